What follows belongs to an exercise in optimizing a design on an open flow for a short achievable clock period and few clock cycles per item; a production flow would make more cautious choices. Where RTL was checked, it was by simulation tests only, not by an equivalence proof against the original. Runs are listed by start time; runs that overlapped did not see each other's results, and the first one shown may already differ from the original design. The series may have gaps, and a smaller design here may also do less where the tests do not look. Only the layout flow was run in runs 1 to 4, 6 and 9; the RTL was not checked for function there. Power and IR drop assume default switching activity.

$ cat design/flow/config.mk
export PLATFORM = sky130hd
export DESIGN_NAME = rvPipeCore
export DESIGN_NICKNAME = rvPipeCore
export VERILOG_FILES = /design/flow/design.v
export SDC_FILE = /design/flow/constraint.sdc
export NUM_CORES = 4
export LEC_CHECK = 0
export CAP_MARGIN = 20
export CORE_MARGIN = 2
export CORE_UTILIZATION = 40
export SETUP_SLACK_MARGIN = 5
export SLEW_MARGIN = 20
export TNS_END_PERCENT = 100
$ cat design/flow/design.v
`default_nettype none
package rvPipePkg;
    typedef struct packed {
        logic [6:0]         funct7;
        logic [5-1:0] rs2;
        logic [5-1:0] rs1;
        logic [2:0]         funct3;
        logic [5-1:0] rd;
        logic [6:0]         opcode;
    } rFieldsT;
    typedef struct packed {
        logic [6:0]         immHigh;
        logic [5-1:0] rs2;
        logic [5-1:0] rs1;
        logic [2:0]         funct3;
        logic [4:0]         immLow;
        logic [6:0]         opcode;
    } sFieldsT;
    typedef union packed {
        rFieldsT rFields;
        sFieldsT sFields;
    } instrWord;
    typedef enum logic [3:0] {
        aluAdd, aluSub, aluSll, aluSlt, aluSltu, aluXor,
        aluSrl, aluSra, aluOr, aluAnd, aluPassB
    } aluOp;
endpackage
`default_nettype wire
`default_nettype none
module executeUnit (
    input  logic [32-1:0] a,         
    input  logic [32-1:0] as,        
    input  logic [32-1:0] b,
    input  logic [4:0]       shL,
    input  logic [4:0]       shR,
    input  logic             selAdd,
    input  logic             selSub,
    input  logic             selSll,
    input  logic             selSlt,
    input  logic             selSltu,
    input  logic             selXor,
    input  logic             selSr,     
    input  logic             selSra,
    input  logic             selOr,
    input  logic             selAnd,
    input  logic             selB,      
    output logic [32-1:0] result
);
    function automatic logic [32:0] ksCarry(input logic [31:0] g0, input logic [31:0] p0,
                                            input logic cin);
        logic [31:0] g, p, gn, pn;
        g = g0;
        p = p0;
        g[0] = g0[0] | (p0[0] & cin);
        for (int d = 1; d < 32; d = d * 2) begin
            for (int i = 0; i < 32; i++) begin
                if (i >= d) begin
                    gn[i] = g[i] | (p[i] & g[i-d]);
                    pn[i] = p[i] & p[i-d];
                end
                else begin
                    gn[i] = g[i];
                    pn[i] = p[i];
                end
            end
            g = gn;
            p = pn;
        end
        ksCarry = {g, cin};
    endfunction
    logic [31:0] pAdd, gAdd, pSub, gSub, sum, diff;
    logic [32:0] cAdd, cSub;
    assign pAdd = a ^ b;
    assign gAdd = a & b;
    assign pSub = ~(a ^ b);
    assign gSub = a & ~b;
    assign cAdd = ksCarry(gAdd, pAdd, 1'b0);
    assign cSub = ksCarry(gSub, pSub, 1'b1);
    assign sum  = pAdd ^ cAdd[31:0];
    assign diff = pSub ^ cSub[31:0];
    logic ltu, lt;
    assign ltu = ~cSub[32];
    assign lt  = ltu ^ a[31] ^ b[31];
    logic [31:0] shl, shr;
    logic [32:0] shrIn;
    assign shl   = as << shL;
    assign shrIn = {selSra & as[31], as};
    assign shr   = 32'($signed(shrIn) >>> shR);
    assign result = ({32{selAdd}} & sum) | ({32{selSub}} & diff) | ({32{selSll}} & shl) |
                    ({32{selSr}} & shr) | {31'd0, (selSlt & lt) | (selSltu & ltu)} |
                    ({32{selXor}} & (a ^ b)) | ({32{selOr}} & (a | b)) |
                    ({32{selAnd}} & (a & b)) | ({32{selB}} & b);
endmodule
`default_nettype wire
`default_nettype none
module rvPipeCore (
    input  logic                CLK,
    input  logic                rst,
    input  logic [32-1:0]    instr,
    output logic [10-1:0] instrAddr,
    output logic [10-1:0] ramAddr,
    output logic [32-1:0]    ramWData,
    output logic                ramWe,
    input  logic [32-1:0]    ramRData,
    output logic [32-1:0]    gpio
);
    logic [31:0] eA, eAs, eB, eSD;
    logic [4:0]  eShL, eShR;
    logic [4:0]  eRd;
    logic        eWe, eLd, eRamWe, eGpioWe;
    logic [9:0]  eRamAddr;
    logic        eAdd, eSub, eSll, eSlt, eSltu, eXor, eSr, eSra, eOr, eAnd, eLui;
    logic [31:0] aluRes, res;
    logic [31:0] wRes;
    logic [4:0]  wRd;
    logic        wWe;
    logic [10-1:0] pc;
    logic                stall;
    always_ff @(posedge CLK) begin
        if (rst)         pc <= '0;
        else if (!stall) pc <= pc + 1'b1;
    end
    assign instrAddr = pc;
    logic [31:0] dI;
    logic [31:1] dH1, dH2;           
    logic        fE1, fW1, fE2, fW2;  
    logic        dWe;
    logic [4:0]  dRd;
    logic [4:0]  iRs1, iRs2;
    assign iRs1 = instr[19:15];
    assign iRs2 = instr[24:20];
    always_ff @(posedge CLK) begin
        if (rst) begin
            dI  <= 32'h0000_0013;
            dH1 <= '0;
            dH2 <= '0;
            fE1 <= 1'b0;
            fW1 <= 1'b0;
            fE2 <= 1'b0;
            fW2 <= 1'b0;
        end
        else if (!stall) begin
            dI <= instr;
            for (int k = 1; k < 32; k++) begin
                dH1[k] <= iRs1 == 5'(k);
                dH2[k] <= iRs2 == 5'(k);
            end
            fE1 <= dWe && dRd == iRs1;
            fW1 <= eWe && eRd == iRs1;
            fE2 <= dWe && dRd == iRs2;
            fW2 <= eWe && eRd == iRs2;
        end
        else begin
            fE1 <= 1'b0;
            fW1 <= fE1;
            fE2 <= 1'b0;
            fW2 <= fE2;
        end
    end
    logic [6:0] dOp;
    logic [2:0] dF3;
    logic       dAlt;
    assign dOp  = dI[6:0];
    assign dRd  = dI[11:7];
    assign dF3  = dI[14:12];
    assign dAlt = dI[30];
    logic dIsR, dIsI, dIsL, dIsS, dIsU, dAlu;
    assign dIsR = dOp == 7'h33;
    assign dIsI = dOp == 7'h13;
    assign dIsL = dOp == 7'h03;
    assign dIsS = dOp == 7'h23;
    assign dIsU = dOp == 7'h37;
    assign dAlu = dIsR | dIsI;
    assign dWe  = (dAlu | dIsL | dIsU) && dRd != 5'd0;
    logic [31:0] immI, immS, immU;
    assign immI = {{20{dI[31]}}, dI[31:20]};
    assign immS = {{20{dI[31]}}, dI[31:25], dI[11:7]};
    assign immU = {dI[31:12], 12'b0};
    logic [31:0] rf [1:31];
    always_ff @(posedge CLK) begin
        if (wWe) rf[wRd] <= wRes;
    end
    logic [31:0] rfA, rfB;
    always_comb begin
        rfA = '0;
        rfB = '0;
        for (int k = 1; k < 32; k++) begin
            rfA = rfA | ({32{dH1[k]}} & rf[k]);
            rfB = rfB | ({32{dH2[k]}} & rf[k]);
        end
    end
    logic [31:0] oldA, oldB, fwdA, fwdB;
    assign oldA = fW1 ? wRes : rfA;
    assign oldB = fW2 ? wRes : rfB;
    assign fwdA = fE1 ? res : oldA;
    assign fwdB = fE2 ? res : oldB;
    logic [11:0] mA, mB, dAddr;
    logic        dHit, c2;
    logic [11:2] zOk;
    assign mA    = oldA[11:0];
    assign mB    = dIsS ? immS[11:0] : immI[11:0];
    assign dAddr = mA + mB;
    assign c2     = (mA[1] & mB[1]) | ((mA[1] | mB[1]) & mA[0] & mB[0]);
    assign zOk[2] = (mA[2] ^ mB[2]) == c2;
    for (genvar i = 3; i < 12; i++) begin : gZero
        assign zOk[i] = (mA[i] ^ mB[i]) == (mA[i-1] | mB[i-1]);
    end
    assign dHit  = &zOk;
    assign stall = (dIsL | dIsS) && fE1;
    always_ff @(posedge CLK) begin
        eA   <= fwdA;
        eAs  <= fwdA;
        eB   <= dIsR ? fwdB : (dIsU ? immU : immI);
        eSD  <= fwdB;
        eShL <= dIsR ? fwdB[4:0] : immI[4:0];
        eShR <= dIsR ? fwdB[4:0] : immI[4:0];
        eRd  <= dRd;
        eRamAddr <= dAddr[11:2];
        if (rst || stall) begin
            eWe     <= 1'b0;
            eLd     <= 1'b0;
            eRamWe  <= 1'b0;
            eGpioWe <= 1'b0;
            eAdd    <= 1'b0;
            eSub    <= 1'b0;
            eSll    <= 1'b0;
            eSlt    <= 1'b0;
            eSltu   <= 1'b0;
            eXor    <= 1'b0;
            eSr     <= 1'b0;
            eSra    <= 1'b0;
            eOr     <= 1'b0;
            eAnd    <= 1'b0;
            eLui    <= 1'b0;
        end
        else begin
            eWe     <= dWe;
            eLd     <= dIsL;
            eRamWe  <= dIsS && !dHit;
            eGpioWe <= dIsS && dHit;
            eAdd    <= dAlu && dF3 == 3'd0 && !(dIsR && dAlt);
            eSub    <= dIsR && dF3 == 3'd0 && dAlt;
            eSll    <= dAlu && dF3 == 3'd1;
            eSlt    <= dAlu && dF3 == 3'd2;
            eSltu   <= dAlu && dF3 == 3'd3;
            eXor    <= dAlu && dF3 == 3'd4;
            eSr     <= dAlu && dF3 == 3'd5;
            eSra    <= dAlu && dF3 == 3'd5 && dAlt;
            eOr     <= dAlu && dF3 == 3'd6;
            eAnd    <= dAlu && dF3 == 3'd7;
            eLui    <= dIsU;
        end
    end
    executeUnit alu (
        .a(eA), .as(eAs), .b(eB), .shL(eShL), .shR(eShR),
        .selAdd(eAdd), .selSub(eSub), .selSll(eSll), .selSlt(eSlt), .selSltu(eSltu),
        .selXor(eXor), .selSr(eSr), .selSra(eSra), .selOr(eOr), .selAnd(eAnd), .selB(eLui),
        .result(aluRes)
    );
    assign res = aluRes | ({32{eLd}} & ramRData);
    assign ramAddr  = eRamAddr;
    assign ramWe    = eRamWe;
    assign ramWData = eSD;
    always_ff @(posedge CLK) begin
        if (rst)          gpio <= '0;
        else if (eGpioWe) gpio <= eSD;
    end
    always_ff @(posedge CLK) begin
        wRes <= res;
        wRd  <= eRd;
        if (rst) wWe <= 1'b0;
        else     wWe <= eWe;
    end
endmodule
`default_nettype wire
$ cat design/flow/run.sh
#!/bin/bash
# synth_recipe.tcl (not shown) runs the flow's synth.tcl, then flattens the netlist and writes it again
# the make line also repeats each setting of config.mk as NAME=value (left out here)
make -C /OpenROAD-flow-scripts/flow DESIGN_CONFIG=/design/flow/config.mk WORK_HOME=/design/flow/orfs CLKGATE_MAP_FILE= SYNTH_SCRIPT=/design/flow/synth_recipe.tcl finish
$ cat design/flow/constraint.sdc
create_clock -name core_clock -period 8.0 [get_ports {CLK}]
set_input_delay 1.6000 -clock core_clock [delete_from_list [all_inputs] [get_ports {CLK}]]
set_output_delay 1.6000 -clock core_clock [all_outputs]
set_load 0.01 [all_outputs]
==> results.toml, run 1 <==
[clocking]
cts.sinks = 1301
holdBufCountCts = 0
cts_root_buffer = "clkbuf_16"
cts_buffer_depth = 3
cts_max_level = 4
cts_tree = "built"
clk_pin_slew_ns = 0.07
clock_latency_ns = 0.81
cts_made_buffers = 140

[timing]
maxSlewViolCount = 0
setup_viol = 0
worst_slew_pin_slew_ns = 1.22
rsz0062_at_grt = "true"
fin_skew_ns = 0.0315
period_share = 0.432
hold_ws_ns = 0.411
period_minus_slack_ns = 3.46
max_freq_mhz = 289
setup_tns_ns = 0
final_hold_viol_count = 0
relSlewSlack = 0.184

[setup_path]
crit_path_start = "eShR[1]"
cp_slowest_cell = "o211ai_1"
worstSetupPathType = "flop to flop"
crit_buf_inv = 4
r2r_cells = 12
reg2reg_to = "eB[9]"
regToRegSetupSlack_ns = 4.54
cp.arrival_ns = 4.15
cp-start-kind = "flop"
endpoint = "eB[9]"
crit_path_max_incr_delay_ns = 0.68
cp.depth = 12
crit_path_max_fanout = 7
critical_path.cell_chain = "buf_16, buf_12, buf_6, buf_6, mux4_2, mux2_4, o211ai_1, o21ai_2, a221oi_2, o21ai_2, mux2_4, a21o_1"
worstPathRequired_ns = 8.70
path_delay_family = "compound AO/OA/AOI/OAI gates"
reg2reg_from = "eShR[1]"
end_kind = "flop"

[floorplan]
die_area_um2 = 156000
core_um2 = 152000
dieWidth_um = 395
die_h_um = 395
start_util = 0.402
rows = 143
io_pins = 151

[placement]
routabilityCongestion = 1.02
port_buffers = 150
dp_hpwl_um = 175000

[cells_and_area]
layout.nets = 5616
regArea_um2 = 36400
multiInputGateArea_um2 = 26000
drive_gt1_frac = 0.284
area_growth_pct = 26.0
final.fill_count = 13100

[power]
ir_drop_uv = 168
p_per_area_nw_per_um2 = 219
power_leakage_uw = 0.0267

[global_routing]
grt_pass1_vias = 52800
globalRouteTotalUtil = 0.395
grt_pass1_wl_um = 430000
grt_remaining_overflow = 0
antenna_found_initial = 16
grt_max_degree = 79

[detailed_routing]
drc = 0
first_iter_violations = 12500
dr.pass1.iters = 11
via_count = 56400
avgRoutedWirePerCell_um = 42.4
wl_um = 322000
routed_via_density = 7.44
final_antenna_net_count = 0

[yosys]
syn_area_per_cell_um2 = 12.3
synth_edf_count = 992
synth_cell_types = 100
synth_ff_type = "edfxtp_1"
async_reset_ff_frac = 0
synthCells = 4969
yosys.area.top_type = "edfxtp_1"
synth_top_area_frac = 0.488
ys_ff_latch = 1301
syn_area_um2 = 61100
yosysSeqAreaShare = 0.589
syn-num-nets = 5154
yosys_warnings = 2
ys_top_cells_by_area = "edfxtp_1 49%, dfxtp_1 10%, a221oi_1 4.7%, a22o_1 4.6%, a22oi_1 4.3%"

[run]
cap_viol_max_count = 0

[worst_hold_path]
hp-start = "eRd[0]"
min_path_type = "flop to flop"

[run_status]
status = "finished clean"
[worst min-delay path by stage]
stage,endpoint,slack (ns),cells past startpoint
after floorplan,wRd[2],0.37,0
after global placement,wRd[0],0.40,0
after detailed placement,wRd[1],0.39,0
after CTS,wRd[0],0.41,0
after global routing,wRd[0],0.43,0
final,wRd[0],0.41,0
[kinds of logic (layout without fill, tap and decap cells)]
group	Yosys count	in the layout	share of synthesized area
DFF	1301	1301	0.589
other	0	8	0
adders and majority gates	119	119	0.0246
muxes	162	162	0.0408
xor gates and xnor gates	70	70	0.0100
and+or+nand+nor	1018	1018	0.0792
buffers and inverters	531	1110	0.0352
AOI/OAI and AO/OA	1768	1768	0.221
[sequential cells by signal, summed over array words and instances (netlist names), 10 cells and up]
name      flops
dI           32
dH2          31
gpio         32
eAs          32
eB           32
dH1          31
wRes         32
pc           10
rf          992
eRamAddr     10
eSD          32
[routing by layer]
metal	share of wire	vias to the layer above	GRT usage	wire, um
met5	0.0013	-	0.00462	415
met4	0.10	35	0.297	32500
met3	0.17	1878	0.185	55700
met2	0.40	6178	0.558	129000
met1	0.32	27200	0.465	104000
li1	-	21100	-	-
[power by group]
part | internal [uW] | switching, uW
Sequential | 7430 | 258
Combinational | 1060 | 1520
Clock | 3670 | 2880
Total | 12200 | 4650
[placed cells by master (no fill, tap or decap), drive strengths merged, types with 33 or more instances in the layout]
cell           count
inv              153
clkdlybuf4s15     33
clkinv            56
nand3             99
a22oi            349
a21oi            241
nand2            270
clkbuf           188
o211ai            38
nor2             289
dfxtp            309
mux2i             71
xnor2             36
a221oi           328
o32ai             38
edfxtp           992
mux4              65
nand4            150
ha               117
nor3              77
xor2              34
a21o              50
a22o             323
buf              585
o21ai            149
clkdlybuf4s50     63
[what timing repair did]
| action | CTS | global route |
|---|---|---|
| pin swaps | 149 | 142 |
| setup buffers | 294 | 95 |
| cloned | 17 | 3 |
| setup endpoints to repair | 304 | 131 |
| resized for setup | 984 | 245 |
[Yosys cell counts, types with 34 or more instances]
cell type	number
a21o_1	50
a21oi_1	241
a221oi_1	327
a22o_1	323
a22oi_1	349
buf_1	47
buf_2	36
clkbuf_1	290
dfxtp_1	309
edfxtp_1	992
ha_1	117
inv_1	139
mux2i_1	71
mux4_2	58
nand2_1	270
nand3_1	98
nand4_1	150
nor2_1	289
nor3_1	75
o211ai_1	37
o21ai_0	132
o32ai_1	38
xnor2_1	36
xor2_1	34
[worst register-to-register path: cells and delay by family (launching register included)]
kind / cells / cell delay [ns]
AOI/OAI and AO/OA: 5 / 1.47
muxes: 3 / 0.96
buffers and inverters: 4 / 0.53
DFF: 1 / 0.39
[stage by stage]
stage	instances	setup slack, ns	cell area (um2)	power (uW)	util
3_5_place_dp	6910	3.60	65000	9550	0.429
4_1_cts	7480	4.63	75100	16400	0.495
6_report	7586	4.54	77000	16800	0.507
5_1_grt	7580	4.53	76900	17100	0.507
3_3_place_gp	6910	3.56	65000	9550	0.429
2_1_floorplan	4969	4.84	61100	8770	-
[layout make-up]
class                      count  share of cell area
sequential                  1301               0.473
multi-input combinational   3137               0.337
timing repair buffer         709              0.0903
clock buffer                 175              0.0490
tap                         2030              0.0330
clock inverter                84             0.00980
inverter                     142             0.00772
antenna                        8            0.000260
==> inputs of run 2 (changes only) <==
--- a/design/flow/config.mk
+++ b/design/flow/config.mk
@@ -8,5 +8,6 @@
 export CAP_MARGIN = 20
 export CORE_MARGIN = 2
-export CORE_UTILIZATION = 40
+export CORE_UTILIZATION = 50
+export GPL_TIMING_DRIVEN = 1
 export SETUP_SLACK_MARGIN = 5
 export SLEW_MARGIN = 20
==> results.toml, run 2 <==
[placement]
place_area_um2 = 64600
routabilityCongestion = 1.07
port_buffers = 150
dp_hpwl_um = 178000

[yosys]
ys_top_cells_by_area = "edfxtp_1 49%, dfxtp_1 10%, a221oi_1 4.7%, a22o_1 4.6%, a22oi_1 4.3%"
synth_cell_types = 100
synth_commonest_cells = "992 x edfxtp_1, 349 x a22oi_1, 327 x a221oi_1, 323 x a22o_1, 309 x dfxtp_1"
syn_area_per_cell_um2 = 12.3
synth_top_area_frac = 0.488
yosys_warnings = 2
yosysSeqAreaShare = 0.589
synthCells = 4969
ys_ff_latch = 1301
async_reset_ff_frac = 0
synth_ff_type = "edfxtp_1"
syn_area_um2 = 61100
syn-num-nets = 5154
yosysMostFrequentCell = "edfxtp_1"
synth_edf_count = 992
yosys.area.top_type = "edfxtp_1"

[floorplan]
io_pins = 151
die_area_um2 = 125000
die_h_um = 353
rows = 128
start_util = 0.502
core_um2 = 122000
dieWidth_um = 353

[worst_hold_path]
min_path_type = "flop to flop"
hp-start = "eRd[4]"

[global_routing]
grt_pass1_wl_um = 428000
antenna_found_initial = 20
grt_pass1_vias = 51900
grt_use_met3 = 0.249
globalRouteTotalUtil = 0.497
grt_remaining_overflow = 0
top_usage_layer = "met2"
grt_max_degree = 87
use_met2 = 0.687
grt_use_met1 = 0.587

[setup_path]
worstPathRequired_ns = 8.67
cp.arrival_ns = 4.16
cp_slowest_cell = "buf_4"
critical_path.cell_chain = "buf_4, inv_2, buf_4, o32ai_2, nor2_1, a21o_1, a221o_2"
end_kind = "flop"
path_delay_family = "buffers and inverters"
reg2reg_from = "fW2"
crit_path_max_incr_delay_ns = 0.72
crit_path_start = "fW2"
crit_buf_inv = 3
cp-start-kind = "flop"
crit_path_max_fanout = 36
worstSetupPathType = "flop to flop"
crit_top_cell = "buf_4"

[power]
finalPower_uw = 17200
p_per_area_nw_per_um2 = 225
power_leakage_uw = 0.0268
ir_drop_uv = 249

[clocking]
clk_pin_slew_ns = 0.07
cts_root_buffer = "clkbuf_16"
holdBufCountCts = 0
cts_buffer_depth = 3
cts_max_level = 4
clock_latency_ns = 0.83
cts.sinks = 1301
cts_made_buffers = 139
cts_tree = "built"

[timing]
period_share = 0.436
period_minus_slack_ns = 3.49
fin_skew_ns = 0.0278
setup_viol = 0
worst_slew_pin_slew_ns = 1.33
rsz0062_at_grt = "true"
setup_tns_ns = 0
max_freq_mhz = 287
maxSlewViolCount = 0
final_hold_viol_count = 0
relSlewSlack = 0.115

[cells_and_area]
layout.nets = 5592
area_growth_pct = 25.1
top_register = "rf"
final_cell_mix = "992 x edfxtp_1, 397 x buf_4, 346 x a22oi_1"
drive_gt1_frac = 0.281
final_common_cell = "edfxtp_1"
largest_reg_flops = 992
final_cell_area_um2 = 76400

[detailed_routing]
avgRoutedWirePerCell_um = 45.3
dr.pass1.iters = 7
first_iter_violations = 12400
final_antenna_net_count = 0
drc = 0
routed_via_density = 7.95
via_count = 56900
wl_um = 324000

[run_status]
status = "finished clean"

[run]
cap_viol_max_count = 0
-- run 2: cell counts after synthesis --
No cell type changed its count.
-- run 2: final cells by class --
type | instances | area (um2)
Antenna cell | 12 | 30.0
Multi-Input combinational cell | 3137 | 26100
Clock inverter | 73 | 971
Fill cell | 9276 | 45200
Clock buffer | 183 | 3790
Timing Repair Buffer | 686 | 6520
Tap cell | 1625 | 2030
Inverter | 142 | 576
Sequential cell | 1301 | 36400
-- run 2: stage by stage --
| stage | util | hold slack [ns] | instances | worst slack [ns] |
|---|---|---|---|---|
| after floorplan | - | 0.373 | 4969 | 4.84 |
| after global placement | 0.531 | 0.404 | 6514 | 3.58 |
| after detailed placement | 0.532 | 0.406 | 6515 | 3.65 |
| after CTS | 0.612 | 0.417 | 7037 | 4.64 |
| after global routing | 0.628 | 0.422 | 7148 | 4.55 |
| final | 0.628 | 0.419 | 7159 | 4.51 |
-- run 2: logic make-up after synthesis --
logic type,after synthesis,synth area share
fa+ha+maj,119,0.0246
mux,162,0.0408
compound gates,1768,0.221
buf+inv,531,0.0352
flops,1301,0.589
simple gates,1018,0.0792
xor+xnor,70,0.0100
-- run 2: final timing paths --
kind,end,cells past startpoint,slack [ns]
setup / recovery,eB[14],7,4.51
hold / removal,wRd[4],0,0.42
setup reg to reg,eB[14],7,4.51
hold reg to reg,wRd[4],0,0.42
-- run 2: where the power goes --
group / switching [uW] / internal, uW / leakage [uW] / total (uW)
Combinational: 1550 / 1040 / 0.0127 / 2590
Clock: 2880 / 4010 / 0.00232 / 6890
Sequential: 253 / 7430 / 0.0118 / 7690
-- run 2: metal layers --
layer / part of all wire / wire [um]
met1: 0.32 / 104000
met2: 0.40 / 129000
met3: 0.18 / 56800
met4: 0.11 / 34200
met5: 0.0013 / 428
-- run 2: repair_timing --
item	in CTS	in global routing
gates resized for setup	897	356
cloned	17	4
pin swaps	118	185
setup buffers	249	105
endpoints found under the setup margin	287	218
-- run 2: worst reg2reg max path: stages, from the launching register on --
cell and delay [ns]:
dfxtp_2 0.32, buf_4 0.72, inv_2 0.55, buf_4 0.48, o32ai_2 0.43, nor2_1 0.10, a21o_1 0.29, a221o_2 0.47
==> inputs of run 3 (changes only) <==
==> design/flow/design.v (replaced) <==
`default_nettype none
package rvPipePkg;
    typedef struct packed {
        logic [6:0]         funct7;
        logic [5-1:0] rs2;
        logic [5-1:0] rs1;
        logic [2:0]         funct3;
        logic [5-1:0] rd;
        logic [6:0]         opcode;
    } rFieldsT;
    typedef struct packed {
        logic [6:0]         immHigh;
        logic [5-1:0] rs2;
        logic [5-1:0] rs1;
        logic [2:0]         funct3;
        logic [4:0]         immLow;
        logic [6:0]         opcode;
    } sFieldsT;
    typedef union packed {
        rFieldsT rFields;
        sFieldsT sFields;
    } instrWord;
    typedef enum logic [3:0] {
        aluAdd, aluSub, aluSll, aluSlt, aluSltu, aluXor,
        aluSrl, aluSra, aluOr, aluAnd, aluPassB
    } aluOp;
endpackage
`default_nettype wire
`default_nettype none
module executeUnit (
    input  logic [32-1:0] a,
    input  logic [32-1:0] b,
    input  logic             sra,
    output logic [32-1:0] sum,
    output logic [32-1:0] diff,
    output logic [32-1:0] shl,
    output logic [32-1:0] shr,
    output logic             lt,
    output logic             ltu
);
    function automatic logic [32:0] ksCarry(input logic [31:0] g0, input logic [31:0] p0,
                                            input logic cin);
        logic [31:0] g, p, gn, pn;
        g = g0;
        p = p0;
        g[0] = g0[0] | (p0[0] & cin);
        for (int d = 1; d < 32; d = d * 2) begin
            for (int i = 0; i < 32; i++) begin
                if (i >= d) begin
                    gn[i] = g[i] | (p[i] & g[i-d]);
                    pn[i] = p[i] & p[i-d];
                end
                else begin
                    gn[i] = g[i];
                    pn[i] = p[i];
                end
            end
            g = gn;
            p = pn;
        end
        ksCarry = {g, cin};
    endfunction
    logic [31:0] pAdd, gAdd, pSub, gSub;
    logic [32:0] cAdd, cSub;
    assign pAdd = a ^ b;
    assign gAdd = a & b;
    assign pSub = ~(a ^ b);
    assign gSub = a & ~b;
    assign cAdd = ksCarry(gAdd, pAdd, 1'b0);
    assign cSub = ksCarry(gSub, pSub, 1'b1);
    assign sum  = pAdd ^ cAdd[31:0];
    assign diff = pSub ^ cSub[31:0];
    assign ltu = ~cSub[32];
    assign lt  = ltu ^ a[31] ^ b[31];
    logic [32:0] shrIn;
    assign shl   = a << b[4:0];
    assign shrIn = {sra & a[31], a};
    assign shr   = 32'($signed(shrIn) >>> b[4:0]);
endmodule
`default_nettype wire
`default_nettype none
module rvPipeCore (
    input  logic                CLK,
    input  logic                rst,
    input  logic [32-1:0]    instr,
    output logic [10-1:0] instrAddr,
    output logic [10-1:0] ramAddr,
    output logic [32-1:0]    ramWData,
    output logic                ramWe,
    input  logic [32-1:0]    ramRData,
    output logic [32-1:0]    gpio
);
    logic [31:0] eA, eB, eSD;
    logic [4:0]  eRd;
    logic        eWe, eRamWe, eGpioWe, eSra;
    logic [9:0]  eRamAddr;
    localparam int OP_ADD = 0, OP_SUB = 1, OP_SLL = 2, OP_SLT = 3, OP_SLTU = 4, OP_XOR = 5,
                   OP_SR = 6, OP_OR = 7, OP_AND = 8, OP_LUI = 9, OP_LD = 10, NOPS = 11;
    logic [NOPS-1:0] eOp, kA, kB, kS;
    logic [31:0] res;
    logic [31:0] wRes;
    logic [4:0]  wRd;
    logic        wWe;
    logic [10-1:0] pc;
    logic                stall;
    always_ff @(posedge CLK) begin
        if (rst)         pc <= '0;
        else if (!stall) pc <= pc + 1'b1;
    end
    assign instrAddr = pc;
    logic [31:0] rf [1:31];
    logic [31:0] h1, h2;
    always_ff @(posedge CLK) begin
        if (wWe) rf[wRd] <= wRes;
        h1 <= wRes;
        h2 <= h1;
    end
    logic [31:0] dI;
    logic [31:0] dRfA, dRfB;
    logic        fE1, fW1, fH11, fH21, fE2, fW2, fH12, fH22;
    logic        dWe;
    logic [4:0]  dRd;
    logic [4:0]  iRs1, iRs2;
    assign iRs1 = instr[19:15];
    assign iRs2 = instr[24:20];
    always_ff @(posedge CLK) begin
        if (rst) begin
            dI   <= 32'h0000_0013;
            fE1  <= 1'b0;
            fW1  <= 1'b0;
            fH11 <= 1'b0;
            fH21 <= 1'b0;
            fE2  <= 1'b0;
            fW2  <= 1'b0;
            fH12 <= 1'b0;
            fH22 <= 1'b0;
        end
        else if (!stall) begin
            dI   <= instr;
            fE1  <= nE1;
            fW1  <= eWe && eRd == iRs1;
            fH11 <= wWe && wRd == iRs1;
            fH21 <= 1'b0;
            fE2  <= nE2;
            fW2  <= eWe && eRd == iRs2;
            fH12 <= wWe && wRd == iRs2;
            fH22 <= 1'b0;
        end
        else begin
            fE1  <= 1'b0;
            fW1  <= fE1;
            fH11 <= fW1;
            fH21 <= fH11;
            fE2  <= 1'b0;
            fW2  <= fE2;
            fH12 <= fW2;
            fH22 <= fH12;
        end
    end
    always_ff @(posedge CLK) begin
        if (!stall) begin
            dRfA <= (iRs1 == 5'd0) ? 32'd0 : rf[iRs1];
            dRfB <= (iRs2 == 5'd0) ? 32'd0 : rf[iRs2];
        end
    end
    logic [6:0] dOp;
    logic [2:0] dF3;
    logic       dAlt;
    assign dOp  = dI[6:0];
    assign dRd  = dI[11:7];
    assign dF3  = dI[14:12];
    assign dAlt = dI[30];
    logic dIsR, dIsI, dIsL, dIsS, dIsU, dAlu;
    assign dIsR = dOp == 7'h33;
    assign dIsI = dOp == 7'h13;
    assign dIsL = dOp == 7'h03;
    assign dIsS = dOp == 7'h23;
    assign dIsU = dOp == 7'h37;
    assign dAlu = dIsR | dIsI;
    assign dWe  = (dAlu | dIsL | dIsU) && dRd != 5'd0;
    logic [31:0] immI, immS, immU;
    assign immI = {{20{dI[31]}}, dI[31:20]};
    assign immS = {{20{dI[31]}}, dI[31:25], dI[11:7]};
    assign immU = {dI[31:12], 12'b0};
    logic [31:0] oldA, oldB;
    assign oldA = fW1 ? wRes : fH11 ? h1 : fH21 ? h2 : dRfA;
    assign oldB = fW2 ? wRes : fH12 ? h1 : fH22 ? h2 : dRfB;
    logic [11:0] mA, mB, dAddr;
    logic        dHit, c2;
    logic [11:2] zOk;
    assign mA    = oldA[11:0];
    assign mB    = dIsS ? immS[11:0] : immI[11:0];
    assign dAddr = mA + mB;
    assign c2     = (mA[1] & mB[1]) | ((mA[1] | mB[1]) & mA[0] & mB[0]);
    assign zOk[2] = (mA[2] ^ mB[2]) == c2;
    for (genvar i = 3; i < 12; i++) begin : gZero
        assign zOk[i] = (mA[i] ^ mB[i]) == (mA[i-1] | mB[i-1]);
    end
    assign dHit  = &zOk;
    assign stall = (dIsL | dIsS) && fE1;
    logic [NOPS-1:0] nOp;
    always_comb begin
        nOp = '0;
        nOp[OP_ADD]  = dAlu && dF3 == 3'd0 && !(dIsR && dAlt);
        nOp[OP_SUB]  = dIsR && dF3 == 3'd0 && dAlt;
        nOp[OP_SLL]  = dAlu && dF3 == 3'd1;
        nOp[OP_SLT]  = dAlu && dF3 == 3'd2;
        nOp[OP_SLTU] = dAlu && dF3 == 3'd3;
        nOp[OP_XOR]  = dAlu && dF3 == 3'd4;
        nOp[OP_SR]   = dAlu && dF3 == 3'd5;
        nOp[OP_OR]   = dAlu && dF3 == 3'd6;
        nOp[OP_AND]  = dAlu && dF3 == 3'd7;
        nOp[OP_LUI]  = dIsU;
        nOp[OP_LD]   = dIsL;
    end
    logic nE1, nE2, iIsR;
    assign nE1  = dWe && dRd == iRs1;
    assign nE2  = dWe && dRd == iRs2;
    assign iIsR = instr[6:0] == 7'h33;
    logic [31:0] sum, diff, shl, shr;
    logic        lt, ltu;
    executeUnit alu (
        .a(eA), .b(eB), .sra(eSra), .sum(sum), .diff(diff), .shl(shl), .shr(shr),
        .lt(lt), .ltu(ltu)
    );
    function automatic logic [31:0] pick(input logic [NOPS-1:0] k,
                                         input logic [31:0] fAdd, input logic [31:0] fSub,
                                         input logic [31:0] fSll, input logic [31:0] fSr,
                                         input logic fLt, input logic fLtu,
                                         input logic [31:0] fA, input logic [31:0] fB,
                                         input logic [31:0] fLd);
        pick = ({32{k[OP_ADD]}} & fAdd) | ({32{k[OP_SUB]}} & fSub) |
               ({32{k[OP_SLL]}} & fSll) | ({32{k[OP_SR]}} & fSr) |
               {31'd0, (k[OP_SLT] & fLt) | (k[OP_SLTU] & fLtu)} |
               ({32{k[OP_XOR]}} & (fA ^ fB)) | ({32{k[OP_OR]}} & (fA | fB)) |
               ({32{k[OP_AND]}} & (fA & fB)) | ({32{k[OP_LUI]}} & fB) |
               ({32{k[OP_LD]}} & fLd);
    endfunction
    assign res = pick(eOp, sum, diff, shl, shr, lt, ltu, eA, eB, ramRData);
    logic        bRes;
    logic [31:0] bOld;
    assign bRes = dIsR && fE2;
    assign bOld = dIsR ? oldB : (dIsU ? immU : immI);
    always_ff @(posedge CLK) begin
        eA  <= pick(kA, sum, diff, shl, shr, lt, ltu, eA, eB, ramRData) | ({32{!fE1}} & oldA);
        eB  <= pick(kB, sum, diff, shl, shr, lt, ltu, eA, eB, ramRData) | ({32{!bRes}} & bOld);
        eSD <= pick(kS, sum, diff, shl, shr, lt, ltu, eA, eB, ramRData) | ({32{!fE2}} & oldB);
        eRd  <= dRd;
        eRamAddr <= dAddr[11:2];
        if (rst || stall) begin
            eWe     <= 1'b0;
            eRamWe  <= 1'b0;
            eGpioWe <= 1'b0;
            eSra    <= 1'b0;
            eOp     <= '0;
            kA      <= '0;
            kB      <= '0;
            kS      <= '0;
        end
        else begin
            eWe     <= dWe;
            eRamWe  <= dIsS && !dHit;
            eGpioWe <= dIsS && dHit;
            eSra    <= dAlu && dF3 == 3'd5 && dAlt;
            eOp     <= nOp;
            kA      <= nOp & {NOPS{nE1}};
            kB      <= nOp & {NOPS{nE2 && iIsR}};
            kS      <= nOp & {NOPS{nE2}};
        end
    end
    assign ramAddr  = eRamAddr;
    assign ramWe    = eRamWe;
    assign ramWData = eSD;
    always_ff @(posedge CLK) begin
        if (rst)          gpio <= '0;
        else if (eGpioWe) gpio <= eSD;
    end
    always_ff @(posedge CLK) begin
        wRes <= res;
        wRd  <= eRd;
        if (rst) wWe <= 1'b0;
        else     wWe <= eWe;
    end
endmodule
`default_nettype wire
--- a/design/flow/config.mk
+++ b/design/flow/config.mk
@@ -8,6 +8,5 @@
 export CAP_MARGIN = 20
 export CORE_MARGIN = 2
-export CORE_UTILIZATION = 50
-export GPL_TIMING_DRIVEN = 1
+export CORE_UTILIZATION = 40
 export SETUP_SLACK_MARGIN = 5
 export SLEW_MARGIN = 20
==> results.toml, run 3 <==
[timing]
fin_skew_ns = 0.0442
period_share = 0.425
max_freq_mhz = 294
period_minus_slack_ns = 3.40
worst_slew_pin_slew_ns = 1.28
setup_viol = 0
setup_tns_ns = 0
maxSlewViolCount = 0
final_hold_viol_count = 0
relSlewSlack = 0.148
rsz0062_at_grt = "true"

[global_routing]
top_usage_layer = "met2"
grt_use_met1 = 0.402
grt_pass1_vias = 57000
grt_max_degree = 70
grt_remaining_overflow = 0
globalRouteTotalUtil = 0.319
grt_use_met3 = 0.103
use_met2 = 0.486
antenna_found_initial = 19
grt_pass1_wl_um = 427000

[yosys]
synth_edf_count = 1056
syn-num-nets = 5893
yosys.area.top_type = "edfxtp_1"
async_reset_ff_frac = 0
synth_ff_type = "edfxtp_1"
syn_area_per_cell_um2 = 12.9
yosysMostFrequentCell = "edfxtp_1"
yosys_warnings = 2
synthCells = 5707
synth_top_area_frac = 0.429
synth_commonest_cells = "1056 x edfxtp_1, 462 x mux4_2, 371 x nor2_1, 358 x clkbuf_1, 349 x a21oi_1"
yosysSeqAreaShare = 0.522
ys_ff_latch = 1399
syn_area_um2 = 73900
ys_top_cells_by_area = "edfxtp_1 43%, mux4_2 14%, dfxtp_1 9.3%, mux2i_1 4.3%, a21oi_1 2.4%"
synth_cell_types = 89

[run_status]
status = "finished clean"

[setup_path]
regToRegSetupSlack_ns = 4.60
cp.arrival_ns = 4.04
worstSetupPathType = "flop to flop"
worstPathRequired_ns = 8.64
cp-start-kind = "flop"
crit_path_max_fanout = 11
end_kind = "flop"

[cells_and_area]
area_growth_pct = 21.3
final_cell_mix = "1056 x edfxtp_1, 462 x mux4_2, 331 x nor2_1"
drive_gt1_frac = 0.311
largest_reg_flops = 992
layout.nets = 6102
final_common_cell = "edfxtp_1"
finish.utilization = 0.489
top_register = "rf"

[run]
cap_viol_max_count = 0

[detailed_routing]
first_iter_violations = 10600
final_antenna_net_count = 0
wl_um = 310000
routed_via_density = 6.86
dr.pass1.iters = 15
drc = 0
via_count = 58400
avgRoutedWirePerCell_um = 36.4

[clocking]
cts_made_buffers = 155
clk_pin_slew_ns = 0.06
cts_max_level = 4
holdBufCountCts = 0
cts_buffer_depth = 3
cts_tree = "built"
cts_root_buffer = "clkbuf_16"
cts.sinks = 1399
clock_latency_ns = 0.82

[power]
p_per_area_nw_per_um2 = 229
finalPower_uw = 20500
ir_drop_uv = 160
power_leakage_uw = 0.0310

[floorplan]
start_util = 0.403
dieWidth_um = 434
die_area_um2 = 188000
die_h_um = 434
core_um2 = 183000
io_pins = 151
rows = 157

[worst_hold_path]
min_path_type = "flop to flop"

[placement]
port_buffers = 150
routabilityCongestion = 1.04
dp_hpwl_um = 179000
## run 3: cell types whose count changed in the layout (fill, tap and decap cells not counted), moves of 96 or more
cell,previous run,this run
a22o_1,323,1
buf_4,397,287
a221oi_1,288,29
dfxtp_1,147,243
nand4_1,150,33
a222oi_1,14,119
mux4_2,62,462
a221o_1,14,137
a22oi_1,346,134
mux2i_1,60,300
nor2_1,231,331
## run 3: per-layer routing
metal	wire length, um	vias to the layer above
met5	54	-
met4	20900	8
met2	137000	4359
met1	113000	29500
met3	39000	1182
li1	-	23400
## run 3: area by class of cell
cell class | count | area, um2
timing repair buffer | 555 | 5900
inverter | 182 | 754
clock buffer | 201 | 4250
tap | 2464 | 3080
fill | 15900 | 93600
antenna | 6 | 15.0
timing repair inverter | 4 | 37.5
multi-input combinational | 3619 | 35900
sequential | 1399 | 38800
clock inverter | 85 | 922
## run 3: kinds of logic after synthesis
family / after synthesis / share of synthesized area
compound gates: 1421 / 0.140
xor+xnor: 108 / 0.0128
fa+ha+maj: 120 / 0.0205
buf+inv: 690 / 0.0371
flops: 1399 / 0.522
mux: 903 / 0.203
simple gates: 1066 / 0.0649
## run 3: path summary, 6_finish.rpt
path	startpoint	end	cells after the start
worst max-delay path	eA[4]	wRes[21]	13
worst min-delay path	h1[12]	h2[12]	0
worst max register to register	eA[4]	wRes[21]	13
worst min register to register	h1[12]	h2[12]	0
## run 3: report_power, final
| group | internal (uW) | switching (uW) |
|---|---|---|
| Combinational | 1900 | 3010 |
| Clock | 4170 | 3130 |
| Sequential | 8020 | 305 |
## run 3: timing repair
action	in CTS	in global routing
pin swaps	91	111
gates resized for setup	755	209
setup buffers	141	58
setup endpoints to repair	388	213
cloned	27	15
## run 3: stage by stage
| stage | std cells | worst slack (ns) | hold WS [ns] | cell area (um2) |
|---|---|---|---|---|
| 3_3_place_gp | 7981 | 3.13 | 0.350 | 79000 |
| 5_1_grt | 8511 | 4.56 | 0.370 | 89700 |
| 2_1_floorplan | 5707 | 4.56 | 0.343 | 75700 |
| 3_5_place_dp | 7981 | 3.11 | 0.357 | 79000 |
| 4_1_cts | 8435 | 4.65 | 0.356 | 88000 |
| 6_report | 8515 | 4.60 | 0.367 | 89700 |
## run 3: critical path, stage by stage (launching register included)
cell and delay [ns]:
dfxtp_4 0.43, inv_1 0.10, ha_4 0.25, buf_4 0.18, a21oi_2 0.22, o211ai_1 0.26
buf_4 0.22, a2111oi_4 0.29, nor3_1 0.10, buf_4 0.20, buf_6 0.13, a21boi_4 0.26
xnor2_2 0.12, a221o_1 0.46
==> inputs of run 4 (changes only) <==
==> design/flow/flow/run.sh (new file) <==
#!/bin/bash
# The standard ORFS flow, with synthesis mapping the logic through a delay-oriented ABC
# script (flow/abc_speed.script) in place of ORFS's. Everything else is ORFS's own scripts.
set -euo pipefail
rm -rf scripts_mod
cp -r "$FLOW_HOME/scripts" scripts_mod
cp flow/abc_speed.script scripts_mod/abc_speed.script
export SCRIPTS_DIR="$PWD/scripts_mod"
bash standard.sh > standard_flow.log 2>&1
==> design/flow/flow/abc_speed.script (new file) <==
&get -n
&st
&syn2
&if -g -K 6
&synch2
&nf
&put
strash
dch
map -D 1000
strash
dch -f
map -D 1000
buffer -c
topo
stime -c
upsize -c
dnsize -c
==> design/flow/standard.sh (new file) <==
#!/bin/bash
# synth_recipe.tcl (not shown) runs the flow's synth.tcl, then flattens the netlist and writes it again
# the make line also repeats each setting of config.mk as NAME=value (left out here)
make -C /OpenROAD-flow-scripts/flow DESIGN_CONFIG=/design/flow/config.mk WORK_HOME=/design/flow/orfs CLKGATE_MAP_FILE= SYNTH_SCRIPT=/design/flow/synth_recipe.tcl "${@:-finish}"
removed: design/flow/run.sh
==> results.toml, run 4 <==
[timing]
period_minus_slack_ns = 3.62
final_hold_viol_count = 0
maxSlewViolCount = 0
worst_slew_pin_slew_ns = 1.31
period_share = 0.452
max_freq_mhz = 276
fin_skew_ns = 0.0409
relSlewSlack = 0.124
rsz0062_at_grt = "true"
setup_ws_ns = 4.38
setup_viol = 0
setup_tns_ns = 0

[global_routing]
globalRouteTotalUtil = 0.394
grt_remaining_overflow = 0
grt_max_degree = 107
grt_pass1_vias = 69700
antenna_found_initial = 39
grt_pass1_wl_um = 542000

[detailed_routing]
avgRoutedWirePerCell_um = 36.1
via_count = 77600
drc = 0
dr.pass1.iters = 12
routed_via_density = 6.90
wl_um = 407000
final_antenna_net_count = 0
first_iter_violations = 14800

[setup_path]
crit_buf_inv = 7
end_kind = "flop"
r2r_cells = 17
worstPathRequired_ns = 8.51
path_delay_family = "simple AND/OR/NAND/NOR gates"
cp_slowest_cell = "nand4_1"
cp.arrival_ns = 4.13
regToRegSetupSlack_ns = 4.38
reg2reg_to = "wRes[22]"
critical_path.cell_chain = "buf_6, inv_2, buf_4, ha_1, inv_1, o211ai_1, buf_4, buf_6, nand3_4, nand2_4, nand3_4, nand3_4, buf_4, a21oi_4, nand2_1, nand3_1, nand4_1"
crit_path_max_fanout = 13
worstSetupPathType = "flop to flop"
crit_path_max_incr_delay_ns = 0.49
reg2reg_from = "eB[2]"
cp-start-kind = "flop"

[clocking]
cts.sinks = 1399
cts_max_level = 4
clock_latency_ns = 0.85
cts_made_buffers = 158
clk_pin_slew_ns = 0.07
cts_buffer_depth = 3
cts_root_buffer = "clkbuf_16"
cts_tree = "built"

[yosys]
syn-num-nets = 8737
synth_ff_type = "edfxtp_1"
yosysSeqAreaShare = 0.507
ys_top_cells_by_area = "edfxtp_1 42%, dfxtp_1 9.0%, o21ai_0 6.3%, a21oi_1 5.7%, nand2_1 5.1%"
async_reset_ff_frac = 0
yosys.area.top_type = "edfxtp_1"
synth_top_area_frac = 0.417
synth_edf_count = 1056
syn_area_per_cell_um2 = 8.89
synth_commonest_cells = "1056 x edfxtp_1, 1042 x nand2_1, 963 x o21ai_0, 869 x a21oi_1, 728 x inv_1"
syn_area_um2 = 76100
synth_cell_types = 89
yosys_warnings = 2
synthCells = 8551
yosysMostFrequentCell = "edfxtp_1"
ys_ff_latch = 1399

[floorplan]
rows = 160
die_area_um2 = 194000
start_util = 0.401
dieWidth_um = 440
core_um2 = 190000
io_pins = 151
die_h_um = 440

[cells_and_area]
layout.nets = 8786
area_growth_pct = 17.8
final_cell_mix = "1056 x edfxtp_1, 1023 x nand2_1, 924 x o21ai_0"
fin_cells = 11300
drive_gt1_frac = 0.140
finish.utilization = 0.473
largest_reg_flops = 992
top_register = "rf"
final_common_cell = "edfxtp_1"
final_cell_area_um2 = 89600

[worst_hold_path]
whs_path_depth = 0
whs_endpoint = "h2[8]"
hp-start = "h1[8]"
min_path_type = "flop to flop"

[run]
cap_viol_max_count = 0

[placement]
dp_hpwl_um = 235000
port_buffers = 150
routabilityCongestion = 1.08
place_inst = 10700
dp_slack_ns = 2.95
place_area_um2 = 79700

[power]
power_leakage_uw = 0.0319
p_per_area_nw_per_um2 = 219
ir_drop_uv = 185

[run_status]
status = "finished clean"
-- run 4: cell types whose count changed after synthesis, sizes merged, moves of 122 or more --
cell    change
buf       +134
mux2i     -309
o22ai     +200
o21ai     +850
mux4      -462
nand3     +313
nand2     +727
nor2      +344
a21oi     +523
a221o     -136
inv       +578
mux2      -122
o211ai    +222
-- run 4: where the power goes --
part	switching, uW	internal [uW]
Combinational	2840	1150
Clock	3260	4160
Sequential	219	7990
Total	6320	13300
-- run 4: worst max path at each step --
stage,startpoint,end,slack (ns),cells after the start
2_1_floorplan,instr[16],dRfA[11],4.98,9
3_3_place_gp,instr[15],dRfA[23],2.99,11
3_5_place_dp,instr[15],dRfA[23],2.95,11
4_1_cts,eA[1],wRes[14],4.70,14
5_1_grt,eA[1],eSD[0],4.50,13
6_report,eB[2],wRes[22],4.38,17
-- run 4: per-stage QoR --
stage | hold WS (ns) | total power, uW
6_report | 0.350 | 19600
5_1_grt | 0.357 | 20000
4_1_cts | 0.351 | 19200
3_5_place_dp | 0.338 | 11600
3_3_place_gp | 0.333 | 11600
2_1_floorplan | 0.331 | 10100
-- run 4: layout make-up --
type	instances	area [um2]
Inverter	767	3110
Tap cell	2511	3140
Fill cell	17800	100000
Clock buffer	207	4330
Timing Repair Buffer	546	5610
Timing Repair inverter	7	73.8
Clock inverter	83	837
Antenna cell	16	40.0
Multi-Input combinational cell	5721	33800
Sequential cell	1399	38700
-- run 4: cells by family after synthesis --
family          share of synthesized area
compound gates                      0.263
xor+xnor                          0.00482
fa+ha+maj                          0.0199
buf+inv                            0.0756
flops                               0.507
mux                               0.00133
simple gates                        0.128
-- run 4: per-layer routing --
metal | vias to the layer above | routed length, um | share of wire | global-route usage
li1 | 31500 | - | - | -
met1 | 37400 | 148000 | 0.36 | 0.514
met2 | 7041 | 162000 | 0.40 | 0.549
met3 | 1724 | 61600 | 0.15 | 0.126
met4 | 26 | 34800 | 0.085 | 0.279
met5 | - | 193 | 0.00047 | 0
-- run 4: timing repair --
| action | in CTS | in global routing |
|---|---|---|
| resized for setup | 773 | 221 |
| setup endpoints to repair | 645 | 243 |
| gates cloned | 16 | 25 |
| hold buffers | 0 | 0 |
| setup buffers | 108 | 60 |
| pin swaps | 75 | 61 |
==> inputs of run 5 (changes only) <==
--- a/design/flow/design.v
+++ b/design/flow/design.v
@@ -29,13 +29,21 @@
 `default_nettype none
 module executeUnit (
-    input  logic [32-1:0] a,
+    input  logic [32-1:0] a,         
+    input  logic [32-1:0] as,        
     input  logic [32-1:0] b,
-    input  logic             sra,
-    output logic [32-1:0] sum,
-    output logic [32-1:0] diff,
-    output logic [32-1:0] shl,
-    output logic [32-1:0] shr,
-    output logic             lt,
-    output logic             ltu
+    input  logic [4:0]       shL,
+    input  logic [4:0]       shR,
+    input  logic             selAdd,
+    input  logic             selSub,
+    input  logic             selSll,
+    input  logic             selSlt,
+    input  logic             selSltu,
+    input  logic             selXor,
+    input  logic             selSr,     
+    input  logic             selSra,
+    input  logic             selOr,
+    input  logic             selAnd,
+    input  logic             selB,      
+    output logic [32-1:0] result
 );
     function automatic logic [32:0] ksCarry(input logic [31:0] g0, input logic [31:0] p0,
@@ -61,5 +69,5 @@
         ksCarry = {g, cin};
     endfunction
-    logic [31:0] pAdd, gAdd, pSub, gSub;
+    logic [31:0] pAdd, gAdd, pSub, gSub, sum, diff;
     logic [32:0] cAdd, cSub;
     assign pAdd = a ^ b;
@@ -71,10 +79,16 @@
     assign sum  = pAdd ^ cAdd[31:0];
     assign diff = pSub ^ cSub[31:0];
+    logic ltu, lt;
     assign ltu = ~cSub[32];
     assign lt  = ltu ^ a[31] ^ b[31];
+    logic [31:0] shl, shr;
     logic [32:0] shrIn;
-    assign shl   = a << b[4:0];
-    assign shrIn = {sra & a[31], a};
-    assign shr   = 32'($signed(shrIn) >>> b[4:0]);
+    assign shl   = as << shL;
+    assign shrIn = {selSra & as[31], as};
+    assign shr   = 32'($signed(shrIn) >>> shR);
+    assign result = ({32{selAdd}} & sum) | ({32{selSub}} & diff) | ({32{selSll}} & shl) |
+                    ({32{selSr}} & shr) | {31'd0, (selSlt & lt) | (selSltu & ltu)} |
+                    ({32{selXor}} & (a ^ b)) | ({32{selOr}} & (a | b)) |
+                    ({32{selAnd}} & (a & b)) | ({32{selB}} & b);
 endmodule
 `default_nettype wire
@@ -91,12 +105,11 @@
     output logic [32-1:0]    gpio
 );
-    logic [31:0] eA, eB, eSD;
+    logic [31:0] eA, eAs, eB, eSD;
+    logic [4:0]  eShL, eShR;
     logic [4:0]  eRd;
-    logic        eWe, eRamWe, eGpioWe, eSra;
+    logic        eWe, eLd, eRamWe, eGpioWe;
     logic [9:0]  eRamAddr;
-    localparam int OP_ADD = 0, OP_SUB = 1, OP_SLL = 2, OP_SLT = 3, OP_SLTU = 4, OP_XOR = 5,
-                   OP_SR = 6, OP_OR = 7, OP_AND = 8, OP_LUI = 9, OP_LD = 10, NOPS = 11;
-    logic [NOPS-1:0] eOp, kA, kB, kS;
-    logic [31:0] res;
+    logic        eAdd, eSub, eSll, eSlt, eSltu, eXor, eSr, eSra, eOr, eAnd, eLui;
+    logic [31:0] aluRes, res;
     logic [31:0] wRes;
     logic [4:0]  wRd;
@@ -138,9 +151,9 @@
         else if (!stall) begin
             dI   <= instr;
-            fE1  <= nE1;
+            fE1  <= dWe && dRd == iRs1;
             fW1  <= eWe && eRd == iRs1;
             fH11 <= wWe && wRd == iRs1;
             fH21 <= 1'b0;
-            fE2  <= nE2;
+            fE2  <= dWe && dRd == iRs2;
             fW2  <= eWe && eRd == iRs2;
             fH12 <= wWe && wRd == iRs2;
@@ -183,7 +196,9 @@
     assign immS = {{20{dI[31]}}, dI[31:25], dI[11:7]};
     assign immU = {dI[31:12], 12'b0};
-    logic [31:0] oldA, oldB;
+    logic [31:0] oldA, oldB, fwdA, fwdB;
     assign oldA = fW1 ? wRes : fH11 ? h1 : fH21 ? h2 : dRfA;
     assign oldB = fW2 ? wRes : fH12 ? h1 : fH22 ? h2 : dRfB;
+    assign fwdA = fE1 ? res : oldA;
+    assign fwdB = fE2 ? res : oldB;
     logic [11:0] mA, mB, dAddr;
     logic        dHit, c2;
@@ -199,74 +214,55 @@
     assign dHit  = &zOk;
     assign stall = (dIsL | dIsS) && fE1;
-    logic [NOPS-1:0] nOp;
-    always_comb begin
-        nOp = '0;
-        nOp[OP_ADD]  = dAlu && dF3 == 3'd0 && !(dIsR && dAlt);
-        nOp[OP_SUB]  = dIsR && dF3 == 3'd0 && dAlt;
-        nOp[OP_SLL]  = dAlu && dF3 == 3'd1;
-        nOp[OP_SLT]  = dAlu && dF3 == 3'd2;
-        nOp[OP_SLTU] = dAlu && dF3 == 3'd3;
-        nOp[OP_XOR]  = dAlu && dF3 == 3'd4;
-        nOp[OP_SR]   = dAlu && dF3 == 3'd5;
-        nOp[OP_OR]   = dAlu && dF3 == 3'd6;
-        nOp[OP_AND]  = dAlu && dF3 == 3'd7;
-        nOp[OP_LUI]  = dIsU;
-        nOp[OP_LD]   = dIsL;
-    end
-    logic nE1, nE2, iIsR;
-    assign nE1  = dWe && dRd == iRs1;
-    assign nE2  = dWe && dRd == iRs2;
-    assign iIsR = instr[6:0] == 7'h33;
-    logic [31:0] sum, diff, shl, shr;
-    logic        lt, ltu;
-    executeUnit alu (
-        .a(eA), .b(eB), .sra(eSra), .sum(sum), .diff(diff), .shl(shl), .shr(shr),
-        .lt(lt), .ltu(ltu)
-    );
-    function automatic logic [31:0] pick(input logic [NOPS-1:0] k,
-                                         input logic [31:0] fAdd, input logic [31:0] fSub,
-                                         input logic [31:0] fSll, input logic [31:0] fSr,
-                                         input logic fLt, input logic fLtu,
-                                         input logic [31:0] fA, input logic [31:0] fB,
-                                         input logic [31:0] fLd);
-        pick = ({32{k[OP_ADD]}} & fAdd) | ({32{k[OP_SUB]}} & fSub) |
-               ({32{k[OP_SLL]}} & fSll) | ({32{k[OP_SR]}} & fSr) |
-               {31'd0, (k[OP_SLT] & fLt) | (k[OP_SLTU] & fLtu)} |
-               ({32{k[OP_XOR]}} & (fA ^ fB)) | ({32{k[OP_OR]}} & (fA | fB)) |
-               ({32{k[OP_AND]}} & (fA & fB)) | ({32{k[OP_LUI]}} & fB) |
-               ({32{k[OP_LD]}} & fLd);
-    endfunction
-    assign res = pick(eOp, sum, diff, shl, shr, lt, ltu, eA, eB, ramRData);
-    logic        bRes;
-    logic [31:0] bOld;
-    assign bRes = dIsR && fE2;
-    assign bOld = dIsR ? oldB : (dIsU ? immU : immI);
-    always_ff @(posedge CLK) begin
-        eA  <= pick(kA, sum, diff, shl, shr, lt, ltu, eA, eB, ramRData) | ({32{!fE1}} & oldA);
-        eB  <= pick(kB, sum, diff, shl, shr, lt, ltu, eA, eB, ramRData) | ({32{!bRes}} & bOld);
-        eSD <= pick(kS, sum, diff, shl, shr, lt, ltu, eA, eB, ramRData) | ({32{!fE2}} & oldB);
+    always_ff @(posedge CLK) begin
+        eA   <= fwdA;
+        eAs  <= fwdA;
+        eB   <= dIsR ? fwdB : (dIsU ? immU : immI);
+        eSD  <= fwdB;
+        eShL <= dIsR ? fwdB[4:0] : immI[4:0];
+        eShR <= dIsR ? fwdB[4:0] : immI[4:0];
         eRd  <= dRd;
         eRamAddr <= dAddr[11:2];
         if (rst || stall) begin
             eWe     <= 1'b0;
+            eLd     <= 1'b0;
             eRamWe  <= 1'b0;
             eGpioWe <= 1'b0;
+            eAdd    <= 1'b0;
+            eSub    <= 1'b0;
+            eSll    <= 1'b0;
+            eSlt    <= 1'b0;
+            eSltu   <= 1'b0;
+            eXor    <= 1'b0;
+            eSr     <= 1'b0;
             eSra    <= 1'b0;
-            eOp     <= '0;
-            kA      <= '0;
-            kB      <= '0;
-            kS      <= '0;
+            eOr     <= 1'b0;
+            eAnd    <= 1'b0;
+            eLui    <= 1'b0;
         end
         else begin
             eWe     <= dWe;
+            eLd     <= dIsL;
             eRamWe  <= dIsS && !dHit;
             eGpioWe <= dIsS && dHit;
+            eAdd    <= dAlu && dF3 == 3'd0 && !(dIsR && dAlt);
+            eSub    <= dIsR && dF3 == 3'd0 && dAlt;
+            eSll    <= dAlu && dF3 == 3'd1;
+            eSlt    <= dAlu && dF3 == 3'd2;
+            eSltu   <= dAlu && dF3 == 3'd3;
+            eXor    <= dAlu && dF3 == 3'd4;
+            eSr     <= dAlu && dF3 == 3'd5;
             eSra    <= dAlu && dF3 == 3'd5 && dAlt;
-            eOp     <= nOp;
-            kA      <= nOp & {NOPS{nE1}};
-            kB      <= nOp & {NOPS{nE2 && iIsR}};
-            kS      <= nOp & {NOPS{nE2}};
-        end
-    end
+            eOr     <= dAlu && dF3 == 3'd6;
+            eAnd    <= dAlu && dF3 == 3'd7;
+            eLui    <= dIsU;
+        end
+    end
+    executeUnit alu (
+        .a(eA), .as(eAs), .b(eB), .shL(eShL), .shR(eShR),
+        .selAdd(eAdd), .selSub(eSub), .selSll(eSll), .selSlt(eSlt), .selSltu(eSltu),
+        .selXor(eXor), .selSr(eSr), .selSra(eSra), .selOr(eOr), .selAnd(eAnd), .selB(eLui),
+        .result(aluRes)
+    );
+    assign res = aluRes | ({32{eLd}} & ramRData);
     assign ramAddr  = eRamAddr;
     assign ramWe    = eRamWe;
==> design/flow/run.sh (new file) <==
#!/bin/bash
# synth_recipe.tcl (not shown) runs the flow's synth.tcl, then flattens the netlist and writes it again
# the make line also repeats each setting of config.mk as NAME=value (left out here)
make -C /OpenROAD-flow-scripts/flow DESIGN_CONFIG=/design/flow/config.mk WORK_HOME=/design/flow/orfs CLKGATE_MAP_FILE= SYNTH_SCRIPT=/design/flow/synth_recipe.tcl finish
removed: design/flow/flow/run.sh
removed: design/flow/flow/abc_speed.script
removed: design/flow/standard.sh
==> results.toml, run 5 <==
[setup_path]
cp.arrival_ns = 4.10
worstSetupPathType = "flop to flop"
regToRegSetupSlack_ns = 4.59
crit_path_max_fanout = 3
r2r_cells = 11
end_kind = "flop"
cp-start-kind = "flop"
reg2reg_from = "eB[1]"
reg2reg_to = "eB[21]"
crit_path_start = "eB[1]"
worstPathRequired_ns = 8.70

[clocking]
cts.sinks = 1371
cts_root_buffer = "clkbuf_16"
clock_latency_ns = 0.82
cts_made_buffers = 150
cts_max_level = 4
cts_buffer_depth = 3
holdBufCountCts = 0
clk_pin_slew_ns = 0.06
cts_tree = "built"

[global_routing]
grt_pass1_wl_um = 353000
grt_max_degree = 81
antenna_found_initial = 8
grt_pass1_vias = 48100
globalRouteTotalUtil = 0.281
grt_remaining_overflow = 0

[placement]
dp_slack_ns = 3.11
port_buffers = 150
dp_hpwl_um = 144000
routabilityCongestion = 0.992

[timing]
setup_tns_ns = 0
setup_ws_ns = 4.59
relSlewSlack = 0.317
setup_viol = 0
rsz0062_at_grt = "true"
maxSlewViolCount = 0
worst_slew_pin_slew_ns = 1.02
period_minus_slack_ns = 3.41
max_freq_mhz = 293
period_share = 0.426
final_hold_viol_count = 0
fin_skew_ns = 0.0324

[yosys]
yosysSeqAreaShare = 0.550
ys_top_cells_by_area = "edfxtp_1 46%, mux4_2 18%, dfxtp_1 9.1%, mux2i_1 4.4%, a21oi_1 2.5%"
syn_area_um2 = 69100
yosys.area.top_type = "edfxtp_1"
synth_top_area_frac = 0.459
yosysMostFrequentCell = "edfxtp_1"
syn_area_per_cell_um2 = 14.2
synth_ff_type = "edfxtp_1"
ys_ff_latch = 1371
synth_cell_types = 86
yosys_warnings = 2
synth_edf_count = 1056
async_reset_ff_frac = 0
syn-num-nets = 5064
synthCells = 4879
synth_commonest_cells = "1056 x edfxtp_1, 560 x mux4_2, 385 x nor2_1, 348 x a21oi_1, 315 x dfxtp_1"

[worst_hold_path]
hp-start = "h1[10]"
whs_path_depth = 0
min_path_type = "flop to flop"
whs_endpoint = "h2[10]"

[power]
p_clk_frac = 0.379
p_per_area_nw_per_um2 = 224
internal_power_uw = 13600
p_comb_frac = 0.172
ir_drop_uv = 173
power_leakage_uw = 0.0291
p_sw_frac = 0.278
p_sw_uw = 5230
p_seq_frac = 0.449

[detailed_routing]
avgRoutedWirePerCell_um = 33.0
final_antenna_net_count = 0
drc = 0
first_iter_violations = 6956
wl_um = 252000
dr.pass1.iters = 8
via_count = 48800
routed_via_density = 6.41

[floorplan]
io_pins = 151
core_um2 = 172000
rows = 152
die_area_um2 = 176000
dieWidth_um = 420
die_h_um = 420
start_util = 0.403

[cells_and_area]
layout.nets = 5366
largest_reg_flops = 992
final.fill_count = 14600
final_common_cell = "edfxtp_1"
final_cell_mix = "1056 x edfxtp_1, 560 x mux4_2, 344 x nor2_1"
multiInputGateArea_um2 = 31900
area_growth_pct = 21.9
regArea_um2 = 38200
drive_gt1_frac = 0.354
top_register = "rf"

[run_status]
status = "finished clean"

[run]
cap_viol_max_count = 0
## run 5: cell types whose count changed in the layout (fill, tap and decap cells not counted), sizes merged, moves of 352 or more
| cell | before | now |
|---|---|---|
| a21oi | 874 | 348 |
| inv | 749 | 165 |
| mux4 | 0 | 560 |
| nand2 | 1042 | 225 |
| nand3 | 389 | 37 |
| o21ai | 1048 | 155 |
## run 5: through the flow
stage	std cells	area [um2]	hold slack (ns)	power [uW]	util
after floorplan	4879	70400	0.343	10100	-
after global placement	7068	73700	0.356	11000	0.429
after detailed placement	7068	73700	0.359	11000	0.429
after CTS	7528	82700	0.360	18600	0.482
after global routing	7622	84300	0.373	19400	0.491
final	7622	84300	0.358	18800	0.491
## run 5: power groups by stage
stage	Clock (uW)	Combinational, uW	Sequential, uW
finish	7130	3240	8460
global route	7490	3390	8490
CTS	7210	2960	8450
detailed placement	0	2430	8600
global placement	0	2420	8590
floorplan	0	1640	8440
## run 5: routing by layer
| layer | up-vias | wire, um | track usage |
|---|---|---|---|
| met5 | - | 13 | 0 |
| met1 | 25000 | 95000 | 0.366 |
| met3 | 721 | 24200 | 0.0552 |
| li1 | 20000 | - | - |
| met4 | 2 | 15500 | 0.143 |
| met2 | 3064 | 117000 | 0.448 |
## run 5: what timing repair did
action / 4_1_cts / 5_1_grt
resized for setup: 898 / 161
endpoints found under the setup margin: 432 / 211
gates cloned: 22 / 9
setup buffers: 159 / 81
pin swaps: 128 / 84
## run 5: layout make-up
| cell class | instances | area share |
|---|---|---|
| diodes | 4 | 0.000119 |
| clock buffers | 204 | 0.0497 |
| clock inverters | 75 | 0.0101 |
| inverters | 156 | 0.00726 |
| multi-input cells | 2967 | 0.379 |
| flip-flops and latches | 1371 | 0.454 |
| well taps | 2310 | 0.0343 |
| repair buffers | 535 | 0.0655 |
## run 5: cell families after synthesis
| logic type | share of synthesized area |
|---|---|
| AO/OA/AOI/OAI | 0.0906 |
| XOR/XNOR | 0.00875 |
| adder cells (fa/ha/maj) | 0.0218 |
| buffers and inverters | 0.0310 |
| flip-flops | 0.550 |
| multiplexers | 0.242 |
| AND/OR/NAND/NOR | 0.0559 |
## run 5: worst max-delay path by stage
stage	to	slack [ns]	cells past startpoint
detailed placement	dRfB[30]	3.11	6
finish	eB[21]	4.59	11
CTS	eB[21]	4.58	11
floorplan	dRfB[0]	4.55	7
global placement	dRfB[26]	3.11	6
global route	eB[21]	4.57	11
## run 5: worst max-delay path, stage by stage, from the launching register on
cell and delay, ns:
dfxtp_4 0.36, inv_4 0.05, ha_4 0.23, o21ba_4 0.20, a2111o_1 0.42, a211o_4 0.40, o2111ai_4 0.27, a31oi_4 0.16
a221oi_4 0.34, o2111ai_2 0.21, mux2_4 0.36, a221o_1 0.30
Testbench counts for the RTL of run 5, summed over its fixed seeds: cycles 37,042, items 36,500.
==> inputs of run 6 (changes only) <==
--- a/design/flow/design.v
+++ b/design/flow/design.v
@@ -29,21 +29,13 @@
 `default_nettype none
 module executeUnit (
-    input  logic [32-1:0] a,         
-    input  logic [32-1:0] as,        
+    input  logic [32-1:0] a,
     input  logic [32-1:0] b,
-    input  logic [4:0]       shL,
-    input  logic [4:0]       shR,
-    input  logic             selAdd,
-    input  logic             selSub,
-    input  logic             selSll,
-    input  logic             selSlt,
-    input  logic             selSltu,
-    input  logic             selXor,
-    input  logic             selSr,     
-    input  logic             selSra,
-    input  logic             selOr,
-    input  logic             selAnd,
-    input  logic             selB,      
-    output logic [32-1:0] result
+    input  logic             sra,
+    output logic [32-1:0] sum,
+    output logic [32-1:0] diff,
+    output logic [32-1:0] shl,
+    output logic [32-1:0] shr,
+    output logic             lt,
+    output logic             ltu
 );
     function automatic logic [32:0] ksCarry(input logic [31:0] g0, input logic [31:0] p0,
@@ -69,5 +61,5 @@
         ksCarry = {g, cin};
     endfunction
-    logic [31:0] pAdd, gAdd, pSub, gSub, sum, diff;
+    logic [31:0] pAdd, gAdd, pSub, gSub;
     logic [32:0] cAdd, cSub;
     assign pAdd = a ^ b;
@@ -79,16 +71,10 @@
     assign sum  = pAdd ^ cAdd[31:0];
     assign diff = pSub ^ cSub[31:0];
-    logic ltu, lt;
     assign ltu = ~cSub[32];
     assign lt  = ltu ^ a[31] ^ b[31];
-    logic [31:0] shl, shr;
     logic [32:0] shrIn;
-    assign shl   = as << shL;
-    assign shrIn = {selSra & as[31], as};
-    assign shr   = 32'($signed(shrIn) >>> shR);
-    assign result = ({32{selAdd}} & sum) | ({32{selSub}} & diff) | ({32{selSll}} & shl) |
-                    ({32{selSr}} & shr) | {31'd0, (selSlt & lt) | (selSltu & ltu)} |
-                    ({32{selXor}} & (a ^ b)) | ({32{selOr}} & (a | b)) |
-                    ({32{selAnd}} & (a & b)) | ({32{selB}} & b);
+    assign shl   = a << b[4:0];
+    assign shrIn = {sra & a[31], a};
+    assign shr   = 32'($signed(shrIn) >>> b[4:0]);
 endmodule
 `default_nettype wire
@@ -105,19 +91,20 @@
     output logic [32-1:0]    gpio
 );
-    logic [31:0] eA, eAs, eB, eSD;
-    logic [4:0]  eShL, eShR;
+    logic [31:0] eA, eB, eSD;
     logic [4:0]  eRd;
-    logic        eWe, eLd, eRamWe, eGpioWe;
+    logic        eWe, eRamWe, eGpioWe, eSra;
     logic [9:0]  eRamAddr;
-    logic        eAdd, eSub, eSll, eSlt, eSltu, eXor, eSr, eSra, eOr, eAnd, eLui;
-    logic [31:0] aluRes, res;
+    localparam int OP_ADD = 0, OP_SUB = 1, OP_SLL = 2, OP_SLT = 3, OP_SLTU = 4, OP_XOR = 5,
+                   OP_SR = 6, OP_OR = 7, OP_AND = 8, OP_LUI = 9, OP_LD = 10, NOPS = 11;
+    logic [NOPS-1:0] eOp, kA, kB, kS;
+    logic [31:0] res;
     logic [31:0] wRes;
     logic [4:0]  wRd;
     logic        wWe;
     logic [10-1:0] pc;
-    logic                stall;
+    logic                stall, go;    
     always_ff @(posedge CLK) begin
         if (rst)         pc <= '0;
-        else if (!stall) pc <= pc + 1'b1;
+        else if (go)     pc <= pc + 1'b1;
     end
     assign instrAddr = pc;
@@ -149,11 +136,11 @@
             fH22 <= 1'b0;
         end
-        else if (!stall) begin
+        else if (go) begin
             dI   <= instr;
-            fE1  <= dWe && dRd == iRs1;
+            fE1  <= nE1;
             fW1  <= eWe && eRd == iRs1;
             fH11 <= wWe && wRd == iRs1;
             fH21 <= 1'b0;
-            fE2  <= dWe && dRd == iRs2;
+            fE2  <= nE2;
             fW2  <= eWe && eRd == iRs2;
             fH12 <= wWe && wRd == iRs2;
@@ -172,5 +159,5 @@
     end
     always_ff @(posedge CLK) begin
-        if (!stall) begin
+        if (go) begin
             dRfA <= (iRs1 == 5'd0) ? 32'd0 : rf[iRs1];
             dRfB <= (iRs2 == 5'd0) ? 32'd0 : rf[iRs2];
@@ -196,9 +183,7 @@
     assign immS = {{20{dI[31]}}, dI[31:25], dI[11:7]};
     assign immU = {dI[31:12], 12'b0};
-    logic [31:0] oldA, oldB, fwdA, fwdB;
+    logic [31:0] oldA, oldB;
     assign oldA = fW1 ? wRes : fH11 ? h1 : fH21 ? h2 : dRfA;
     assign oldB = fW2 ? wRes : fH12 ? h1 : fH22 ? h2 : dRfB;
-    assign fwdA = fE1 ? res : oldA;
-    assign fwdB = fE2 ? res : oldB;
     logic [11:0] mA, mB, dAddr;
     logic        dHit, c2;
@@ -213,56 +198,86 @@
     end
     assign dHit  = &zOk;
-    assign stall = (dIsL | dIsS) && fE1;
-    always_ff @(posedge CLK) begin
-        eA   <= fwdA;
-        eAs  <= fwdA;
-        eB   <= dIsR ? fwdB : (dIsU ? immU : immI);
-        eSD  <= fwdB;
-        eShL <= dIsR ? fwdB[4:0] : immI[4:0];
-        eShR <= dIsR ? fwdB[4:0] : immI[4:0];
+    logic iIsLS;
+    assign iIsLS = instr[6:0] == 7'h03 || instr[6:0] == 7'h23;
+    always_ff @(posedge CLK) begin
+        if (rst || stall) begin
+            stall <= 1'b0;
+            go    <= 1'b1;
+        end
+        else begin
+            stall <= iIsLS && nE1;
+            go    <= !(iIsLS && nE1);
+        end
+    end
+    logic [NOPS-1:0] nOp;
+    always_comb begin
+        nOp = '0;
+        nOp[OP_ADD]  = dAlu && dF3 == 3'd0 && !(dIsR && dAlt);
+        nOp[OP_SUB]  = dIsR && dF3 == 3'd0 && dAlt;
+        nOp[OP_SLL]  = dAlu && dF3 == 3'd1;
+        nOp[OP_SLT]  = dAlu && dF3 == 3'd2;
+        nOp[OP_SLTU] = dAlu && dF3 == 3'd3;
+        nOp[OP_XOR]  = dAlu && dF3 == 3'd4;
+        nOp[OP_SR]   = dAlu && dF3 == 3'd5;
+        nOp[OP_OR]   = dAlu && dF3 == 3'd6;
+        nOp[OP_AND]  = dAlu && dF3 == 3'd7;
+        nOp[OP_LUI]  = dIsU;
+        nOp[OP_LD]   = dIsL;
+    end
+    logic nE1, nE2, iIsR;
+    assign nE1  = dWe && dRd == iRs1;
+    assign nE2  = dWe && dRd == iRs2;
+    assign iIsR = instr[6:0] == 7'h33;
+    logic [31:0] sum, diff, shl, shr;
+    logic        lt, ltu;
+    executeUnit alu (
+        .a(eA), .b(eB), .sra(eSra), .sum(sum), .diff(diff), .shl(shl), .shr(shr),
+        .lt(lt), .ltu(ltu)
+    );
+    function automatic logic [31:0] pick(input logic [NOPS-1:0] k,
+                                         input logic [31:0] fAdd, input logic [31:0] fSub,
+                                         input logic [31:0] fSll, input logic [31:0] fSr,
+                                         input logic fLt, input logic fLtu,
+                                         input logic [31:0] fA, input logic [31:0] fB,
+                                         input logic [31:0] fLd);
+        pick = ({32{k[OP_ADD]}} & fAdd) | ({32{k[OP_SUB]}} & fSub) |
+               ({32{k[OP_SLL]}} & fSll) | ({32{k[OP_SR]}} & fSr) |
+               {31'd0, (k[OP_SLT] & fLt) | (k[OP_SLTU] & fLtu)} |
+               ({32{k[OP_XOR]}} & (fA ^ fB)) | ({32{k[OP_OR]}} & (fA | fB)) |
+               ({32{k[OP_AND]}} & (fA & fB)) | ({32{k[OP_LUI]}} & fB) |
+               ({32{k[OP_LD]}} & fLd);
+    endfunction
+    assign res = pick(eOp, sum, diff, shl, shr, lt, ltu, eA, eB, ramRData);
+    logic        bRes;
+    logic [31:0] bOld;
+    assign bRes = dIsR && fE2;
+    assign bOld = dIsR ? oldB : (dIsU ? immU : immI);
+    always_ff @(posedge CLK) begin
+        eA  <= pick(kA, sum, diff, shl, shr, lt, ltu, eA, eB, ramRData) | ({32{!fE1}} & oldA);
+        eB  <= pick(kB, sum, diff, shl, shr, lt, ltu, eA, eB, ramRData) | ({32{!bRes}} & bOld);
+        eSD <= pick(kS, sum, diff, shl, shr, lt, ltu, eA, eB, ramRData) | ({32{!fE2}} & oldB);
         eRd  <= dRd;
         eRamAddr <= dAddr[11:2];
         if (rst || stall) begin
             eWe     <= 1'b0;
-            eLd     <= 1'b0;
             eRamWe  <= 1'b0;
             eGpioWe <= 1'b0;
-            eAdd    <= 1'b0;
-            eSub    <= 1'b0;
-            eSll    <= 1'b0;
-            eSlt    <= 1'b0;
-            eSltu   <= 1'b0;
-            eXor    <= 1'b0;
-            eSr     <= 1'b0;
             eSra    <= 1'b0;
-            eOr     <= 1'b0;
-            eAnd    <= 1'b0;
-            eLui    <= 1'b0;
+            eOp     <= '0;
+            kA      <= '0;
+            kB      <= '0;
+            kS      <= '0;
         end
         else begin
             eWe     <= dWe;
-            eLd     <= dIsL;
             eRamWe  <= dIsS && !dHit;
             eGpioWe <= dIsS && dHit;
-            eAdd    <= dAlu && dF3 == 3'd0 && !(dIsR && dAlt);
-            eSub    <= dIsR && dF3 == 3'd0 && dAlt;
-            eSll    <= dAlu && dF3 == 3'd1;
-            eSlt    <= dAlu && dF3 == 3'd2;
-            eSltu   <= dAlu && dF3 == 3'd3;
-            eXor    <= dAlu && dF3 == 3'd4;
-            eSr     <= dAlu && dF3 == 3'd5;
             eSra    <= dAlu && dF3 == 3'd5 && dAlt;
-            eOr     <= dAlu && dF3 == 3'd6;
-            eAnd    <= dAlu && dF3 == 3'd7;
-            eLui    <= dIsU;
-        end
-    end
-    executeUnit alu (
-        .a(eA), .as(eAs), .b(eB), .shL(eShL), .shR(eShR),
-        .selAdd(eAdd), .selSub(eSub), .selSll(eSll), .selSlt(eSlt), .selSltu(eSltu),
-        .selXor(eXor), .selSr(eSr), .selSra(eSra), .selOr(eOr), .selAnd(eAnd), .selB(eLui),
-        .result(aluRes)
-    );
-    assign res = aluRes | ({32{eLd}} & ramRData);
+            eOp     <= nOp;
+            kA      <= nOp & {NOPS{nE1}};
+            kB      <= nOp & {NOPS{nE2 && iIsR}};
+            kS      <= nOp & {NOPS{nE2}};
+        end
+    end
     assign ramAddr  = eRamAddr;
     assign ramWe    = eRamWe;
==> results.toml, run 6 <==
[setup_path]
cp.arrival_ns = 3.88
worstPathRequired_ns = 8.65
regToRegSetupSlack_ns = 4.77
end_kind = "flop"
reg2reg_to = "eSD[21]"
cp-start-kind = "flop"
crit_path_max_fanout = 4
r2r_cells = 13
reg2reg_from = "eB[4]"
worstSetupPathType = "flop to flop"

[timing]
fin_skew_ns = 0.0353
worst_slew_pin_slew_ns = 1.17
final_hold_viol_count = 0
rsz0062_at_grt = "true"
setup_viol = 0
setup_tns_ns = 0
maxSlewViolCount = 0
period_minus_slack_ns = 3.23
max_freq_mhz = 310
period_share = 0.403
relSlewSlack = 0.223

[detailed_routing]
via_count = 59000
wl_um = 319000
dr.pass1.iters = 11
avgRoutedWirePerCell_um = 37.5
drc = 0
routed_via_density = 6.94
final_antenna_net_count = 0
first_iter_violations = 10300

[yosys]
yosys.area.top_type = "edfxtp_1"
synth_top_area_frac = 0.425
ys_top_cells_by_area = "edfxtp_1 42%, mux4_2 14%, dfxtp_1 9.2%, mux2i_1 4.7%, a221oi_1 2.0%"
synth_edf_count = 1056
ys_ff_latch = 1401
yosys_warnings = 2
synth_commonest_cells = "1056 x edfxtp_1, 475 x mux4_2, 353 x mux2i_1, 348 x clkbuf_1"
syn-num-nets = 5866
synth_ff_type = "edfxtp_1"
async_reset_ff_frac = 0
syn_area_um2 = 74700
syn_area_per_cell_um2 = 13.1
synthCells = 5680
yosysMostFrequentCell = "edfxtp_1"
synth_cell_types = 102
yosysSeqAreaShare = 0.517

[cells_and_area]
drive_gt1_frac = 0.316
final_common_cell = "edfxtp_1"
largest_reg_flops = 992
final_cell_area_um2 = 89400
area_growth_pct = 19.8
fin_cells = 8504
top_register = "rf"
final_cell_mix = "1056 x edfxtp_1, 482 x mux4_2, 328 x mux2i_1"
layout.nets = 6076

[power]
power_leakage_uw = 0.0310
p_per_area_nw_per_um2 = 224
finalPower_uw = 20000
ir_drop_uv = 175

[clocking]
clock_latency_ns = 0.83
clk_pin_slew_ns = 0.06
cts_max_level = 4
cts_buffer_depth = 3
cts_tree = "built"
cts_made_buffers = 154
holdBufCountCts = 0
cts.sinks = 1401
cts_root_buffer = "clkbuf_16"

[run_status]
status = "finished clean"

[global_routing]
grt_remaining_overflow = 0
globalRouteTotalUtil = 0.324
antenna_found_initial = 18
grt_max_degree = 68
grt_pass1_vias = 56900
grt_pass1_wl_um = 440000

[floorplan]
core_um2 = 185000
io_pins = 151
die_h_um = 436
rows = 158
dieWidth_um = 436
start_util = 0.403
die_area_um2 = 190000

[worst_hold_path]
whs_path_depth = 0
hp-start = "h1[4]"
whs_endpoint = "h2[4]"
min_path_type = "flop to flop"

[placement]
dp_hpwl_um = 183000
place_area_um2 = 79700
place_inst = 7973
port_buffers = 150
routabilityCongestion = 1.01

[run]
cap_viol_max_count = 0
## run 6: repair_timing
item,CTS,global route
gates resized for setup,782,196
gates cloned,19,8
setup buffers,129,85
setup endpoints to repair,428,155
pin swaps,84,86
## run 6: critical path: stages, from the launching register on
cell and delay, ns:
dfxtp_4 0.44, inv_4 0.05, buf_12 0.14, ha_4 0.31, nor2_4 0.04, o211ai_1 0.08, buf_4 0.16, a32oi_4 0.14
a311o_2 0.49, o2111ai_4 0.25, buf_12 0.17, and2_4 0.21, xnor2_4 0.10, a221o_2 0.44
## run 6: logic make-up (layout without fill, tap and decap cells)
family | after synthesis | after routing | share of synthesized area
flops | 1401 | 1401 | 0.517
compound gates | 1371 | 1371 | 0.137
simple gates | 1038 | 1039 | 0.0639
mux | 964 | 964 | 0.213
buf+inv | 693 | 1026 | 0.0376
fa+ha+maj | 120 | 120 | 0.0203
xor+xnor | 93 | 93 | 0.0109
other cells | 0 | 10 | 0
## run 6: metal layers
layer  GRT usage  up-vias  routed length [um]
met3      0.0878     1259               37800
met4       0.209        8               25400
met5           0        -                  50
li1            -    23500                   -
met2       0.502     4541              143000
met1       0.401    29800              113000
## run 6: report_power, final
group	internal (uW)	switching, uW	total (uW)
clock	4010	3090	7100
combinational	1820	2720	4530
sequential	8090	328	8410
## run 6: per-stage QoR
| step | util | hold slack (ns) | setup slack (ns) |
|---|---|---|---|
| 2_1_floorplan | - | 0.343 | 4.56 |
| 3_3_place_gp | 0.430 | 0.354 | 3.28 |
| 3_5_place_dp | 0.430 | 0.358 | 3.21 |
| 4_1_cts | 0.473 | 0.354 | 4.79 |
| 5_1_grt | 0.482 | 0.360 | 4.79 |
| 6_report | 0.482 | 0.348 | 4.77 |
## run 6: worst max-delay path by stage
stage | slack [ns] | startpoint | depth (start not counted) | end
finish | 4.77 | eB[4] | 13 | eSD[21]
floorplan | 4.56 | instr[15] | 8 | dRfA[22]
detailed placement | 3.21 | instr[17] | 6 | dRfA[19]
CTS | 4.79 | eB[0] | 12 | eSD[24]
global placement | 3.28 | instr[17] | 6 | dRfA[20]
global route | 4.79 | eA[10] | 11 | eSD[21]
## run 6: final cells by class
cell class | instances | area, um2
Sequential cell | 1401 | 38800
Clock inverter | 84 | 795
Clock buffer | 196 | 4120
Timing Repair Buffer | 558 | 5460
Multi-Input combinational cell | 3587 | 36300
Tap cell | 2480 | 3100
Timing Repair inverter | 2 | 17.5
Inverter | 186 | 757
Antenna cell | 10 | 25.0
Fill cell | 16200 | 96000
==> inputs of run 7 (changes only) <==
--- a/design/flow/design.v
+++ b/design/flow/design.v
@@ -110,13 +110,19 @@
     assign instrAddr = pc;
     logic [31:0] rf [1:31];
-    logic [31:0] h1, h2;
+    logic [31:0] h1, h2, h3;
+    logic [4:0]  h1Rd;
+    logic        h1We;
     always_ff @(posedge CLK) begin
-        if (wWe) rf[wRd] <= wRes;
+        if (h1We) rf[h1Rd] <= h1;
         h1 <= wRes;
         h2 <= h1;
+        h3 <= h2;
+        h1Rd <= wRd;
+        if (rst) h1We <= 1'b0;
+        else     h1We <= wWe;
     end
     logic [31:0] dI;
     logic [31:0] dRfA, dRfB;
-    logic        fE1, fW1, fH11, fH21, fE2, fW2, fH12, fH22;
+    logic        fE1, fW1, fH11, fH21, fH31, fE2, fW2, fH12, fH22, fH32;
     logic        dWe;
     logic [4:0]  dRd;
@@ -131,8 +137,10 @@
             fH11 <= 1'b0;
             fH21 <= 1'b0;
+            fH31 <= 1'b0;
             fE2  <= 1'b0;
             fW2  <= 1'b0;
             fH12 <= 1'b0;
             fH22 <= 1'b0;
+            fH32 <= 1'b0;
         end
         else if (go) begin
@@ -141,9 +149,11 @@
             fW1  <= eWe && eRd == iRs1;
             fH11 <= wWe && wRd == iRs1;
-            fH21 <= 1'b0;
+            fH21 <= h1We && h1Rd == iRs1;
+            fH31 <= 1'b0;
             fE2  <= nE2;
             fW2  <= eWe && eRd == iRs2;
             fH12 <= wWe && wRd == iRs2;
-            fH22 <= 1'b0;
+            fH22 <= h1We && h1Rd == iRs2;
+            fH32 <= 1'b0;
         end
         else begin
@@ -152,8 +162,10 @@
             fH11 <= fW1;
             fH21 <= fH11;
+            fH31 <= fH21;
             fE2  <= 1'b0;
             fW2  <= fE2;
             fH12 <= fW2;
             fH22 <= fH12;
+            fH32 <= fH22;
         end
     end
@@ -184,18 +196,29 @@
     assign immU = {dI[31:12], 12'b0};
     logic [31:0] oldA, oldB;
-    assign oldA = fW1 ? wRes : fH11 ? h1 : fH21 ? h2 : dRfA;
-    assign oldB = fW2 ? wRes : fH12 ? h1 : fH22 ? h2 : dRfB;
-    logic [11:0] mA, mB, dAddr;
-    logic        dHit, c2;
-    logic [11:2] zOk;
-    assign mA    = oldA[11:0];
-    assign mB    = dIsS ? immS[11:0] : immI[11:0];
-    assign dAddr = mA + mB;
-    assign c2     = (mA[1] & mB[1]) | ((mA[1] | mB[1]) & mA[0] & mB[0]);
-    assign zOk[2] = (mA[2] ^ mB[2]) == c2;
-    for (genvar i = 3; i < 12; i++) begin : gZero
-        assign zOk[i] = (mA[i] ^ mB[i]) == (mA[i-1] | mB[i-1]);
-    end
-    assign dHit  = &zOk;
+    assign oldA = fW1 ? wRes : fH11 ? h1 : fH21 ? h2 : fH31 ? h3 : dRfA;
+    assign oldB = fW2 ? wRes : fH12 ? h1 : fH22 ? h2 : fH32 ? h3 : dRfB;
+    function automatic logic [10:0] agu(input logic [11:0] a, input logic [11:0] b);
+        logic [11:0] sum;
+        logic [11:2] ok;
+        logic        c2;
+        sum = a + b;
+        c2    = (a[1] & b[1]) | ((a[1] | b[1]) & a[0] & b[0]);
+        ok[2] = (a[2] ^ b[2]) == c2;
+        for (int i = 3; i < 12; i++) ok[i] = (a[i] ^ b[i]) == (a[i-1] | b[i-1]);
+        agu = {&ok, sum[11:2]};
+    endfunction
+    logic [11:0] mB;
+    logic [10:0] aW, aH1, aH2, aH3, aRf, dAgu;
+    logic [9:0]  dAddr;
+    logic        dHit;
+    assign mB   = dIsS ? immS[11:0] : immI[11:0];
+    assign aW   = agu(wRes[11:0], mB);
+    assign aH1  = agu(h1[11:0], mB);
+    assign aH2  = agu(h2[11:0], mB);
+    assign aH3  = agu(h3[11:0], mB);
+    assign aRf  = agu(dRfA[11:0], mB);
+    assign dAgu = fW1 ? aW : fH11 ? aH1 : fH21 ? aH2 : fH31 ? aH3 : aRf;
+    assign dAddr = dAgu[9:0];
+    assign dHit  = dAgu[10];
     logic iIsLS;
     assign iIsLS = instr[6:0] == 7'h03 || instr[6:0] == 7'h23;
@@ -258,5 +281,5 @@
         eSD <= pick(kS, sum, diff, shl, shr, lt, ltu, eA, eB, ramRData) | ({32{!fE2}} & oldB);
         eRd  <= dRd;
-        eRamAddr <= dAddr[11:2];
+        eRamAddr <= dAddr;
         if (rst || stall) begin
             eWe     <= 1'b0;
--- a/design/flow/config.mk
+++ b/design/flow/config.mk
@@ -8,5 +8,6 @@
 export CAP_MARGIN = 20
 export CORE_MARGIN = 2
-export CORE_UTILIZATION = 40
+export CORE_UTILIZATION = 55
+export PLACE_DENSITY = 0.75
 export SETUP_SLACK_MARGIN = 5
 export SLEW_MARGIN = 20
==> results.toml, run 7 <==
[setup_path]
crit_buf_inv = 2
cp_slowest_cell = "o31ai_4"
end_kind = "flop"
cp.arrival_ns = 3.90
crit_path_max_fanout = 6
crit_path_max_incr_delay_ns = 0.40
worstPathRequired_ns = 8.69
path_delay_family = "compound AO/OA/AOI/OAI gates"
cp-start-kind = "flop"
critical_path.cell_chain = "clkinvlp_4, buf_12, ha_4, nor2_4, a211oi_4, o21a_4, a211o_4, and2_4, o31ai_4, o21a_4, o311ai_4, a221o_1"
crit_top_cell = "o21a_4"
worstSetupPathType = "flop to flop"

[clocking]
cts_tree = "built"
cts_root_buffer = "clkbuf_16"
cts_buffer_depth = 3
holdBufCountCts = 0
cts_max_level = 4
cts_made_buffers = 153
clk_pin_slew_ns = 0.06
clock_latency_ns = 0.82
cts.sinks = 1441

[timing]
maxSlewViolCount = 0
setup_tns_ns = 0
rsz0062_at_grt = "true"
worst_slew_pin_slew_ns = 1.26
period_minus_slack_ns = 3.21
setup_viol = 0
max_freq_mhz = 312
period_share = 0.401
setup_ws_ns = 4.79
relSlewSlack = 0.160
final_hold_viol_count = 0
fin_skew_ns = 0.0550

[cells_and_area]
largest_reg_flops = 992
drive_gt1_frac = 0.291
fin_cells = 8184
finish.utilization = 0.653
final_cell_mix = "1056 x edfxtp_1, 475 x mux4_2, 365 x nand2_1"
layout.nets = 6381
top_register = "rf"
final_common_cell = "edfxtp_1"
area_growth_pct = 18.1

[yosys]
synth_commonest_cells = "1056 x edfxtp_1, 475 x mux4_2, 385 x dfxtp_1, 382 x nand2_1, 366 x nor2_1"
synth_cell_types = 95
synthCells = 5994
yosysSeqAreaShare = 0.513
yosys_warnings = 2
yosysMostFrequentCell = "edfxtp_1"
synth_ff_type = "edfxtp_1"
ys_top_cells_by_area = "edfxtp_1 41%, mux4_2 14%, dfxtp_1 10%, mux2i_1 4.4%, ha_1 2.5%"
ys_ff_latch = 1441
synth_edf_count = 1056
syn_area_per_cell_um2 = 12.8
synth_top_area_frac = 0.413
syn_area_um2 = 76800
async_reset_ff_frac = 0
syn-num-nets = 6215
yosys.area.top_type = "edfxtp_1"

[global_routing]
grt_pass1_wl_um = 454000
antenna_found_initial = 22
globalRouteTotalUtil = 0.449
grt_max_degree = 70
grt_pass1_vias = 61800
grt_remaining_overflow = 0

[placement]
routabilityCongestion = 1.07
place_inst = 7662
dp_slack_ns = 3.25
dp_hpwl_um = 188000
port_buffers = 150

[detailed_routing]
routed_via_density = 7.80
dr.pass1.iters = 15
wl_um = 329000
drc = 0
via_count = 63800
final_antenna_net_count = 0
first_iter_violations = 12200
avgRoutedWirePerCell_um = 40.2

[floorplan]
io_pins = 151
die_area_um2 = 143000
start_util = 0.553
core_um2 = 139000
rows = 137
die_h_um = 378
dieWidth_um = 378

[run]
cap_viol_max_count = 0

[run_status]
status = "finished clean"

[power]
finalPower_uw = 21300
power_leakage_uw = 0.0314
p_per_area_nw_per_um2 = 235
ir_drop_uv = 274

[worst_hold_path]
min_path_type = "flop to flop"
-- run 7: cell types whose count changed after synthesis, sizes merged, moves of 27 or more --
cell / before / now
a211oi: 28 / 66
inv: 183 / 214
dfxtp: 345 / 385
ha: 118 / 153
buf: 159 / 186
o21ai: 217 / 261
nand2: 285 / 383
xnor2: 51 / 83
-- run 7: per-layer routing --
metal / wire, um / global-route usage / part of all wire
met1: 106000 / 0.539 / 0.32
met5: 123 / 0.00206 / 0.00037
met3: 50300 / 0.168 / 0.15
met2: 141000 / 0.661 / 0.43
met4: 31100 / 0.336 / 0.095
-- run 7: timing repair --
action,in CTS,in global routing
pin swaps,72,92
cloned,19,9
resized for setup,677,248
setup buffers,94,97
endpoints found under the setup margin,326,222
-- run 7: where the power goes --
part	switching, uW	internal [uW]	total (uW)
combinational	3310	1980	5300
clock	3180	4090	7270
sequential	445	8330	8780
total	6940	14400	21300
-- run 7: through the flow --
stage / hold WS [ns] / cell area, um2
2_1_floorplan: 0.329 / 78400
3_3_place_gp: 0.337 / 80900
3_5_place_dp: 0.343 / 80900
4_1_cts: 0.346 / 88900
5_1_grt: 0.357 / 90700
6_report: 0.353 / 90700
-- run 7: cell families (layout without fill, tap and decap cells) --
family                     Yosys count  after routing  share of synthesized area
AOI/OAI and AO/OA                 1464           1464                      0.141
and+or+nand+nor                   1135           1135                     0.0660
adders and majority gates          155            155                     0.0254
muxes                              924            924                      0.200
xor gates and xnor gates           148            148                     0.0169
buffers and inverters              727           1019                     0.0380
DFF                               1441           1441                      0.513
other                                0             22                          0
-- run 7: final cells by class --
type                    count  area (um2)
inverters                 217         870
diodes                     22        55.1
multi-input cells        3826       37300
repair buffers            520        5340
flip-flops and latches   1441       39700
well taps                1876        2350
clock inverters            87         952
repair inverters            1        8.76
fillers                  9908       48300
clock buffers             194        4130
-- run 7: worst paths after layout --
| check | start | endpoint | slack, ns | cells past startpoint |
|---|---|---|---|---|
| setup / recovery | eB[3] | wRes[30] | 4.79 | 12 |
| hold / removal | h2[5] | h3[5] | 0.35 | 0 |
| setup reg to reg | eB[3] | wRes[30] | 4.79 | 12 |
| hold reg to reg | h2[5] | h3[5] | 0.35 | 0 |
Testbench counts for the RTL of run 7, summed over its fixed seeds: cycles 37,042, items 36,500.
==> inputs of run 8 (changes only) <==
--- a/design/flow/config.mk
+++ b/design/flow/config.mk
@@ -8,6 +8,5 @@
 export CAP_MARGIN = 20
 export CORE_MARGIN = 2
-export CORE_UTILIZATION = 55
-export PLACE_DENSITY = 0.75
+export CORE_UTILIZATION = 40
 export SETUP_SLACK_MARGIN = 5
 export SLEW_MARGIN = 20
==> results.toml, run 8 <==
[yosys]
synth_top_area_frac = 0.413
yosysSeqAreaShare = 0.513
syn_area_per_cell_um2 = 12.8
yosys.area.top_type = "edfxtp_1"
synthMuxAreaShare = 0.200
synth_comb_area_leader = "multiplexers"
synth_xor_area_frac = 0.0169
ys_top_cells_by_area = "edfxtp_1 41%, mux4_2 14%, dfxtp_1 10%, mux2i_1 4.4%, ha_1 2.5%"
syn-num-nets = 6215
yosysMostFrequentCell = "edfxtp_1"
async_reset_ff_frac = 0
synth_ff_type = "edfxtp_1"
synthCells = 5994
yosys_warnings = 2
syn_area_um2 = 76800
synth_simple_gate_area_share = 0.0660
synth_edf_count = 1056
synth_commonest_cells = "1056 x edfxtp_1, 475 x mux4_2, 385 x dfxtp_1, 382 x nand2_1, 366 x nor2_1"
synthAdderAreaFrac = 0.0254
synth_compound_area_frac = 0.141
synth_cell_types = 95
ys_ff_latch = 1441

[floorplan]
start_util = 0.403
rows = 160
core_um2 = 191000
die_h_um = 442
die_area_um2 = 196000
io_pins = 151
dieWidth_um = 442

[setup_path]
r2r_cells = 5
path_delay_family = "buffers and inverters"
crit_path_max_incr_delay_ns = 1.08
reg2reg_from = "kS[7]"
crit_top_cell = "o211ai_1"
cp-start-kind = "flop"
cp_slowest_cell = "dfxtp_2"
crit_path_max_fanout = 22
crit_buf_inv = 2
cp.arrival_ns = 3.81
crit_path_start = "kS[7]"
end_kind = "flop"
worstSetupPathType = "flop to flop"
cp.depth = 5
worstPathRequired_ns = 8.62
critical_path.cell_chain = "inv_1, buf_8, o211ai_1, a211oi_1, o211ai_1"

[clocking]
clk_pin_slew_ns = 0.07
cts_max_level = 4
cts_tree = "built"
cts_buffer_depth = 3
clock_latency_ns = 0.84
cts.sinks = 1441
cts_made_buffers = 157
holdBufCountCts = 0
cts_root_buffer = "clkbuf_16"

[detailed_routing]
first_iter_violations = 10600
wl_met2_um = 138000
avgRoutedWirePerCell_um = 36.2
routed_via_density = 6.97
via_count = 61400
final_antenna_net_count = 0
dr.max_layer_used = "met5"
drc = 0
wl_um = 319000
dr.pass1.iters = 14
wl_met3_um = 43700
wl_met1_um = 115000

[timing]
rsz0062_at_grt = "true"
period_minus_slack_ns = 3.18
setup_viol = 0
max_freq_mhz = 314
final_hold_viol_count = 0
fin_skew_ns = 0.0411
worst_slew_pin_slew_ns = 1.27
maxSlewViolCount = 0
hold_ws_ns = 0.355
setup_tns_ns = 0
period_share = 0.398
relSlewSlack = 0.153

[run_status]
status = "finished clean"

[power]
p_sw_frac = 0.318
p_sw_uw = 6810
p_comb_frac = 0.242
p_per_area_nw_per_um2 = 234
ir_drop_uv = 235
p_clk_frac = 0.350
power_leakage_uw = 0.0315
p_seq_frac = 0.408
internal_power_uw = 14600

[cells_and_area]
largest_reg_flops = 992
area_growth_pct = 18.9
final.fill_count = 16600
final_common_cell = "edfxtp_1"
drive_gt1_frac = 0.288
layout.nets = 6387
final_cell_mix = "1056 x edfxtp_1, 475 x mux4_2, 370 x nand2_1"
top_register = "rf"
final_cell_area_um2 = 91300

[worst_hold_path]
whs_path_depth = 0
hp-start = "h2[5]"
min_path_type = "flop to flop"

[placement]
dp_hpwl_um = 181000
routabilityCongestion = 1.04
place_area_um2 = 81800
port_buffers = 150

[global_routing]
grt_pass1_vias = 59000
grt_max_degree = 78
antenna_found_initial = 20
grt_remaining_overflow = 0
globalRouteTotalUtil = 0.312
grt_pass1_wl_um = 441000

[run]
cap_viol_max_count = 0
==> run 8: cell count changes in the layout (fill, tap and decap cells not counted), moves of 5 or more <==
cell,before,now
buf_2,37,75
clkdlybuf4s15_2,26,6
clkbuf_2,17,2
diode_2,22,8
dfxtp_1,253,263
o21ai_0,217,227
dfxtp_2,81,72
clkdlybuf4s15_1,7,0
mux2i_1,321,328
inv_2,10,5
nand2_1,365,370
nand2_2,13,8
o21ai_1,28,23
o21ai_2,15,10
==> run 8: power groups by stage <==
| stage | Clock [uW] | Sequential, uW | Combinational, uW |
|---|---|---|---|
| floorplan | 0 | 8700 | 2770 |
| global placement | 0 | 8870 | 4040 |
| detailed placement | 0 | 8880 | 4060 |
| CTS | 7570 | 8700 | 4570 |
| global route | 7850 | 8740 | 5360 |
| finish | 7490 | 8730 | 5180 |
==> run 8: stage by stage <==
stage	utilization	instances	setup WS, ns	power [uW]
6_report	0.479	8813	4.82	21400
5_1_grt	0.479	8806	4.84	21900
4_1_cts	0.471	8721	4.94	20800
3_5_place_dp	0.429	8311	3.26	12900
3_3_place_gp	0.429	8310	3.31	12900
2_1_floorplan	-	5994	4.66	11500
==> run 8: worst reg2reg max path, delay by kind of cell (launching register included) <==
family / cells / cell delay, ns
compound gates: 3 / 0.77
buf+inv: 2 / 1.14
flops: 1 / 1.08
==> run 8: final timing paths <==
check / end / slack (ns)
worst max register to register: eSD[13] / 4.82
worst max-delay path: eSD[13] / 4.82
worst min-delay path: h3[5] / 0.35
worst min register to register: h3[5] / 0.35
==> run 8: repair_timing <==
action / in CTS / in global routing
setup endpoints to repair: 326 / 169
gates cloned: 22 / 8
setup buffers: 101 / 76
hold endpoints to repair: 0 / 0
pin swaps: 73 / 85
resized for setup: 748 / 185
==> run 8: area by class of cell <==
cell class	count	area (um2)	area share
repair buffers	520	5220	0.0571
diodes	8	20.0	0.000219
well taps	2511	3140	0.0344
clock buffers	200	4260	0.0466
clock inverters	87	995	0.0109
flip-flops and latches	1441	39700	0.435
multi-input cells	3827	37100	0.406
repair inverters	2	13.8	0.000151
inverters	217	885	0.00969
==> run 8: layer usage <==
layer  global-route usage  vias up
met4                0.171       21
met2                0.469     4959
li1                     -    24400
met3                0.104     1364
met1                0.397    30700
met5              0.00391        -
==> run 8: kinds of logic after synthesis <==
| group | after synthesis |
|---|---|
| compound gates | 1464 |
| flops | 1441 |
| simple gates | 1135 |
| buf+inv | 727 |
| mux | 924 |
| xor+xnor | 148 |
| fa+ha+maj | 155 |
==> inputs of run 9 (changes only) <==
--- a/design/flow/design.v
+++ b/design/flow/design.v
@@ -91,5 +91,6 @@
     output logic [32-1:0]    gpio
 );
-    logic [31:0] eA, eB, eSD;
+    logic [31:0] eA, eB;
+    logic [31:0] eSDn;    
     logic [4:0]  eRd;
     logic        eWe, eRamWe, eGpioWe, eSra;
@@ -97,5 +98,5 @@
     localparam int OP_ADD = 0, OP_SUB = 1, OP_SLL = 2, OP_SLT = 3, OP_SLTU = 4, OP_XOR = 5,
                    OP_SR = 6, OP_OR = 7, OP_AND = 8, OP_LUI = 9, OP_LD = 10, NOPS = 11;
-    logic [NOPS-1:0] eOp, kA, kB, kS;
+    logic [NOPS-1:0] eOp, kA, kB;
     logic [31:0] res;
     logic [31:0] wRes;
@@ -252,4 +253,6 @@
     assign nE2  = dWe && dRd == iRs2;
     assign iIsR = instr[6:0] == 7'h33;
+    logic iIsRS;
+    assign iIsRS = iIsR || instr[6:0] == 7'h23;
     logic [31:0] sum, diff, shl, shr;
     logic        lt, ltu;
@@ -274,10 +277,12 @@
     logic        bRes;
     logic [31:0] bOld;
-    assign bRes = dIsR && fE2;
-    assign bOld = dIsR ? oldB : (dIsU ? immU : immI);
+    assign bRes = (dIsR || dIsS) && fE2;
+    assign bOld = (dIsR || dIsS) ? oldB : (dIsU ? immU : immI);
+    logic [31:0] nextB;
+    assign nextB = pick(kB, sum, diff, shl, shr, lt, ltu, eA, eB, ramRData) | ({32{!bRes}} & bOld);
     always_ff @(posedge CLK) begin
         eA  <= pick(kA, sum, diff, shl, shr, lt, ltu, eA, eB, ramRData) | ({32{!fE1}} & oldA);
-        eB  <= pick(kB, sum, diff, shl, shr, lt, ltu, eA, eB, ramRData) | ({32{!bRes}} & bOld);
-        eSD <= pick(kS, sum, diff, shl, shr, lt, ltu, eA, eB, ramRData) | ({32{!fE2}} & oldB);
+        eB   <= nextB;
+        eSDn <= ~nextB;
         eRd  <= dRd;
         eRamAddr <= dAddr;
@@ -290,5 +295,4 @@
             kA      <= '0;
             kB      <= '0;
-            kS      <= '0;
         end
         else begin
@@ -299,14 +303,13 @@
             eOp     <= nOp;
             kA      <= nOp & {NOPS{nE1}};
-            kB      <= nOp & {NOPS{nE2 && iIsR}};
-            kS      <= nOp & {NOPS{nE2}};
+            kB      <= nOp & {NOPS{nE2 && iIsRS}};
         end
     end
     assign ramAddr  = eRamAddr;
     assign ramWe    = eRamWe;
-    assign ramWData = eSD;
+    assign ramWData = ~eSDn;
     always_ff @(posedge CLK) begin
         if (rst)          gpio <= '0;
-        else if (eGpioWe) gpio <= eSD;
+        else if (eGpioWe) gpio <= ~eSDn;
     end
     always_ff @(posedge CLK) begin
==> results.toml, run 9 <==
[power]
finalPower_uw = 20600
p_comb_frac = 0.232
power_leakage_uw = 0.0319
p_sw_uw = 6410
internal_power_uw = 14200
p_sw_frac = 0.311
p_seq_frac = 0.415
ir_drop_uv = 250
p_per_area_nw_per_um2 = 226
p_clk_frac = 0.352

[cells_and_area]
largest_reg_flops = 992
final_common_cell = "edfxtp_1"
top_register = "rf"
drive_gt1_frac = 0.322
final.fill_count = 15900
area_growth_pct = 21.6
regArea_um2 = 39500
multiInputGateArea_um2 = 36700
layout.nets = 6253
final_cell_mix = "1056 x edfxtp_1, 459 x mux4_2, 338 x nor2_1"

[yosys]
synth_cell_types = 95
yosys.area.top_type = "edfxtp_1"
synthCells = 5777
ys_top_cells_by_area = "edfxtp_1 42%, mux4_2 14%, dfxtp_1 10%, mux2i_1 4.5%, ha_1 2.6%"
synth_commonest_cells = "1056 x edfxtp_1, 459 x mux4_2, 383 x nor2_1, 374 x dfxtp_1, 336 x mux2i_1"
async_reset_ff_frac = 0
yosys_warnings = 2
ys_ff_latch = 1430
syn_area_per_cell_um2 = 13.0
synth_top_area_frac = 0.423
syn_area_um2 = 75000
yosysMostFrequentCell = "edfxtp_1"
synth_edf_count = 1056
synth_ff_type = "edfxtp_1"
yosysSeqAreaShare = 0.523
syn-num-nets = 5998

[worst_hold_path]
whs_path_depth = 0
min_path_type = "flop to flop"
hp-start = "wRes[9]"
whs_endpoint = "h1[9]"

[setup_path]
regToRegSetupSlack_ns = 4.71
worstSetupPathType = "flop to flop"
reg2reg_from = "eB[1]"
end_kind = "flop"
cp-start-kind = "flop"
worstPathRequired_ns = 8.70
crit_path_max_fanout = 4
r2r_cells = 13
cp.arrival_ns = 3.99
reg2reg_to = "wRes[27]"

[clocking]
cts_buffer_depth = 3
cts_root_buffer = "clkbuf_16"
cts_max_level = 4
holdBufCountCts = 0
clk_pin_slew_ns = 0.07
cts_tree = "built"
clock_latency_ns = 0.85
cts_made_buffers = 155
cts.sinks = 1430

[timing]
rsz0062_at_grt = "true"
setup_tns_ns = 0
setup_viol = 0
final_hold_viol_count = 0
period_share = 0.411
maxSlewViolCount = 0
max_freq_mhz = 304
relSlewSlack = 0.143
fin_skew_ns = 0.0445
period_minus_slack_ns = 3.29
worst_slew_pin_slew_ns = 1.25

[floorplan]
core_um2 = 186000
dieWidth_um = 437
start_util = 0.404
rows = 158
io_pins = 151
die_h_um = 437
die_area_um2 = 191000

[placement]
routabilityCongestion = 1.03
dp_hpwl_um = 180000
port_buffers = 150

[detailed_routing]
wl_um = 311000
final_antenna_net_count = 0
routed_via_density = 6.81
via_count = 58900
dr.pass1.iters = 13
first_iter_violations = 9527
drc = 0
avgRoutedWirePerCell_um = 35.9

[run]
cap_viol_max_count = 0

[global_routing]
grt_pass1_vias = 56500
globalRouteTotalUtil = 0.312
antenna_found_initial = 29
grt_pass1_wl_um = 427000
grt_remaining_overflow = 0
grt_max_degree = 83

[run_status]
status = "finished clean"
==> run 9: worst max-delay path by stage <==
| stage | start | to | cells after the start |
|---|---|---|---|
| 2_1_floorplan | instr[20] | dRfB[23] | 7 |
| 3_3_place_gp | instr[15] | dRfA[1] | 6 |
| 3_5_place_dp | instr[15] | dRfA[1] | 6 |
| 4_1_cts | eB[1] | wRes[27] | 13 |
| 5_1_grt | eB[10] | wRes[29] | 11 |
| 6_report | eB[1] | wRes[27] | 13 |
==> run 9: cell families after synthesis <==
| group | share of synthesized area |
|---|---|
| multiplexers | 0.200 |
| AND/OR/NAND/NOR | 0.0642 |
| adder cells (fa/ha/maj) | 0.0261 |
| XOR/XNOR | 0.0174 |
| buffers and inverters | 0.0381 |
| AO/OA/AOI/OAI | 0.131 |
| flip-flops | 0.523 |
==> run 9: final cells by class <==
| type | instances | share of cell area |
|---|---|---|
| flip-flops and latches | 1430 | 0.433 |
| multi-input cells | 3628 | 0.402 |
| repair buffers | 565 | 0.0636 |
| clock buffers | 198 | 0.0457 |
| well taps | 2480 | 0.0340 |
| inverters | 249 | 0.0108 |
| clock inverters | 86 | 0.00990 |
| diodes | 14 | 0.000384 |
| repair inverters | 3 | 0.000288 |
==> run 9: critical path, cell delays in order, from the launching register on <==
cell	delay, ns
dfxtp_4	0.41
inv_12	0.05
ha_4	0.25
o21bai_4	0.14
a21oi_4	0.09
or4b_4	0.53
a31oi_4	0.17
buf_12	0.16
a2111o_1	0.28
buf_6	0.14
a31oi_4	0.12
o211a_1	0.29
o21bai_1	0.16
a221o_1	0.36
==> run 9: metrics by stage <==
step	hold WS [ns]	area (um2)	util	setup slack [ns]	cells
final	0.343	91200	0.491	4.71	8653
after global routing	0.340	91100	0.490	4.69	8641
after detailed placement	0.337	80300	0.432	3.32	8092
after global placement	0.333	80300	0.432	3.33	8092
after floorplan	0.329	77100	-	4.66	5777
after CTS	0.335	89200	0.480	4.77	8547
==> run 9: timing repair <==
item,in CTS,in global routing
resized for setup,893,220
cloned,28,8
setup endpoints to repair,313,161
pin swaps,102,86
setup buffers,143,83
==> run 9: power groups by stage <==
stage          logic (uW)  clock network, uW  registers (uW)
6_report             4790               7270            8560
5_1_grt              4970               7590            8580
4_1_cts              4250               7310            8550
3_5_place_dp         3590                  0            8720
3_3_place_gp         3580                  0            8710
2_1_floorplan        2450                  0            8580
==> run 9: routing by layer <==
| metal | up-vias | track usage | wire [um] |
|---|---|---|---|
| li1 | 23600 | - | - |
| met1 | 29700 | 0.406 | 114000 |
| met2 | 4487 | 0.470 | 135000 |
| met3 | 1182 | 0.0809 | 38600 |
| met4 | 8 | 0.183 | 23000 |
| met5 | - | 0 | 53 |
==> inputs of run 10 (changes only) <==
--- a/design/flow/design.v
+++ b/design/flow/design.v
@@ -91,6 +91,5 @@
     output logic [32-1:0]    gpio
 );
-    logic [31:0] eA, eB;
-    logic [31:0] eSDn;    
+    logic [31:0] eA, eB, eSD;
     logic [4:0]  eRd;
     logic        eWe, eRamWe, eGpioWe, eSra;
@@ -98,5 +97,5 @@
     localparam int OP_ADD = 0, OP_SUB = 1, OP_SLL = 2, OP_SLT = 3, OP_SLTU = 4, OP_XOR = 5,
                    OP_SR = 6, OP_OR = 7, OP_AND = 8, OP_LUI = 9, OP_LD = 10, NOPS = 11;
-    logic [NOPS-1:0] eOp, kA, kB;
+    logic [NOPS-1:0] eOp, kA, kB, kS;
     logic [31:0] res;
     logic [31:0] wRes;
@@ -253,6 +252,4 @@
     assign nE2  = dWe && dRd == iRs2;
     assign iIsR = instr[6:0] == 7'h33;
-    logic iIsRS;
-    assign iIsRS = iIsR || instr[6:0] == 7'h23;
     logic [31:0] sum, diff, shl, shr;
     logic        lt, ltu;
@@ -277,12 +274,10 @@
     logic        bRes;
     logic [31:0] bOld;
-    assign bRes = (dIsR || dIsS) && fE2;
-    assign bOld = (dIsR || dIsS) ? oldB : (dIsU ? immU : immI);
-    logic [31:0] nextB;
-    assign nextB = pick(kB, sum, diff, shl, shr, lt, ltu, eA, eB, ramRData) | ({32{!bRes}} & bOld);
+    assign bRes = dIsR && fE2;
+    assign bOld = dIsR ? oldB : (dIsU ? immU : immI);
     always_ff @(posedge CLK) begin
         eA  <= pick(kA, sum, diff, shl, shr, lt, ltu, eA, eB, ramRData) | ({32{!fE1}} & oldA);
-        eB   <= nextB;
-        eSDn <= ~nextB;
+        eB  <= pick(kB, sum, diff, shl, shr, lt, ltu, eA, eB, ramRData) | ({32{!bRes}} & bOld);
+        eSD <= pick(kS, sum, diff, shl, shr, lt, ltu, eA, eB, ramRData) | ({32{!fE2}} & oldB);
         eRd  <= dRd;
         eRamAddr <= dAddr;
@@ -295,4 +290,5 @@
             kA      <= '0;
             kB      <= '0;
+            kS      <= '0;
         end
         else begin
@@ -303,13 +299,14 @@
             eOp     <= nOp;
             kA      <= nOp & {NOPS{nE1}};
-            kB      <= nOp & {NOPS{nE2 && iIsRS}};
+            kB      <= nOp & {NOPS{nE2 && iIsR}};
+            kS      <= nOp & {NOPS{nE2}};
         end
     end
     assign ramAddr  = eRamAddr;
     assign ramWe    = eRamWe;
-    assign ramWData = ~eSDn;
+    assign ramWData = eSD;
     always_ff @(posedge CLK) begin
         if (rst)          gpio <= '0;
-        else if (eGpioWe) gpio <= ~eSDn;
+        else if (eGpioWe) gpio <= eSD;
     end
     always_ff @(posedge CLK) begin
--- a/design/flow/config.mk
+++ b/design/flow/config.mk
@@ -9,4 +9,5 @@
 export CORE_MARGIN = 2
 export CORE_UTILIZATION = 40
+export GPL_ROUTABILITY_DRIVEN = 0
 export SETUP_SLACK_MARGIN = 5
 export SLEW_MARGIN = 20
==> results.toml, run 10 <==
[cells_and_area]
final_cell_mix = "1056 x edfxtp_1, 475 x mux4_2, 368 x nand2_1"
area_growth_pct = 18.6
final_common_cell = "edfxtp_1"
drive_gt1_frac = 0.286
layout.nets = 6341
top_register = "rf"
largest_reg_flops = 992

[yosys]
async_reset_ff_frac = 0
synth_commonest_cells = "1056 x edfxtp_1, 475 x mux4_2, 385 x dfxtp_1, 382 x nand2_1, 366 x nor2_1"
synth_edf_count = 1056
synth_top_area_frac = 0.413
syn_area_um2 = 76800
synth_cell_types = 95
ys_top_cells_by_area = "edfxtp_1 41%, mux4_2 14%, dfxtp_1 10%, mux2i_1 4.4%, ha_1 2.5%"
ys_ff_latch = 1441
yosys_warnings = 2
yosysSeqAreaShare = 0.513
synth_ff_type = "edfxtp_1"
yosysMostFrequentCell = "edfxtp_1"
syn-num-nets = 6215
syn_area_per_cell_um2 = 12.8
synthCells = 5994
yosys.area.top_type = "edfxtp_1"

[power]
p_sw_frac = 0.320
p_per_area_nw_per_um2 = 237
p_sw_uw = 6900
power_leakage_uw = 0.0314
p_comb_frac = 0.241
ir_drop_uv = 263
internal_power_uw = 14700
p_clk_frac = 0.355
p_seq_frac = 0.404

[setup_path]
cp.arrival_ns = 3.97
crit_buf_inv = 6
crit_path_max_fanout = 6
critical_path.cell_chain = "clkinvlp_4, buf_12, ha_4, buf_6, nor3_4, a21oi_2, nand4_1, buf_4, a211oi_2, buf_4, nor2_4, a211oi_4, o31ai_4, buf_12, o211ai_1"
reg2reg_from = "eB[3]"
end_kind = "flop"
regToRegSetupSlack_ns = 4.69
crit_path_start = "eB[3]"
path_delay_family = "compound AO/OA/AOI/OAI gates"
r2r_cells = 15
reg2reg_to = "eSD[0]"
worstPathRequired_ns = 8.66
worstSetupPathType = "flop to flop"
cp_slowest_cell = "o211ai_1"
crit_path_max_incr_delay_ns = 0.54
cp-start-kind = "flop"

[worst_hold_path]
hp-start = "wRes[12]"
min_path_type = "flop to flop"
whs_endpoint = "h1[12]"
whs_path_depth = 0

[clocking]
clk_pin_slew_ns = 0.06
cts_max_level = 4
cts_root_buffer = "clkbuf_16"
cts.sinks = 1441
cts_buffer_depth = 3
cts_made_buffers = 158
clock_latency_ns = 0.85
holdBufCountCts = 0
cts_tree = "built"

[run]
cap_viol_max_count = 0

[global_routing]
grt_max_degree = 69
grt_pass1_wl_um = 434000
antenna_found_initial = 15
grt_pass1_vias = 58600
globalRouteTotalUtil = 0.307
grt_remaining_overflow = 0

[timing]
fin_skew_ns = 0.0662
relSlewSlack = 0.101
period_minus_slack_ns = 3.31
maxSlewViolCount = 0
setup_viol = 0
setup_tns_ns = 0
rsz0062_at_grt = "true"
hold_ws_ns = 0.350
final_hold_viol_count = 0
max_freq_mhz = 302
worst_slew_pin_slew_ns = 1.35
period_share = 0.413

[detailed_routing]
via_count = 60900
first_iter_violations = 11700
dr.pass1.iters = 13
drc = 0
wl_um = 311000
final_antenna_net_count = 0
avgRoutedWirePerCell_um = 35.5
routed_via_density = 6.94

[floorplan]
io_pins = 151
die_area_um2 = 196000
rows = 160
dieWidth_um = 442
start_util = 0.403
die_h_um = 442
core_um2 = 191000

[placement]
port_buffers = 150
dp_hpwl_um = 176000

[run_status]
status = "finished clean"
run 10: layout make-up:
cell class / instances / area, um2
Antenna cell: 11 / 27.5
Clock buffer: 186 / 4100
Clock inverter: 108 / 1360
Fill cell: 16500 / 99500
Inverter: 217 / 870
Multi-Input combinational cell: 3827 / 37100
Sequential cell: 1441 / 39700
Tap cell: 2511 / 3140
Timing Repair Buffer: 474 / 4820
Timing Repair inverter: 1 / 8.76
run 10: stage by stage:
stage | instance area [um2] | power [uW] | setup WS, ns | util | std cells
final | 91100 | 21600 | 4.69 | 0.478 | 8776
after floorplan | 78400 | 11500 | 4.66 | - | 5994
after global placement | 81700 | 12900 | 3.32 | 0.429 | 8297
after CTS | 90000 | 21100 | 4.82 | 0.472 | 8711
after detailed placement | 81700 | 12900 | 3.30 | 0.429 | 8297
after global routing | 91100 | 22100 | 4.75 | 0.478 | 8767
run 10: worst max path at each step:
| stage | end | slack, ns | cells after the start |
|---|---|---|---|
| after global placement | dRfA[25] | 3.32 | 6 |
| after detailed placement | dRfA[25] | 3.30 | 6 |
| final | eSD[0] | 4.69 | 15 |
| after CTS | eSD[30] | 4.82 | 12 |
| after global routing | eSD[0] | 4.75 | 15 |
| after floorplan | dRfB[0] | 4.66 | 7 |
run 10: metal layers:
| layer | share of wire | routed length [um] | global-route usage | vias up |
|---|---|---|---|---|
| li1 | - | - | - | 24300 |
| met1 | 0.36 | 112000 | 0.393 | 30300 |
| met2 | 0.43 | 134000 | 0.457 | 4868 |
| met3 | 0.14 | 42400 | 0.103 | 1419 |
| met4 | 0.072 | 22500 | 0.168 | 14 |
| met5 | 0.00069 | 216 | 0 | - |
run 10: cell families after synthesis:
group | Yosys count | synth area share
AOI/OAI and AO/OA | 1464 | 0.141
and+or+nand+nor | 1135 | 0.0660
buffers and inverters | 727 | 0.0380
DFF | 1441 | 0.513
xor gates and xnor gates | 148 | 0.0169
adders and majority gates | 155 | 0.0254
muxes | 924 | 0.200
run 10: repair_timing:
action / in CTS / in global routing
endpoints found under the setup margin: 329 / 152
pin swaps: 86 / 91
gates cloned: 22 / 9
resized for setup: 775 / 159
setup buffers: 98 / 45
run 10: worst register-to-register path, stage by stage, from the launching register on:
cell and delay [ns]:
dfxtp_4 0.38, clkinvlp_4 0.13, buf_12 0.16, ha_4 0.31, buf_6 0.12, nor3_4 0.04, a21oi_2 0.20, nand4_1 0.12
buf_4 0.18, a211oi_2 0.17, buf_4 0.18, nor2_4 0.06, a211oi_4 0.29, o31ai_4 0.10, buf_12 0.17, o211ai_1 0.54
run 10: power groups by stage:
stage / clock network (uW) / registers, uW / logic (uW)
6_report: 7650 / 8720 / 5190
5_1_grt: 8050 / 8730 / 5360
4_1_cts: 7730 / 8700 / 4650
3_5_place_dp: 0 / 8870 / 4030
3_3_place_gp: 0 / 8870 / 4000
2_1_floorplan: 0 / 8700 / 2770
Testbench counts for the RTL of run 10, summed over its fixed seeds: cycles 37,042, items 36,500.

## what the ideal ports hide
The flow's constraints put no driver on any port. The routed layouts listed below were extracted and timed again, unchanged, in two steps. Step 1 sets driving cells, clkbuf_16 on the clock port and buf_2 on the other inputs (assumed; they add their load-dependent delay and slew). Step 2 also shifts input and output timing later by t, the mid clock arrival at the registers, as if the neighbouring blocks saw the same clock. a / b / c = ideal / step 1 / step 2; a / b = the first two.
run | t, ns | slack for setup (ns) | worst setup path after step 2 | worst slew at a driven data input, ns | cell pins on the clock port's net
run 1 | 0.877 | 4.545 / 4.545 / 3.910 | input to register | 0.12 | 1
run 2 | 0.893 | 4.514 / 4.514 / 3.971 | input to register | 0.07 | 1
run 3 | 0.892 | 4.597 / 4.597 / 3.999 | input to register | 0.27 | 1
run 4 | 0.917 | 4.382 / 4.382 / 3.930 | input to register | 0.36 | 1
run 5 | 0.890 | 4.591 / 4.591 / 3.981 | input to register | 0.30 | 1
run 6 | 0.903 | 4.773 / 4.773 / 3.947 | input to register | 0.31 | 1
run 7 | 0.879 | 4.792 / 4.775 / 3.897 | input to register | 0.37 | 1
run 8 | 0.901 | 4.816 / 4.816 / 3.984 | input to register | 0.30 | 1
run 9 | 0.911 | 4.713 / 4.713 / 3.901 | input to register | 0.33 | 1
run 10 | 0.899 | 4.693 / 4.693 / 3.946 | input to register | 0.30 | 1
After both steps setup and hold are still met in every run listed. For run 7, which loses most, drivers alone change the setup slack by -0.017 ns; drivers and shift together by -0.895 ns.
